What follows belongs to an exercise in optimizing a design on an open flow for small area, a short achievable clock period and few clock cycles; a production flow would make more cautious choices.
Only simulation tests tie the RTL to the original design; equivalence was not proved.
Runs are listed by start time; runs that overlapped did not see each other's results, and the first one shown may already differ from the original design.
The series may have gaps, and a smaller design here may also do less where the tests do not look.
Power figures rest on the tool's default switching activity, not on a simulated workload.

==> design.v <==
module bus_ram_responder #(
  parameter int          DEPTH       = 64,
  parameter logic [31:0] BASE_ADDR   = 32'h1000_0000,
  parameter int          WAIT_CYCLES = 0
) (
  input  logic        clk,
  input  logic        reset,
  input  logic        busReq,
  input  logic        busWe,
  input  logic [31:0] busAddr,
  input  logic [2:0]  busFunct3,
  input  logic [31:0] busWData,
  output logic [31:0] busRData,
  output logic        busReady,
  output logic        busErr
);
  localparam int          AW        = (DEPTH > 1) ? $clog2(DEPTH) : 1;
  localparam logic [31:0] SPAN      = 32'(DEPTH * 4);
  localparam logic [3:0]  WAIT_LOAD = (WAIT_CYCLES > 0) ? 4'(WAIT_CYCLES - 1) : 4'd0;
  typedef enum logic [1:0] {IDLE, WAIT, RESP} state_t;
  state_t      state_reg, state_next;
  logic [3:0]  cnt_reg, cnt_next;
  logic        we_reg;
  logic [31:0] addr_reg;
  logic [2:0]  funct3_reg;
  logic [31:0] wdata_reg;
  logic [31:0] rdata_reg;
  logic        err_reg;
  logic [31:0] src_addr;
  logic [2:0]  src_funct3;
  logic [31:0] off;
  logic        in_range;
  logic [AW-1:0] idx;
  logic [1:0]  lane_raw;
  logic [1:0]  lane;
  logic [1:0]  size;
  logic        unsupported;
  logic        misaligned;
  logic        acc_err;
  logic [31:0] rd_word;
  logic [7:0]  byte_sel;
  logic [15:0] half_sel;
  logic [31:0] load_data;
  logic [3:0]  be;
  logic [31:0] wr_data;
  logic        wr_en;
  assign src_addr   = (state_reg == IDLE) ? busAddr   : addr_reg;
  assign src_funct3 = (state_reg == IDLE) ? busFunct3 : funct3_reg;
  assign off         = src_addr - BASE_ADDR;
  assign in_range    = (off < SPAN);
  assign idx         = off[AW+1:2];
  assign lane_raw    = off[1:0];
  assign size        = src_funct3[1:0];
  assign unsupported = (src_funct3 == 3'b011) || (src_funct3[2:1] == 2'b11);
  assign misaligned  = ((size == 2'b01) && lane_raw[0]) || (size[1] && (lane_raw != 2'b00));
  assign acc_err = !in_range;
  always_comb begin
    lane = 2'b00;
    case (size)
      2'b00:   lane = lane_raw;
      2'b01:   lane = {lane_raw[1], 1'b0};
      default: lane = 2'b00;
    endcase
  end
  genvar gi;
  generate
    for (gi = 0; gi < 4; gi++) begin : g_lane
      logic [7:0] mem [DEPTH];
      always_ff @(posedge clk) begin
        if (wr_en && be[gi]) begin
          mem[idx] <= wr_data[8*gi +: 8];
        end
      end
      assign rd_word[8*gi +: 8] = mem[idx];
    end
  endgenerate
  always_comb begin
    byte_sel = rd_word[7:0];
    case (lane)
      2'd0: byte_sel = rd_word[7:0];
      2'd1: byte_sel = rd_word[15:8];
      2'd2: byte_sel = rd_word[23:16];
      2'd3: byte_sel = rd_word[31:24];
      default: byte_sel = rd_word[7:0];
    endcase
  end
  assign half_sel = lane[1] ? rd_word[31:16] : rd_word[15:0];
  always_comb begin
    load_data = rd_word;
    case (src_funct3)
      3'b000:  load_data = {{24{byte_sel[7]}}, byte_sel};
      3'b001:  load_data = {{16{half_sel[15]}}, half_sel};
      3'b100:  load_data = {24'd0, byte_sel};
      3'b101:  load_data = {16'd0, half_sel};
      default: load_data = rd_word;
    endcase
    if (acc_err) begin
      load_data = 32'd0;
    end
  end
  always_comb begin
    be      = 4'b1111;
    wr_data = wdata_reg;
    case (size)
      2'b00: begin
        be      = 4'b0001 << lane;
        wr_data = {4{wdata_reg[7:0]}};
      end
      2'b01: begin
        be      = 4'b0011 << lane;
        wr_data = {2{wdata_reg[15:0]}};
      end
      default: begin
        be      = 4'b1111;
        wr_data = wdata_reg;
      end
    endcase
  end
  assign wr_en = (state_reg == RESP) && we_reg && !acc_err;
  always_comb begin
    state_next = state_reg;
    cnt_next   = cnt_reg;
    case (state_reg)
      IDLE: begin
        if (busReq) begin
          if (WAIT_CYCLES > 0) begin
            state_next = WAIT;
            cnt_next   = WAIT_LOAD;
          end else begin
            state_next = RESP;
          end
        end
      end
      WAIT: begin
        if (cnt_reg == 4'd0) begin
          state_next = RESP;
        end else begin
          cnt_next = cnt_reg - 4'd1;
        end
      end
      RESP:    state_next = IDLE;
      default: state_next = IDLE;
    endcase
  end
  always_ff @(posedge clk or negedge reset) begin
    if (!reset) begin
      state_reg  <= IDLE;
      cnt_reg    <= 4'd0;
      we_reg     <= 1'b0;
      addr_reg   <= 32'd0;
      funct3_reg <= 3'd0;
      wdata_reg  <= 32'd0;
      rdata_reg  <= 32'd0;
      err_reg    <= 1'b0;
    end else begin
      state_reg <= state_next;
      cnt_reg   <= cnt_next;
      if ((state_reg == IDLE) && busReq) begin
        we_reg     <= busWe;
        addr_reg   <= busAddr;
        funct3_reg <= busFunct3;
        wdata_reg  <= busWData;
      end
      if (state_next == RESP) begin
        rdata_reg <= load_data;
        err_reg   <= acc_err;
      end
    end
  end
  assign busReady = (state_reg == RESP);
  assign busRData = rdata_reg;
  assign busErr   = err_reg;
endmodule
==> run.sh <==
#!/bin/bash
# synth_recipe.tcl (not shown) runs the flow's synth.tcl, then flattens the netlist and writes it again
# the make line also repeats each setting of config.mk as NAME=value (left out here)
make -C /OpenROAD-flow-scripts/flow DESIGN_CONFIG=/design/flow/config.mk WORK_HOME=/design/flow/orfs CLKGATE_MAP_FILE= SYNTH_SCRIPT=/design/flow/synth_recipe.tcl finish
==> config.mk <==
export PLATFORM = sky130hd
export DESIGN_NAME = bus_ram_responder
export DESIGN_NICKNAME = bus_ram_responder
export VERILOG_FILES = /design/flow/design.v
export SDC_FILE = /design/flow/constraint.sdc
export NUM_CORES = 4
export LEC_CHECK = 0
export CAP_MARGIN = 20
export CORE_MARGIN = 2
export CORE_UTILIZATION = 35
export SLEW_MARGIN = 20
==> constraint.sdc <==
create_clock -name core_clock -period 8.0 [get_ports {clk}]
set_input_delay 1.6000 -clock core_clock [delete_from_list [all_inputs] [get_ports {clk}]]
set_output_delay 1.6000 -clock core_clock [all_outputs]
set_load 0.01 [all_outputs]
==> results of run 1 <==
## worst reg2reg max path, stage by stage (launching register included)
cell	delay (ps)
dfrtp_1	830
buf_4	390
nor2_2	100
buf_4	410
o21a_4	870
buf_12	470
o22ai_1	230
o21ai_0	850
a21oi_1	270
nor4_1	290
buf_4	220
a211oi_1	100
nand4bb_1	310
o211a_2	280
o31ai_1	300
## area by class of cell
cell class                 count  area (um^2)  area share [%]
sequential                  2155        64190           66.25
multi-input combinational   3026        17980           18.56
clock buffer                 274         5652           5.833
tap                         3167         3963           4.090
timing repair buffer         429         3859           3.983
clock inverter               117         1166           1.204
inverter                      13        48.80         0.05037
antenna                       11        27.53         0.02841
## kinds of logic (layout without fill, tap and decap cells)
kind of cell | count (synthesis) | count (layout)
DFF | 2155 | 2155
and+or+nand+nor | 1568 | 1568
AOI/OAI and AO/OA | 1284 | 1284
buffers and inverters | 421 | 833
muxes | 171 | 171
xor gates and xnor gates | 2 | 2
adders and majority gates | 1 | 1
other | 0 | 11
## metal layers
layer / GRT usage [%] / vias to the layer above / part of all wire, %
met3: 5.928 / 689 / 12
met2: 34.37 / 3878 / 44
li1: - / 22730 / -
met4: 11.12 / 8 / 5.3
met5: 0 / - / 0.023
met1: 31.00 / 28410 / 38
## final timing paths
kind                       slack [ps]          from            end  cells past startpoint
max                              1740    busAddr[2]   rdata_reg[8]                     12
max in group asynchronous        5770         reset   wdata_reg[2]                      2
min reg2reg                       500       err_reg        err_reg                      2
min in group asynchronous         790         reset   addr_reg[15]                      1
min                               500       err_reg        err_reg                      2
max reg2reg                      2000  state_reg[0]  rdata_reg[22]                     14
## layout by cell type (no fill, tap or decap), types with 37 or more instances in the layout
cell type | netlist | routed
nor4_1 | 46 | 44
nor3_1 | 268 | 223
nand3_1 | 179 | 179
a21oi_1 | 110 | 110
mux2_2 | 73 | 73
clkbuf_1 | 158 | 54
clkbuf_16 | 0 | 215
clkinv_1 | 0 | 37
nand2_1 | 671 | 644
clkinv_2 | 0 | 39
a211oi_1 | 59 | 59
buf_4 | 26 | 295
o221ai_1 | 68 | 68
and3_1 | 61 | 61
a32oi_1 | 38 | 38
edfxtp_1 | 2048 | 2048
o22ai_1 | 564 | 562
dfrtp_1 | 107 | 99
mux2i_1 | 98 | 96
a31oi_1 | 105 | 104
o21ai_0 | 143 | 133
nor3_2 | 0 | 43
nor2_1 | 271 | 256
clkdlybuf4s50_1 | 0 | 103
## power by group
| group | switching [W] | internal (W) | leakage [nW] |
|---|---|---|---|
| logic | 0.00240 | 0.000710 | 7.60 |
| clock network | 0.00432 | 0.00557 | 3.33 |
| registers | 0.0000849 | 0.0129 | 19.8 |
| total | 0.00680 | 0.0192 | 30.7 |
## stage by stage
| stage | hold WS [ps] | cell area [um^2] | power [W] | setup WS [ps] |
|---|---|---|---|---|
| after floorplan | 467.8 | 83500 | 0.01473 | 2357 |
| after global placement | 474.7 | 89910 | 0.01616 | 1059 |
| after detailed placement | 487.7 | 89980 | 0.01621 | 979.4 |
| after CTS | 501.1 | 96790 | 0.02591 | 1873 |
| after global routing | 525.7 | 96870 | 0.02655 | 1585 |
| final | 497.2 | 96890 | 0.02598 | 1736 |
==> impl_metrics.json, run 1 <==
{
  "avgSynthCellArea_um2": 14.91,
  "firstDrtPassIters": 6,
  "min_period_over_period_pct": 78.30,
  "max_stage_delay_ps": 830,
  "synth_common_cells": "edfxtp_1 (2048), nand2_1 (671), o22ai_1 (564), nor2_1 (271), nor3_1 (268)",
  "cts_hold_buf": 0,
  "path_cells": "clkdlybuf4s50_1 -> or3b_4 -> nand2_8 -> buf_12 -> a211oi_1 -> a2111oi_0 -> o22ai_1 -> a2111oi_0 -> buf_4 -> nor4b_2 -> o221ai_1 -> a221oi_2",
  "max-clock-path-buffers": 3,
  "outcome": "finished clean",
  "ys_seq_area_share_pct": 76.86,
  "synth.most_common_cell": "edfxtp_1",
  "synth_comb_area_leader": "compound AO/OA/AOI/OAI gates",
  "finalSetupTns_ps": 0,
  "crit_required_ps": 8790,
  "synthCells": 5602,
  "fin_util_pct": 40.77,
  "fmax_ghz": 0.1597,
  "synth.area.top_cells": "edfxtp_1 (74%), o22ai_1 (4.2%), dfrtp_1 (3.2%)",
  "initial_utilization_pct": 35.14,
  "grt_pass1_vias": 52620,
  "die_h_um": 492.4,
  "synth_area_um2": 83500,
  "cts_resized": 0,
  "rsz0062_at_grt": "no",
  "cp_max_fo": 71,
  "routabilityCongestion": 0.9687,
  "setup_violations": 0,
  "synth_ff_type": "edfxtp_1",
  "vdd_drop_max_mv": 0.2506,
  "ctsRootBufferMaster": "clkbuf_16",
  "vias_per_cell": 6.061,
  "cts.sink_count": 2155,
  "synth.top_cell.area_share_pct": 73.65,
  "power_density_nw_per_um2": 268.2,
  "final_nets": 5911,
  "ys_types": 87,
  "clkLatencyLatePin_ps": 880,
  "crit_family": "compound AO/OA/AOI/OAI gates",
  "boundaryPins": 105,
  "post-cts-setup-buffer-count": 0,
  "regMostFlops": "g_lane.mem",
  "largest_reg_flops": 2048,
  "drive_above_1_share_pct": 14.10,
  "fin_skew_ps": 44.81,
  "syn_nets": 5674,
  "arrival_ps": 7050,
  "p_leak_nw": 30.71,
  "areaGrowthSynthToFinish_pct": 16.03,
  "maxSlewViolCount": 0,
  "place_hpwl_mm": 178.9,
  "core_um2": 237600,
  "startpoint_type": "input port",
  "drv_cap": 0,
  "fill_cells": 21440,
  "setup.worst_path.class": "in -> reg",
  "slowest_stage": "clkdlybuf4s50_1",
  "yosys-mux-area-fraction_pct": 2.159,
  "synth_fa_ha_area_share_pct": 0.01498,
  "placedCellCount": 8789,
  "ant_nets": 0,
  "dieArea_um2": 242500,
  "synth_edf_count": 2048,
  "antenna_found_initial": 20,
  "yosysTopAreaCell": "edfxtp_1",
  "grt_overflow": 0,
  "synth_xor_xnor_area_share_pct": 0.02098,
  "drt_iter0_drc": 9154,
  "slew_headroom_pct": 5.900,
  "synth-compound-area-share_pct": 10.20,
  "grt_use_total_pct": 22.92,
  "cp_num_buf_inv": 3,
  "critPathCaptureType": "flop",
  "hold_viol": 0,
  "synthSimpleGateAreaFrac_pct": 8.369,
  "port_buffers": 104,
  "crit_top_cell": "a2111oi_0",
  "fin_crit_ps": 6264,
  "path_clk_slew_ps": 60,
  "drc": 0,
  "rows": 179,
  "route.vias.total": 55710,
  "grt_pass1_wl_mm": 401.9,
  "async_reset_ff_share_pct": 4.965,
  "worst_slew_pin_slew_ps": 1406,
  "die_x_um": 492.4,
  "cts_buffers": 214,
  "grt_max_degree": 91,
  "hp-class": "reg -> reg",
  "wire_per_inst_um": 31.07,
  "tritoncts": "built",
  "htreeDepth": 4,
  "final_cells": 9192,
  "ys_warn_count": 1,
  "ys_ff_latch": 2155,
  "wl_mm": 285.6
}
Testbench counts, summed over its fixed seeds: cycles 64,000.
==> run 2: changes to the inputs <==
==> design.v (replaced) <==
module bus_ram_responder #(
  parameter int          DEPTH       = 64,
  parameter logic [31:0] BASE_ADDR   = 32'h1000_0000,
  parameter int          WAIT_CYCLES = 0
) (
  input  logic        clk,
  input  logic        reset,
  input  logic        busReq,
  input  logic        busWe,
  input  logic [31:0] busAddr,
  input  logic [2:0]  busFunct3,
  input  logic [31:0] busWData,
  output logic [31:0] busRData,
  output logic        busReady,
  output logic        busErr
);
  localparam int          AW   = (DEPTH > 1) ? $clog2(DEPTH) : 1;
  localparam logic [31:0] SPAN = 32'(DEPTH * 4);
  logic [31:0]   off;
  logic          in_range;
  logic [AW-1:0] idx;
  logic [1:0]    lo;
  logic [1:0]    size;
  logic [3:0]    be;
  logic [31:0]   wr_data;
  logic          wr_en;
  logic [31:0]   rd_word;
  logic [7:0]    byte_sel;
  logic [15:0]   half_sel;
  logic [31:0]   load_data;
  assign off      = busAddr - BASE_ADDR;
  assign in_range = (off < SPAN);
  assign idx      = off[AW+1:2];
  assign lo       = off[1:0];
  assign size     = busFunct3[1:0];
  always_comb begin
    case (size)
      2'b00: begin
        be      = 4'b0001 << lo;
        wr_data = {4{busWData[7:0]}};
      end
      2'b01: begin
        be      = lo[1] ? 4'b1100 : 4'b0011;
        wr_data = {2{busWData[15:0]}};
      end
      default: begin
        be      = 4'b1111;
        wr_data = busWData;
      end
    endcase
  end
  assign wr_en = busReq && busWe && in_range;
  genvar gi;
  generate
    for (gi = 0; gi < 4; gi++) begin : g_lane
      logic [7:0] mem [DEPTH];
      always_ff @(posedge clk) begin
        if (wr_en && be[gi]) begin
          mem[idx] <= wr_data[8*gi +: 8];
        end
      end
      assign rd_word[8*gi +: 8] = mem[idx];
    end
  endgenerate
  always_comb begin
    case (lo)
      2'd0:    byte_sel = rd_word[7:0];
      2'd1:    byte_sel = rd_word[15:8];
      2'd2:    byte_sel = rd_word[23:16];
      default: byte_sel = rd_word[31:24];
    endcase
  end
  assign half_sel = lo[1] ? rd_word[31:16] : rd_word[15:0];
  always_comb begin
    case (busFunct3)
      3'b000:  load_data = {{24{byte_sel[7]}}, byte_sel};
      3'b001:  load_data = {{16{half_sel[15]}}, half_sel};
      3'b100:  load_data = {24'd0, byte_sel};
      3'b101:  load_data = {16'd0, half_sel};
      default: load_data = rd_word;
    endcase
    if (!in_range) begin
      load_data = 32'd0;
    end
  end
  assign busReady = busReq && reset;
  assign busRData = load_data;
  assign busErr   = !in_range;
endmodule
==> impl_metrics.json, run 2 <==
{
  "outcome": "finished clean",
  "slowest_stage": "or4_1",
  "worst_slew_pin_slew_ps": 1183,
  "fin_crit_ps": 7769,
  "cts.sink_count": 2048,
  "grt_overflow": 0,
  "initial_utilization_pct": 35.16,
  "drc": 0,
  "cts_resized": 0,
  "crit_start": "busAddr[3]",
  "yosys-mux-area-fraction_pct": 3.384,
  "tritoncts": "built",
  "synth_ff_type": "edfxtp_1",
  "synth.top_cell.area_share_pct": 78.75,
  "antenna_found_initial": 12,
  "path_clk_slew_ps": 60,
  "synth.area.top_cells": "edfxtp_1 (79%), a22oi_1 (4.6%), mux2i_1 (1.8%)",
  "drv_cap": 0,
  "layout_common_cells": "edfxtp_1 (2048), a22oi_1 (478), nor2_1 (295), clkbuf_16 (202), buf_4 (197)",
  "wl_met2_mm": 118.4,
  "placedCellCount": 7468,
  "final_cell_area_um2": 90200,
  "firstDrtPassIters": 6,
  "grt_pass1_wl_mm": 365.7,
  "hp-class": "in -> reg",
  "yosysTopAreaCell": "edfxtp_1",
  "finalSetupTns_ps": 0,
  "avgSynthCellArea_um2": 17.43,
  "ys_seq_area_share_pct": 78.75,
  "synth-compound-area-share_pct": 11.21,
  "syn_nets": 4552,
  "final_nets": 4769,
  "synthCells": 4481,
  "route.met3.wl_mm": 31.50,
  "hold_viol": 0,
  "p_leak_nw": 27.27,
  "ant_nets": 0,
  "cp_max_fo": 39,
  "drive_above_1_share_pct": 13.85,
  "synth.most_common_cell": "edfxtp_1",
  "htreeDepth": 4,
  "synth_fa_ha_area_share_pct": 0,
  "largest_reg_flops": 2048,
  "place_area_um2": 83670,
  "ys_warn_count": 1,
  "fin_util_pct": 40.62,
  "wire_per_inst_um": 34.17,
  "die_h_um": 476.4,
  "grt_pass1_vias": 44640,
  "die_x_um": 476.4,
  "holdCritStartpoint": "busWData[4]",
  "critPathCaptureType": "output port",
  "arrival_ps": 6170,
  "ys_types": 76,
  "fmax_ghz": 0.1287,
  "setup_violations": 0,
  "boundaryPins": 105,
  "power_density_nw_per_um2": 250.3,
  "grt_use_total_pct": 22.77,
  "route.top_layer_used": "met5",
  "synth_area_um2": 78090,
  "vdd_drop_max_mv": 0.2298,
  "slew_headroom_pct": 21.15,
  "total_power_w": 0.02258,
  "dieArea_um2": 226900,
  "wl_met1_mm": 100.6,
  "maxSlewViolCount": 0,
  "crit_required_ps": 6400,
  "min_period_over_period_pct": 97.11,
  "max_stage_delay_ps": 620,
  "route.vias.total": 47590,
  "synth_common_cells": "edfxtp_1 (2048), a22oi_1 (478), nor2_1 (307), buf_2 (154), a22o_1 (143)",
  "async_reset_ff_share_pct": 0,
  "ys_ff_latch": 2048,
  "wl_mm": 268.1,
  "grt_max_degree": 68,
  "final_cells": 7846,
  "crit_top_cell": "buf_4",
  "areaGrowthSynthToFinish_pct": 15.51,
  "port_buffers": 104,
  "synthSimpleGateAreaFrac_pct": 4.579,
  "rsz0062_at_grt": "no",
  "final_common_cell": "edfxtp_1",
  "drt_iter0_drc": 8283,
  "post-cts-setup-buffer-count": 0,
  "max-clock-path-buffers": 3,
  "cts_hold_buf": 0,
  "crit_family": "compound AO/OA/AOI/OAI gates",
  "regMostFlops": "g_lane.mem",
  "synth_xor_xnor_area_share_pct": 0,
  "rows": 173,
  "setup.worst_path.class": "in -> out",
  "place_hpwl_mm": 170.4,
  "routabilityCongestion": 0.9444,
  "ctsRootBufferMaster": "clkbuf_16",
  "startpoint_type": "input port",
  "synth_edf_count": 2048,
  "cp_num_buf_inv": 5,
  "vias_per_cell": 6.065,
  "synth_comb_area_leader": "compound AO/OA/AOI/OAI gates",
  "top_regs": "g_lane.mem (2048)",
  "cts_buffers": 202,
  "path_cells": "buf_6 -> buf_4 -> nor3_4 -> buf_12 -> buf_4 -> a22o_1 -> o31ai_1 -> o221ai_1 -> or4_1 -> o31a_1 -> a32oi_2 -> o22ai_1 -> clkdlybuf4s50_1",
  "core_um2": 222100
}
## run 2: worst paths after layout
| path | to | depth (start not counted) |
|---|---|---|
| worst max-delay path | busRData[31] | 13 |
| worst min-delay path | g_lane[0].mem[3][4] | 1 |
## run 2: power breakdown
group	switching [W]	internal, W	leakage (nW)
sequential	0.00000000000122	0.0119	18.2
clock	0.00415	0.00528	3.14
combinational	0.000932	0.000339	5.88
total	0.00508	0.0175	27.3
## run 2: cell type report
type	count	area (um^2)
fill	19910	131900
sequential	2048	61500
multi-input combinational	2092	15210
clock buffer	253	5246
tap	2975	3722
timing repair buffer	337	3197
clock inverter	119	1247
inverter	17	63.81
antenna	5	12.51
## run 2: metrics by stage
stage	setup WS (ps)	hold WS (ps)
after floorplan	2302	1699
after CTS	451.6	1185
after global routing	287.3	1198
after detailed placement	454.3	2078
after global placement	456.7	2076
final	230.8	1236
## run 2: logic make-up (layout without fill, tap and decap cells)
group,after synthesis,count (layout)
flops,2048,2048
compound gates,1154,1154
simple gates,717,717
buf+inv,341,726
mux,221,221
other cells,0,5
## run 2: routing by layer
metal | track usage, % | vias up
li1 | - | 19010
met1 | 30.08 | 24620
met2 | 33.83 | 3312
met3 | 6.186 | 638
met4 | 13.01 | 4
met5 | 0 | -
Testbench counts for the RTL of run 2, summed over its fixed seeds: cycles 32,000.
==> run 3: changes to the inputs <==
==> design.v (replaced) <==
module brr_aoi22 (input logic a, b, c, d, output logic y);
  assign y = !((a & b) | (c & d));
endmodule
module brr_nand2 (input logic a, b, output logic y);
  assign y = !(a & b);
endmodule
module brr_nand3 (input logic a, b, c, output logic y);
  assign y = !(a & b & c);
endmodule
module brr_nor2 (input logic a, b, output logic y);
  assign y = !(a | b);
endmodule
module brr_nor3 (input logic a, b, c, output logic y);
  assign y = !(a | b | c);
endmodule
module brr_nor2and (input logic a, b, c, output logic y);
  assign y = !(a | b) & c;
endmodule
module brr_nand4 (input logic a, b, c, d, output logic y);
  assign y = !(a & b & c & d);
endmodule
module brr_nor4 (input logic a, b, c, d, output logic y);
  assign y = !(a | b | c | d);
endmodule
module brr_or2 (input logic a, b, output logic y);
  assign y = a | b;
endmodule
module brr_err (
  input  logic [23:0] a,
  output logic        err
);
  logic [7:0] ok;
  logic [1:0] bad;
  brr_nor3    u0 (.a(a[23]), .b(a[22]), .c(a[21]), .y(ok[0]));
  brr_nor2and u1 (.a(a[19]), .b(a[18]), .c(a[20]), .y(ok[1]));
  brr_nor3    u2 (.a(a[17]), .b(a[16]), .c(a[15]), .y(ok[2]));
  brr_nor3    u3 (.a(a[14]), .b(a[13]), .c(a[12]), .y(ok[3]));
  brr_nor3    u4 (.a(a[11]), .b(a[10]), .c(a[9]),  .y(ok[4]));
  brr_nor3    u5 (.a(a[8]),  .b(a[7]),  .c(a[6]),  .y(ok[5]));
  brr_nor3    u6 (.a(a[5]),  .b(a[4]),  .c(a[3]),  .y(ok[6]));
  brr_nor3    u7 (.a(a[2]),  .b(a[1]),  .c(a[0]),  .y(ok[7]));
  brr_nand4   u8 (.a(ok[0]), .b(ok[1]), .c(ok[2]), .d(ok[3]), .y(bad[0]));
  brr_nand4   u9 (.a(ok[4]), .b(ok[5]), .c(ok[6]), .d(ok[7]), .y(bad[1]));
  brr_or2     u10 (.a(bad[0]), .b(bad[1]), .y(err));
endmodule
module brr_rdbit (
  input  logic [63:0] wl,
  input  logic [63:0] d,
  output logic        y
);
  logic [63:0] p;   
  logic [15:0] q;   
  logic [3:0]  r;   
  genvar i;
  generate
    for (i = 0; i < 64; i++) begin : g_p
      brr_nand2 u (.a(wl[i]), .b(d[i]), .y(p[i]));
    end
    for (i = 0; i < 16; i++) begin : g_q
      brr_nand4 u (.a(p[4*i]), .b(p[4*i+1]), .c(p[4*i+2]), .d(p[4*i+3]), .y(q[i]));
    end
    for (i = 0; i < 4; i++) begin : g_r
      brr_nor4 u (.a(q[4*i]), .b(q[4*i+1]), .c(q[4*i+2]), .d(q[4*i+3]), .y(r[i]));
    end
  endgenerate
  brr_nand4 u_y (.a(r[0]), .b(r[1]), .c(r[2]), .d(r[3]), .y(y));
endmodule
module bus_ram_responder #(
  parameter int          DEPTH       = 64,
  parameter logic [31:0] BASE_ADDR   = 32'h1000_0000,
  parameter int          WAIT_CYCLES = 0
) (
  input  logic        clk,
  input  logic        reset,
  input  logic        busReq,
  input  logic        busWe,
  input  logic [31:0] busAddr,
  input  logic [2:0]  busFunct3,
  input  logic [31:0] busWData,
  output logic [31:0] busRData,
  output logic        busReady,
  output logic        busErr
);
  localparam logic [31:0] SPAN = 32'(DEPTH * 4);
  logic [31:0] off;
  logic        in_range;
  logic [5:0]  idx;
  logic [1:0]  lo;
  logic [1:0]  size;
  logic [3:0]  be;
  logic [31:0] wr_data;
  logic        wr_en;
  logic [7:0]  hi_n;           
  logic [7:0]  lo_n [4];       
  logic [3:0]  wen [64];
  logic [31:0] mem [64];
  logic [31:0] rd_word;
  logic [31:0] load_data;
  logic [31:0] rd_q;
  logic        pend;
  assign off      = busAddr - BASE_ADDR;
  assign in_range = (off < SPAN);
  assign idx      = off[7:2];
  assign lo       = off[1:0];
  assign size     = busFunct3[1:0];
  always_comb begin
    case (size)
      2'b00: begin
        be      = 4'b0001 << lo;
        wr_data = {4{busWData[7:0]}};
      end
      2'b01: begin
        be      = lo[1] ? 4'b1100 : 4'b0011;
        wr_data = {2{busWData[15:0]}};
      end
      default: begin
        be      = 4'b1111;
        wr_data = busWData;
      end
    endcase
  end
  assign wr_en = busReq && busWe && in_range;
  always_comb begin
    for (int k = 0; k < 8; k++) begin
      hi_n[k] = !(wr_en && (idx[5:3] == 3'(k)));
      for (int g = 0; g < 4; g++) begin
        lo_n[g][k] = !((idx[2:0] == 3'(k)) && be[g]);
      end
    end
  end
  genvar gw, gg;
  generate
    for (gw = 0; gw < 64; gw++) begin : g_w
      for (gg = 0; gg < 4; gg++) begin : g_g
        brr_nor2 u_wen (.a(hi_n[gw / 8]), .b(lo_n[gg][gw % 8]), .y(wen[gw][gg]));
      end
    end
  endgenerate
  always_ff @(posedge clk) begin
    for (int i = 0; i < 64; i++) begin
      for (int g = 0; g < 4; g++) begin
        if (wen[i][g]) begin
          mem[i][8*g +: 8] <= wr_data[8*g +: 8];
        end
      end
    end
  end
  logic [7:0]  rhi_n;
  logic [7:0]  rlo_n;
  logic [63:0] wl;
  always_comb begin
    for (int k = 0; k < 8; k++) begin
      rhi_n[k] = !(idx[5:3] == 3'(k));
      rlo_n[k] = !(idx[2:0] == 3'(k));
    end
  end
  genvar gb;
  generate
    for (gw = 0; gw < 64; gw++) begin : g_wl
      brr_nor2 u (.a(rhi_n[gw / 8]), .b(rlo_n[gw % 8]), .y(wl[gw]));
    end
    for (gb = 0; gb < 32; gb++) begin : g_rd
      logic [63:0] col;
      for (gw = 0; gw < 64; gw++) begin : g_col
        assign col[gw] = mem[gw][gb];
      end
      brr_rdbit u_rd (.wl(wl), .d(col), .y(rd_word[gb]));
    end
  endgenerate
  logic is_b, is_h, is_w, sgn;
  logic [3:0] sel_d, sel_q;     
  logic [1:0] selh_d, selh_q;   
  logic       selw_d, selw_q;   
  logic [3:0] sgn_d, sgn_q;     
  logic [1:0] sgb_d, sgb_q;     
  assign is_b = (size == 2'b00);
  assign is_h = (size == 2'b01);
  assign is_w = size[1];
  assign sgn  = !busFunct3[2];
  assign sel_d[0]  = in_range && (is_w || (is_h && !lo[1]) || (is_b && (lo == 2'd0)));
  assign sel_d[1]  = in_range && is_b && (lo == 2'd1);
  assign sel_d[2]  = in_range && ((is_h && lo[1]) || (is_b && (lo == 2'd2)));
  assign sel_d[3]  = in_range && is_b && (lo == 2'd3);
  assign selh_d[0] = in_range && (is_w || (is_h && !lo[1]));
  assign selh_d[1] = in_range && is_h && lo[1];
  assign selw_d    = in_range && is_w;
  assign sgn_d[0]  = in_range && sgn && is_b && (lo == 2'd0);
  assign sgn_d[1]  = in_range && sgn && ((is_b && (lo == 2'd1)) || (is_h && !lo[1]));
  assign sgn_d[2]  = in_range && sgn && is_b && (lo == 2'd2);
  assign sgn_d[3]  = in_range && sgn && ((is_b && (lo == 2'd3)) || (is_h && lo[1]));
  assign sgb_d[0]  = in_range && sgn && is_b && (lo == 2'd1);
  assign sgb_d[1]  = in_range && sgn && is_b && (lo == 2'd3);
  always_ff @(posedge clk) begin
    rd_q   <= rd_word;
    sel_q  <= sel_d;
    selh_q <= selh_d;
    selw_q <= selw_d;
    sgn_q  <= sgn_d;
    sgb_q  <= sgb_d;
  end
  logic [2:0] sp, sq;
  genvar gs, gj;
  generate
    brr_aoi22 u_p0 (.a(sgn_q[0]), .b(rd_q[7]),  .c(sgb_q[0]), .d(rd_q[15]), .y(sp[0]));
    brr_aoi22 u_q0 (.a(sgn_q[2]), .b(rd_q[23]), .c(sgb_q[1]), .d(rd_q[31]), .y(sq[0]));
    for (gs = 1; gs < 3; gs++) begin : g_sign
      brr_aoi22 u_p (.a(sgn_q[0]), .b(rd_q[7]),  .c(sgn_q[1]), .d(rd_q[15]), .y(sp[gs]));
      brr_aoi22 u_q (.a(sgn_q[2]), .b(rd_q[23]), .c(sgn_q[3]), .d(rd_q[31]), .y(sq[gs]));
    end
    for (gj = 0; gj < 8; gj++) begin : g_b0
      logic x, z;
      brr_aoi22 u_x (.a(sel_q[0]), .b(rd_q[gj]),      .c(sel_q[1]), .d(rd_q[gj + 8]),  .y(x));
      brr_aoi22 u_z (.a(sel_q[2]), .b(rd_q[gj + 16]), .c(sel_q[3]), .d(rd_q[gj + 24]), .y(z));
      brr_nand2 u_o (.a(x), .b(z), .y(load_data[gj]));
    end
    for (gj = 8; gj < 16; gj++) begin : g_b1
      logic x;
      brr_aoi22 u_x (.a(selh_q[0]), .b(rd_q[gj]), .c(selh_q[1]), .d(rd_q[gj + 16]), .y(x));
      brr_nand3 u_o (.a(x), .b(sp[0]), .c(sq[0]), .y(load_data[gj]));
    end
    for (gj = 16; gj < 32; gj++) begin : g_b23
      logic x;
      brr_nand2 u_x (.a(selw_q), .b(rd_q[gj]), .y(x));
      brr_nand3 u_o (.a(x), .b(sp[gj / 8 - 1]), .c(sq[gj / 8 - 1]), .y(load_data[gj]));
    end
  endgenerate
  always_ff @(posedge clk or negedge reset) begin
    if (!reset) begin
      pend <= 1'b0;
    end else begin
      pend <= busReq && !busWe && !pend;
    end
  end
  brr_err u_err (.a(busAddr[31:8]), .err(busErr));
  assign busReady = busReq && reset && (busWe || pend);
  assign busRData = load_data;
endmodule
--- a/config.mk
+++ b/config.mk
@@ -8,4 +8,10 @@
 export CAP_MARGIN = 20
 export CORE_MARGIN = 2
-export CORE_UTILIZATION = 35
-export SLEW_MARGIN = 20
+export CORE_UTILIZATION = 55
+export CTS_CLUSTER_DIAMETER = 100
+export CTS_CLUSTER_SIZE = 30
+export PLACE_DENSITY = 0.65
+export SETUP_SLACK_MARGIN = 4.2
+export SLEW_MARGIN = 70
+export SYNTH_HIERARCHICAL = 1
+export SYNTH_MINIMUM_KEEP_SIZE = 0
==> impl_metrics.json, run 3 <==
{
  "fin_skew_ps": 22.70,
  "critPathCaptureType": "output port",
  "sw_frac_of_total_pct": 21.46,
  "boundaryPins": 105,
  "ant_nets": 0,
  "async_reset_ff_share_pct": 0.04776,
  "final_nets": 5942,
  "cts_buffers": 79,
  "grt_max_degree": 65,
  "max_stage_delay_ps": 230,
  "maxSlewViolCount": 0,
  "crit_required_ps": 6400,
  "slowest_stage": "or2_1",
  "setup.worst_path.class": "in -> out",
  "p_leak_nw": 28.07,
  "ys_types": 34,
  "hp-class": "reg -> reg",
  "max-clock-path-buffers": 3,
  "drt_iter0_drc": 7482,
  "synth_fa_ha_area_share_pct": 0,
  "top_regs": "mem (2048), rd_q (32)",
  "fmax_ghz": 0.2532,
  "path_cells": "clkbuf_2 -> nor3_2 -> nand4_1 -> or2_1 -> buf_2",
  "clkLatencyLatePin_ps": 740,
  "pwr-share-clk_pct": 28.1,
  "firstDrtPassIters": 6,
  "setup_violations": 0,
  "switchingPower_w": 0.003912,
  "cts.sink_count": 2094,
  "cp_max_fo": 2,
  "path_clk_slew_ps": 110,
  "die_h_um": 380.5,
  "tritoncts": "built",
  "yosys-mux-area-fraction_pct": 0.3338,
  "wl_mm": 232.9,
  "arrival_ps": 2350,
  "die_x_um": 380.5,
  "fin_crit_ps": 3949,
  "synth_ff_type": "edfxtp_1",
  "synth.most_common_cell": "nand2_1",
  "power_density_nw_per_um2": 201.1,
  "grt_overflow": 0,
  "total_power_w": 0.01823,
  "synth_common_cells": "nand2_1 (2120), edfxtp_1 (2048), nand4_1 (547), nor2_1 (327), nor4_2 (130)",
  "route.vias.total": 48520,
  "drc": 0,
  "startpoint_type": "input port",
  "rows": 138,
  "port_buffers": 104,
  "grt_use_total_pct": 31.89,
  "ys_seq_area_share_pct": 80.07,
  "place_hpwl_mm": 163.5,
  "syn_nets": 5454,
  "hold_ws_ps": 441.7,
  "vdd_drop_max_mv": 0.1513,
  "dieArea_um2": 144800,
  "drive_above_1_share_pct": 17.73,
  "finalSetupTns_ps": 0,
  "areaGrowthSynthToFinish_pct": 16.26,
  "avgSynthCellArea_um2": 14.48,
  "synth.area.top_cells": "edfxtp_1 (79%), nand2_1 (10%), nand4_1 (4.4%)",
  "synth_edf_count": 2048,
  "slew_headroom_pct": 69.26,
  "core_um2": 141100,
  "pwr-share-comb_pct": 5.0,
  "synth_comb_area_leader": "simple AND/OR/NAND/NOR gates",
  "synth.top_cell.area_share_pct": 78.88,
  "grt_pass1_vias": 45760,
  "min_period_over_period_pct": 49.37,
  "vias_per_cell": 6.200,
  "routabilityCongestion": 0.9350,
  "htreeDepth": 3,
  "synth_area_um2": 77960,
  "drv_cap": 0,
  "p_seq_share_pct": 67.0,
  "initial_utilization_pct": 55.27,
  "largest_reg_flops": 2048,
  "ys_ff_latch": 2094,
  "ctsRootBufferMaster": "clkbuf_16",
  "final_common_cell": "nand2_1",
  "yosysTopAreaCell": "edfxtp_1",
  "power.internal_w": 0.01432,
  "rsz0062_at_grt": "yes",
  "synthSimpleGateAreaFrac_pct": 18.91,
  "ys_warn_count": 12,
  "synth-compound-area-share_pct": 0.5777,
  "synth_xor_xnor_area_share_pct": 0,
  "layout_common_cells": "nand2_1 (2080), edfxtp_1 (2048), nand4_1 (547), nor2_4 (286), buf_4 (152)",
  "hold_viol": 0,
  "regMostFlops": "mem",
  "wire_per_inst_um": 29.76,
  "outcome": "finished clean",
  "grt_pass1_wl_mm": 328.2,
  "worst_slew_pin_slew_ps": 457.2,
  "antenna_found_initial": 12,
  "synthCells": 5383
}
[run 3: changes by cell type in the layout (fill, tap and decap cells not counted), moves of 120 or more]
cell	change
clkbuf_16	-121
a221oi_1	-131
nand4_1	+506
a22o_1	-143
a31oi_1	-120
mux2i_1	-130
nor2_4	+285
nor2_1	-291
nand2_1	+1958
a22oi_1	-478
[run 3: metrics by stage]
step / setup WS (ps) / area [um^2] / std cells / util [%]
after global placement: 1986 / 82630 / 7461 / 58.57
final: 4051 / 90640 / 7825 / 64.26
after global routing: 4014 / 90630 / 7819 / 64.25
after CTS: 4002 / 90140 / 7804 / 63.90
after detailed placement: 2992 / 87570 / 7658 / 62.08
after floorplan: 3865 / 78080 / 5383 / -
[run 3: final timing paths]
kind | start | endpoint | slack (ps) | depth (start not counted)
max | busAddr[18] | busErr | 4050 | 5
min | pend | pend | 440 | 1
max reg2reg | mem[39][24] | rd_q[24] | 6440 | 4
min reg2reg | pend | pend | 440 | 1
max in group asynchronous | reset | pend | 7160 | 1
min in group asynchronous | reset | pend | 740 | 1
[run 3: per-layer routing]
layer | share of wire (%) | global-route usage (%) | routed length, um | vias up
li1 | - | - | - | 20920
met1 | 38 | 45.24 | 89170 | 24360
met2 | 45 | 48.30 | 105400 | 2815
met3 | 12 | 7.812 | 28320 | 408
met4 | 4.1 | 11.90 | 9616 | 16
met5 | 0.13 | 0 | 301 | -
[run 3: critical path, delay by kind of cell]
| family | cells | cell delay (ps) |
|---|---|---|
| buffers and inverters | 2 | 240 |
| AND/OR/NAND/NOR | 3 | 520 |
[run 3: kinds of logic after synthesis]
| logic type | after synthesis |
|---|---|
| simple gates | 3200 |
| mux | 24 |
| buf+inv | 21 |
| flops | 2094 |
| compound gates | 44 |
[run 3: final cells by class]
type	count	area [um^2]
clock buffers	133	2222
flip-flops and latches	2094	62470
diodes	7	17.52
repair buffers	417	4679
multi-input cells	3268	18780
well taps	1890	2365
fillers	10090	50420
clock inverters	5	43.79
inverters	11	68.82
[run 3: modules after synthesis (local to each module, per instance), excerpt]
module	cells	times used	flip-flops and latches
brr_nand4	1	546	0
brr_nor2and	1	1	0
brr_nand2	1	2072	0
brr_nor2	1	320	0
bus_ram_responder	2254	1	2094
brr_nor4	1	128	0
brr_aoi22	1	30	0
brr_nand3	1	24	0
brr_nor3	1	7	0
brr_or2	1	1	0
[run 3: repair_timing]
action	4_1_cts	5_1_grt
setup endpoints to repair	779	372
pin swaps	18	16
hold buffers	0	0
setup buffers	8	7
gates cloned	0	0
resized for setup	203	38
[run 3: power by group through the flow]
stage	Combinational, W	Sequential, W	Clock [W]
2_1_floorplan	0.000272	0.0124	0
3_3_place_gp	0.000699	0.0125	0
5_1_grt	0.000928	0.0122	0.00550
4_1_cts	0.000875	0.0122	0.00515
3_5_place_dp	0.000876	0.0125	0
6_report	0.000903	0.0122	0.00512
Testbench counts for the RTL of run 3, summed over its fixed seeds: cycles 48,063.
==> run 4: changes to the inputs <==
--- a/design.v
+++ b/design.v
@@ -11,9 +11,6 @@
   assign y = !(a | b);
 endmodule
-module brr_nor3 (input logic a, b, c, output logic y);
-  assign y = !(a | b | c);
-endmodule
-module brr_nor2and (input logic a, b, c, output logic y);
-  assign y = !(a | b) & c;
+module brr_nor2b (input logic a, b, output logic y);
+  assign y = !a & b;
 endmodule
 module brr_nand4 (input logic a, b, c, d, output logic y);
@@ -22,7 +19,4 @@
 module brr_nor4 (input logic a, b, c, d, output logic y);
   assign y = !(a | b | c | d);
-endmodule
-module brr_or2 (input logic a, b, output logic y);
-  assign y = a | b;
 endmodule
 module brr_err (
@@ -30,17 +24,24 @@
   output logic        err
 );
-  logic [7:0] ok;
-  logic [1:0] bad;
-  brr_nor3    u0 (.a(a[23]), .b(a[22]), .c(a[21]), .y(ok[0]));
-  brr_nor2and u1 (.a(a[19]), .b(a[18]), .c(a[20]), .y(ok[1]));
-  brr_nor3    u2 (.a(a[17]), .b(a[16]), .c(a[15]), .y(ok[2]));
-  brr_nor3    u3 (.a(a[14]), .b(a[13]), .c(a[12]), .y(ok[3]));
-  brr_nor3    u4 (.a(a[11]), .b(a[10]), .c(a[9]),  .y(ok[4]));
-  brr_nor3    u5 (.a(a[8]),  .b(a[7]),  .c(a[6]),  .y(ok[5]));
-  brr_nor3    u6 (.a(a[5]),  .b(a[4]),  .c(a[3]),  .y(ok[6]));
-  brr_nor3    u7 (.a(a[2]),  .b(a[1]),  .c(a[0]),  .y(ok[7]));
-  brr_nand4   u8 (.a(ok[0]), .b(ok[1]), .c(ok[2]), .d(ok[3]), .y(bad[0]));
-  brr_nand4   u9 (.a(ok[4]), .b(ok[5]), .c(ok[6]), .d(ok[7]), .y(bad[1]));
-  brr_or2     u10 (.a(bad[0]), .b(bad[1]), .y(err));
+  logic [11:0] ok2;    
+  logic [3:0]  bad6;   
+  logic [1:0]  ok12;
+  genvar i;
+  generate
+    for (i = 0; i < 12; i++) begin : g_ok2
+      if (i == 10) begin : g_one
+        brr_nor2b u (.a(a[2*i+1]), .b(a[2*i]), .y(ok2[i]));
+      end else begin : g_zero
+        brr_nor2 u (.a(a[2*i+1]), .b(a[2*i]), .y(ok2[i]));
+      end
+    end
+    for (i = 0; i < 4; i++) begin : g_bad6
+      brr_nand3 u (.a(ok2[3*i]), .b(ok2[3*i+1]), .c(ok2[3*i+2]), .y(bad6[i]));
+    end
+    for (i = 0; i < 2; i++) begin : g_ok12
+      brr_nor2 u (.a(bad6[2*i]), .b(bad6[2*i+1]), .y(ok12[i]));
+    end
+  endgenerate
+  brr_nand2 u_err (.a(ok12[0]), .b(ok12[1]), .y(err));
 endmodule
 module brr_rdbit (
==> flow/run.sh (new file) <==
#!/bin/bash
set -euo pipefail
bash standard.sh "BUFFER_PORTS_ARGS=-buffer_cell sky130_fd_sc_hd__buf_4" finish > flow_make.log 2>&1
==> standard.sh (new file) <==
#!/bin/bash
# synth_recipe.tcl (not shown) runs the flow's synth.tcl, then flattens the netlist and writes it again
# the make line also repeats each setting of config.mk as NAME=value (left out here)
make -C /OpenROAD-flow-scripts/flow DESIGN_CONFIG=/design/flow/config.mk WORK_HOME=/design/flow/orfs CLKGATE_MAP_FILE= SYNTH_SCRIPT=/design/flow/synth_recipe.tcl "${@:-finish}"
--- a/config.mk
+++ b/config.mk
@@ -10,7 +10,7 @@
 export CORE_UTILIZATION = 55
 export CTS_CLUSTER_DIAMETER = 100
-export CTS_CLUSTER_SIZE = 30
+export CTS_CLUSTER_SIZE = 25
 export PLACE_DENSITY = 0.65
-export SETUP_SLACK_MARGIN = 4.2
+export SETUP_SLACK_MARGIN = 4.5
 export SLEW_MARGIN = 70
 export SYNTH_HIERARCHICAL = 1
removed: run.sh
==> impl_metrics.json, run 4 <==
{
  "cts_hold_buf": 0,
  "placedCellCount": 7704,
  "wl_mm": 235.3,
  "p_seq_share_pct": 65.6,
  "rows": 138,
  "ctsRootBufferMaster": "clkbuf_16",
  "fmax_ghz": 0.2618,
  "sw_frac_of_total_pct": 21.54,
  "synth.most_common_cell": "nand2_1",
  "die_x_um": 380.5,
  "synth_edf_count": 2048,
  "synth.top_cell.area_share_pct": 78.90,
  "cp_max_fo": 2,
  "total_power_w": 0.01865,
  "largest_reg_flops": 2048,
  "final_cells": 7913,
  "yosysTopAreaCell": "edfxtp_1",
  "final_common_cell": "nand2_1",
  "grt_use_total_pct": 32.35,
  "ys_warn_count": 12,
  "dp_slack_ps": 3784,
  "power.internal_w": 0.01464,
  "maxSlewViolCount": 0,
  "wire_per_inst_um": 29.73,
  "ant_nets": 0,
  "switchingPower_w": 0.004019,
  "regMostFlops": "mem",
  "crit_required_ps": 6400,
  "hp-class": "reg -> reg",
  "pwr-share-clk_pct": 29.8,
  "port_buffers": 104,
  "fin_ws_ps": 4181,
  "drc": 0,
  "htreeDepth": 3,
  "drt_iter0_drc": 6452,
  "synthCells": 5391,
  "critPathCaptureType": "output port",
  "rsz0062_at_grt": "yes",
  "synth_ff_type": "edfxtp_1",
  "syn_nets": 5462,
  "routabilityCongestion": 0.9292,
  "ys_seq_area_share_pct": 80.08,
  "hold_viol": 0,
  "synth_area_um2": 77950,
  "dieArea_um2": 144800,
  "grt_max_degree": 65,
  "vdd_drop_max_mv": 0.1583,
  "drv_cap": 0,
  "finalSetupTns_ps": 0,
  "grt_pass1_vias": 46510,
  "fill_cells": 10020,
  "final_nets": 6010,
  "path_clk_slew_ps": 90,
  "boundaryPins": 105,
  "cts.sink_count": 2094,
  "ys_ff_latch": 2094,
  "outcome": "finished clean",
  "power_density_nw_per_um2": 204.4,
  "slew_headroom_pct": 68.63,
  "route.vias.total": 48720,
  "startpoint_type": "input port",
  "grt_pass1_wl_mm": 333.0,
  "die_h_um": 380.5,
  "antenna_found_initial": 7,
  "setup_violations": 0,
  "pwr-share-comb_pct": 4.6,
  "clkLatencyLatePin_ps": 770,
  "synth.area.top_cells": "edfxtp_1 (79%), nand2_1 (10%), nand4_1 (4.4%)",
  "fin_util_pct": 64.71,
  "areaGrowthSynthToFinish_pct": 17.11,
  "vias_per_cell": 6.157,
  "layout_common_cells": "nand2_1 (2102), edfxtp_1 (2048), nand4_1 (545), nor2_4 (320), buf_4 (247)",
  "place_hpwl_mm": 163.9,
  "max-clock-path-buffers": 3,
  "avgSynthCellArea_um2": 14.46,
  "initial_utilization_pct": 55.26,
  "arrival_ps": 2220,
  "fin_crit_ps": 3819,
  "min_period_over_period_pct": 47.74,
  "grt_overflow": 0,
  "ys_types": 32,
  "async_reset_ff_share_pct": 0.04776,
  "drive_above_1_share_pct": 19.54,
  "fin_skew_ps": 38.48,
  "synth_common_cells": "nand2_1 (2121), edfxtp_1 (2048), nand4_1 (545), nor2_1 (340), nor4_2 (130)",
  "worst_slew_pin_slew_ps": 466.6,
  "tritoncts": "built",
  "p_leak_nw": 28.28,
  "setup.worst_path.class": "in -> out",
  "cts_buffers": 94,
  "firstDrtPassIters": 6,
  "core_um2": 141100,
  "top_regs": "mem (2048), rd_q (32)"
}
-- run 4: modules after synthesis, one instance, submodules excluded, excerpt --
module / flops+latches / copies in the design / cells inside / cell area, um^2
brr_nand2: 0 / 2073 / 1 / 3.754
brr_nor4: 0 / 128 / 1 / 12.51
brr_nor2b: 0 / 1 / 1 / 13.76
brr_nand3: 0 / 28 / 1 / 5.005
brr_nor2: 0 / 333 / 1 / 3.754
brr_aoi22: 0 / 30 / 1 / 12.51
brr_nand4: 0 / 544 / 1 / 6.256
bus_ram_responder: 2094 / 1 / 2254 / 63380
-- run 4: metrics by stage --
step / hold slack [ps] / cell area, um^2
2_1_floorplan: 407.4 / 79370
3_3_place_gp: 418.1 / 83500
3_5_place_dp: 427.6 / 87480
4_1_cts: 440.9 / 90570
5_1_grt: 482.8 / 91270
6_report: 458.6 / 91280
-- run 4: final timing paths --
| path | from | endpoint | slack (ps) | cells after the start |
|---|---|---|---|---|
| worst max-delay path | busAddr[15] | busErr | 4180 | 6 |
| worst min-delay path | pend | pend | 460 | 1 |
| worst max register to register | mem[54][26] | rd_q[26] | 6440 | 4 |
| worst min register to register | pend | pend | 460 | 1 |
| max in group asynchronous | reset | pend | 7300 | 1 |
| min in group asynchronous | reset | pend | 620 | 1 |
-- run 4: cell type report --
| cell class | instances | area, um^2 | area share [%] |
|---|---|---|---|
| antenna | 4 | 10.01 | 0.01097 |
| clock buffer | 169 | 2634 | 2.885 |
| clock inverter | 7 | 87.58 | 0.09595 |
| inverter | 11 | 41.29 | 0.04523 |
| multi-input combinational | 3276 | 18660 | 20.44 |
| sequential | 2094 | 62470 | 68.44 |
| tap | 1890 | 2365 | 2.591 |
| timing repair buffer | 462 | 5012 | 5.491 |
-- run 4: worst max-delay path, stage by stage --
cell and delay (ps):
buf_8 100, nor2_4 110, nand3_2 100, nor2_2 110, nand2_1 80, buf_6 120
-- run 4: layer usage --
layer	global-route usage (%)	wire length, um	vias up
met1	44.89	89130	24430
met4	13.04	10820	18
met5	1.190	509	-
met3	8.344	27790	429
li1	-	-	21080
met2	49.19	107000	2764
-- run 4: kinds of logic after synthesis --
kind of cell	synth area share, %
AO/OA/AOI/OAI	0.5778
flip-flops	80.08
multiplexers	0.3339
AND/OR/NAND/NOR	18.90
buffers and inverters	0.1091
-- run 4: power groups by stage --
stage | combinational (W) | clock (W) | sequential [W]
global route | 0.000890 | 0.00597 | 0.0122
detailed placement | 0.000814 | 0 | 0.0125
finish | 0.000861 | 0.00556 | 0.0122
CTS | 0.000823 | 0.00563 | 0.0122
floorplan | 0.000290 | 0 | 0.0124
global placement | 0.000699 | 0 | 0.0125
-- run 4: repair_timing --
action | CTS | global route
pin swaps | 28 | 17
endpoints found under the setup margin | 34 | 50
resized for setup | 75 | 43
setup buffers | 11 | 5
Testbench counts for the RTL of run 4, summed over its fixed seeds: cycles 48,063.
==> run 5: changes to the inputs <==
--- a/design.v
+++ b/design.v
@@ -13,7 +13,4 @@
 module brr_nor2b (input logic a, b, output logic y);
   assign y = !a & b;
-endmodule
-module brr_nand4 (input logic a, b, c, d, output logic y);
-  assign y = !(a & b & c & d);
 endmodule
 module brr_nor4 (input logic a, b, c, d, output logic y);
@@ -45,4 +42,11 @@
   brr_nand2 u_err (.a(ok12[0]), .b(ok12[1]), .y(err));
 endmodule
+module brr_or8w (
+  input  logic [7:0] wl,
+  input  logic [7:0] d,
+  output logic       y
+);
+  assign y = |(wl & d);
+endmodule
 module brr_rdbit (
   input  logic [63:0] wl,
@@ -50,20 +54,16 @@
   output logic        y
 );
-  logic [63:0] p;   
-  logic [15:0] q;   
-  logic [3:0]  r;   
+  logic [7:0] q;   
+  logic [1:0] r;   
   genvar i;
   generate
-    for (i = 0; i < 64; i++) begin : g_p
-      brr_nand2 u (.a(wl[i]), .b(d[i]), .y(p[i]));
-    end
-    for (i = 0; i < 16; i++) begin : g_q
-      brr_nand4 u (.a(p[4*i]), .b(p[4*i+1]), .c(p[4*i+2]), .d(p[4*i+3]), .y(q[i]));
-    end
-    for (i = 0; i < 4; i++) begin : g_r
+    for (i = 0; i < 8; i++) begin : g_q
+      brr_or8w u (.wl(wl[8*i +: 8]), .d(d[8*i +: 8]), .y(q[i]));
+    end
+    for (i = 0; i < 2; i++) begin : g_r
       brr_nor4 u (.a(q[4*i]), .b(q[4*i+1]), .c(q[4*i+2]), .d(q[4*i+3]), .y(r[i]));
     end
   endgenerate
-  brr_nand4 u_y (.a(r[0]), .b(r[1]), .c(r[2]), .d(r[3]), .y(y));
+  brr_nand2 u_y (.a(r[0]), .b(r[1]), .y(y));
 endmodule
 module bus_ram_responder #(
==> impl_metrics.json, run 5 <==
{
  "yosysTopAreaCell": "edfxtp_1",
  "slew_headroom_pct": 66.78,
  "drive_above_1_share_pct": 24.08,
  "cts_buffers": 93,
  "pwr-share-comb_pct": 5.1,
  "antenna_cells": 0,
  "arrival_ps": 2180,
  "critPathCaptureType": "output port",
  "synth_area_um2": 75470,
  "ys_types": 33,
  "route.vias.total": 44680,
  "grt_pass1_vias": 41890,
  "drt_iter0_drc": 7845,
  "setup_violations": 0,
  "worst_slew_pin_slew_ps": 494.1,
  "startpoint_type": "input port",
  "cts_hold_buf": 0,
  "synth_ff_type": "edfxtp_1",
  "layout_common_cells": "edfxtp_1 (2048), a22oi_1 (1021), nor2_4 (310), nand4_1 (257), buf_4 (219)",
  "finalSetupTns_ps": 0,
  "drv_cap": 0,
  "grt_pass1_wl_mm": 313.7,
  "die_h_um": 374.4,
  "port_buffers": 104,
  "wl_mm": 224.5,
  "fin_crit_ps": 3779,
  "final_nets": 4670,
  "synth_edf_count": 2048,
  "regMostFlops": "mem",
  "rsz0062_at_grt": "yes",
  "die_x_um": 374.4,
  "syn_nets": 4118,
  "vias_per_cell": 6.940,
  "ys_ff_latch": 2094,
  "grt_use_total_pct": 31.59,
  "routabilityCongestion": 0.9480,
  "fmax_ghz": 0.2646,
  "total_power_w": 0.01862,
  "power_density_nw_per_um2": 209.0,
  "sw_frac_of_total_pct": 21.32,
  "rows": 135,
  "clkLatencyLatePin_ps": 750,
  "dp_slack_ps": 3579,
  "final_cell_area_um2": 89120,
  "grt_overflow": 0,
  "ys_seq_area_share_pct": 82.72,
  "firstDrtPassIters": 6,
  "vdd_drop_max_mv": 0.2161,
  "max-clock-path-buffers": 3,
  "drc": 0,
  "setup.worst_path.class": "in -> out",
  "grt_max_degree": 50,
  "synthCells": 4047,
  "p_seq_share_pct": 65.5,
  "final_common_cell": "edfxtp_1",
  "synth_common_cells": "edfxtp_1 (2048), a22oi_1 (1024), nor2_1 (340), nand4_1 (257), nand2_1 (105)",
  "maxSlewViolCount": 0,
  "ys_warn_count": 12,
  "largest_reg_flops": 2048,
  "synth.top_cell.area_share_pct": 81.49,
  "hold_ws_ps": 473.7,
  "hold_viol": 0,
  "top_regs": "mem (2048), rd_q (32)",
  "fin_skew_ps": 30.77,
  "fin_ws_ps": 4221,
  "power.internal_w": 0.01465,
  "place_hpwl_mm": 155.3,
  "cp_max_fo": 2,
  "pwr-share-clk_pct": 29.5,
  "p_leak_nw": 26.61,
  "areaGrowthSynthToFinish_pct": 18.09,
  "avgSynthCellArea_um2": 18.65,
  "hp-class": "reg -> reg",
  "synth.most_common_cell": "edfxtp_1",
  "wire_per_inst_um": 34.88,
  "place_area_um2": 84910,
  "ant_nets": 0,
  "fill_cells": 9079,
  "synth.area.top_cells": "edfxtp_1 (81%), a22oi_1 (10%), nand4_1 (2.1%)",
  "initial_utilization_pct": 55.57,
  "dieArea_um2": 140200,
  "async_reset_ff_share_pct": 0.04776,
  "boundaryPins": 105,
  "antenna_found_initial": 6,
  "tritoncts": "built",
  "switchingPower_w": 0.003970,
  "cts.sink_count": 2094,
  "min_period_over_period_pct": 47.24,
  "outcome": "finished clean",
  "crit_required_ps": 6400,
  "path_clk_slew_ps": 90,
  "core_um2": 135800,
  "ctsRootBufferMaster": "clkbuf_16",
  "htreeDepth": 3
}
[run 5: metrics by stage]
stage	utilization, %	cells
detailed placement	62.52	6243
CTS	64.99	6410
global placement	59.49	5980
finish	65.62	6437
global route	65.62	6437
floorplan	-	4047
[run 5: path summary, 6_finish.rpt]
path                       depth (start not counted)       end  slack (ps)   startpoint
setup / recovery                                   6    busErr        4220  busAddr[29]
hold / removal                                     1      pend         470         pend
setup reg to reg                                   4  rd_q[12]        6180  mem[43][12]
hold reg to reg                                    1      pend         470         pend
max in group asynchronous                          1      pend        7300        reset
min in group asynchronous                          1      pend         610        reset
[run 5: metal layers]
metal  vias up  wire, um  track usage, %
met5         -        61               0
met4        10      5877           7.616
met3       311     27860           7.714
met2      3086    104200           48.25
met1     22850     86540           46.32
li1      18420         -               -
[run 5: kinds of logic (layout without fill, tap and decap cells)]
kind of cell / after synthesis / in the layout / share of synthesized area, %
flops: 2094 / 2094 / 82.72
compound gates: 1068 / 1068 / 10.78
simple gates: 840 / 840 / 6.042
mux: 24 / 24 / 0.3449
buf+inv: 21 / 630 / 0.1127
[run 5: final cells by class]
| type | instances | area, um^2 | area share (%) |
|---|---|---|---|
| clock buffers | 148 | 2619 | 2.938 |
| clock inverters | 4 | 45.04 | 0.05054 |
| inverters | 11 | 62.56 | 0.07020 |
| multi-input cells | 1932 | 16540 | 18.56 |
| flip-flops and latches | 2094 | 62440 | 70.07 |
| well taps | 1781 | 2228 | 2.500 |
| repair buffers | 467 | 5181 | 5.814 |
[run 5: worst max-delay path, stage by stage]
cell	delay [ps]
buf_8	100
nor2b_4	100
nand3_2	80
nor2_2	100
nand2_1	70
buf_6	120
[run 5: power groups by stage]
stage | sequential [W] | combinational, W | clock [W]
detailed placement | 0.0124 | 0.000892 | 0
CTS | 0.0122 | 0.000905 | 0.00553
global placement | 0.0124 | 0.000752 | 0
global route | 0.0122 | 0.000970 | 0.00587
floorplan | 0.0124 | 0.000295 | 0
finish | 0.0122 | 0.000946 | 0.00549
[run 5: Yosys stat by module, one instance, submodules excluded, a selection]
module	area, um^2	cells inside
brr_or8w	36.28	5
brr_nor2b	13.76	1
brr_aoi22	12.51	1
brr_nor4	12.51	1
brr_nand3	5.005	1
brr_nand2	3.754	1
brr_nor2	3.754	1
[run 5: repair_timing]
action	4_1_cts	5_1_grt
resized for setup	117	57
cloned	0	1
endpoints found under the setup margin	114	139
setup buffers	15	18
pin swaps	38	27
Testbench counts for the RTL of run 5, summed over its fixed seeds: cycles 48,063.
==> run 6: changes to the inputs <==
--- a/config.mk
+++ b/config.mk
@@ -13,5 +13,5 @@
 export PLACE_DENSITY = 0.65
 export SETUP_SLACK_MARGIN = 4.5
-export SLEW_MARGIN = 70
+export SLEW_MARGIN = 45
 export SYNTH_HIERARCHICAL = 1
 export SYNTH_MINIMUM_KEEP_SIZE = 0
==> impl_metrics.json, run 6 <==
{
  "outcome": "finished clean",
  "clkLatencyLatePin_ps": 760,
  "route.vias.total": 43840,
  "ant_nets": 0,
  "layout_common_cells": "edfxtp_1 (2048), a22oi_1 (1024), nand4_1 (257), nor2_4 (215), buf_4 (129)",
  "pwr-share-clk_pct": 29.5,
  "final_common_cell": "edfxtp_1",
  "power.internal_w": 0.01455,
  "initial_utilization_pct": 55.57,
  "wire_per_inst_um": 35.57,
  "async_reset_ff_share_pct": 0.04776,
  "total_power_w": 0.01849,
  "setup_violations": 0,
  "crit_family": "simple AND/OR/NAND/NOR gates",
  "syn_nets": 4118,
  "multi_input_area_um2": 15620,
  "drv_cap": 0,
  "vias_per_cell": 7.003,
  "port_buffers": 104,
  "routabilityCongestion": 0.9480,
  "rows": 135,
  "synth.area.top_cells": "edfxtp_1 (81%), a22oi_1 (10%), nand4_1 (2.1%)",
  "regArea_um2": 62450,
  "slew_headroom_pct": 35.26,
  "regMostFlops": "mem",
  "crit_top_cell": "buf_6",
  "p_leak_nw": 25.38,
  "synth_common_cells": "edfxtp_1 (2048), a22oi_1 (1024), nor2_1 (340), nand4_1 (257), nand2_1 (105)",
  "die_x_um": 374.4,
  "place_hpwl_mm": 149.0,
  "drive_above_1_share_pct": 20.98,
  "rsz0062_at_grt": "yes",
  "min_period_over_period_pct": 47.43,
  "maxSlewViolCount": 0,
  "arrival_ps": 2190,
  "final_nets": 4498,
  "die_h_um": 374.4,
  "firstDrtPassIters": 8,
  "fin_crit_ps": 3794,
  "path_cells": "buf_6 -> nor2_4 -> nand3_2 -> nor2_2 -> nand2_1 -> buf_6",
  "max-clock-path-buffers": 3,
  "synth_ff_type": "edfxtp_1",
  "yosysTopAreaCell": "edfxtp_1",
  "ctsRootBufferMaster": "clkbuf_16",
  "startpoint_type": "input port",
  "sw_frac_of_total_pct": 21.32,
  "hp-class": "reg -> reg",
  "grt_max_degree": 65,
  "fmax_ghz": 0.2635,
  "ys_seq_area_share_pct": 82.72,
  "cts.sink_count": 2094,
  "grt_pass1_vias": 41520,
  "hold_viol": 0,
  "finalSetupTns_ps": 0,
  "antenna_found_initial": 9,
  "boundaryPins": 105,
  "setup.worst_path.class": "in -> out",
  "antenna_cells": 0,
  "cp_max_fo": 2,
  "largest_reg_flops": 2048,
  "fill_cells": 9225,
  "top_regs": "mem (2048), rd_q (32)",
  "drc": 0,
  "synth_area_um2": 75470,
  "ys_types": 33,
  "synth_edf_count": 2048,
  "grt_overflow": 0,
  "cts_hold_buf": 0,
  "ys_ff_latch": 2094,
  "vdd_drop_max_mv": 0.1868,
  "dieArea_um2": 140200,
  "path_clk_slew_ps": 100,
  "cts_buffers": 93,
  "power_density_nw_per_um2": 212.9,
  "tritoncts": "built",
  "synth.most_common_cell": "edfxtp_1",
  "crit_required_ps": 6400,
  "cp_num_buf_inv": 2,
  "critPathCaptureType": "output port",
  "pwr-share-comb_pct": 4.5,
  "wl_mm": 222.7,
  "switchingPower_w": 0.003940,
  "ys_warn_count": 12,
  "worst_slew_pin_slew_ps": 964.7,
  "grt_use_total_pct": 31.56,
  "htreeDepth": 3,
  "synth.top_cell.area_share_pct": 81.49,
  "grt_pass1_wl_mm": 313.1,
  "drt_iter0_drc": 7777,
  "areaGrowthSynthToFinish_pct": 15.07,
  "synthCells": 4047,
  "p_seq_share_pct": 66.0,
  "avgSynthCellArea_um2": 18.65,
  "slowest_stage": "nor2_2",
  "fin_skew_ps": 43.52,
  "core_um2": 135800,
  "max_stage_delay_ps": 120
}
## run 6: repair_timing
item                                    CTS  global route
endpoints found under the setup margin  173           349
pin swaps                                34            28
gates resized for setup                 138            67
setup buffers                            27            17
## run 6: final cells by class
cell class                      instances  share of cell area, %
Tap cell                             1781                  2.566
Multi-Input combinational cell       1932                  17.98
Inverter                               11                0.07492
Timing Repair Buffer                  295                  4.458
Clock buffer                          143                  2.945
Sequential cell                      2094                  71.91
Clock inverter                          5                0.06196
## run 6: worst paths after layout
check | from | to | slack, ps | cells after the start
max in group asynchronous | reset | pend | 7310 | 1
max | busAddr[31] | busErr | 4210 | 6
max reg2reg | mem[45][21] | rd_q[21] | 6130 | 4
min reg2reg | pend | pend | 460 | 1
min in group asynchronous | reset | pend | 600 | 1
min | pend | pend | 460 | 1
## run 6: modules after synthesis, one instance, submodules excluded, excerpt
module	flip-flops and latches	cells
brr_nand2	0	1
brr_nor4	0	1
bus_ram_responder	2094	2254
brr_or8w	0	5
brr_nor2	0	1
brr_nor2b	0	1
brr_nand3	0	1
brr_aoi22	0	1
## run 6: power groups by stage
| stage | Sequential, W | Combinational, W | Clock, W |
|---|---|---|---|
| after floorplan | 0.0124 | 0.000295 | 0 |
| after global placement | 0.0124 | 0.000752 | 0 |
| after detailed placement | 0.0124 | 0.000789 | 0 |
| after CTS | 0.0122 | 0.000804 | 0.00550 |
| after global routing | 0.0122 | 0.000863 | 0.00583 |
| final | 0.0122 | 0.000840 | 0.00545 |
## run 6: kinds of logic (layout without fill, tap and decap cells)
group,count (synthesis),in the layout,synth area share [%]
DFF,2094,2094,82.72
and+or+nand+nor,840,840,6.042
buffers and inverters,21,454,0.1127
AOI/OAI and AO/OA,1068,1068,10.78
muxes,24,24,0.3449
## run 6: stage by stage
step / cells / utilization [%] / setup WS (ps) / cell area [um^2] / hold slack [ps]
2_1_floorplan: 4047 / - / 3865 / 76990 / 407.4
3_3_place_gp: 5980 / 59.49 / 3256 / 80790 / 418.3
3_5_place_dp: 6068 / 60.97 / 3243 / 82800 / 444.2
4_1_cts: 6243 / 63.55 / 4244 / 86300 / 458.0
5_1_grt: 6261 / 63.94 / 4196 / 86840 / 489.5
6_report: 6261 / 63.94 / 4206 / 86840 / 456.8
## run 6: routing by layer
metal	up-vias	wire length [um]	global-route usage (%)
li1	18030	-	-
met1	22470	86260	46.74
met2	3006	103600	48.23
met3	328	26890	7.089
met4	14	5874	7.517
met5	-	94	0
==> run 7: changes to the inputs <==
==> flow/run.sh (replaced) <==
#!/bin/bash
set -euo pipefail
bash standard.sh "BUFFER_PORTS_ARGS=-buffer_cell sky130_fd_sc_hd__buf_4" \
  "IO_CONSTRAINTS=$PWD/flow/io.tcl" finish > flow_make.log 2>&1
==> flow/io.tcl (new file) <==
# Keep the pins of the paths with the shortest budget next to each other on
# the die edge: busAddr[31:8] -> busErr, and busReq/busWe -> busReady.
set_io_pin_constraint -group -order -pin_names {busAddr[8] busAddr[9] busAddr[10] busAddr[11] busAddr[12] busAddr[13] busAddr[14] busAddr[15] busAddr[16] busAddr[17] busAddr[18] busAddr[19] busErr busReady busReq busWe busAddr[20] busAddr[21] busAddr[22] busAddr[23] busAddr[24] busAddr[25] busAddr[26] busAddr[27] busAddr[28] busAddr[29] busAddr[30] busAddr[31]}
==> impl_metrics.json, run 7 <==
{
  "initial_utilization_pct": 55.57,
  "die_h_um": 374.4,
  "avgSynthCellArea_um2": 18.65,
  "port_buffers": 104,
  "hold_ws_ps": 432.7,
  "ys_ff_latch": 2094,
  "arrival_ps": 2180,
  "antenna_found_initial": 6,
  "core_um2": 135800,
  "worst_slew_pin_slew_ps": 1068,
  "path_clk_slew_ps": 100,
  "layout_common_cells": "edfxtp_1 (2048), a22oi_1 (1023), nand4_1 (257), nor2_4 (248), buf_4 (136)",
  "synth.area.top_cells": "edfxtp_1 (81%), a22oi_1 (10%), nand4_1 (2.1%)",
  "htreeDepth": 3,
  "ys_seq_area_share_pct": 82.72,
  "startpoint_type": "input port",
  "vdd_drop_max_mv": 0.1927,
  "multi_input_area_um2": 15830,
  "die_x_um": 374.4,
  "wl_mm": 233.4,
  "syn_nets": 4118,
  "route.vias.total": 44610,
  "regArea_um2": 62450,
  "synth.top_cell.area_share_pct": 81.49,
  "rows": 135,
  "vias_per_cell": 7.073,
  "fin_crit_ps": 3783,
  "cts.sink_count": 2094,
  "ctsRootBufferMaster": "clkbuf_16",
  "grt_overflow": 0,
  "min_period_over_period_pct": 47.28,
  "slew_headroom_pct": 28.82,
  "rsz0062_at_grt": "yes",
  "boundaryPins": 105,
  "regMostFlops": "mem",
  "areaGrowthSynthToFinish_pct": 15.94,
  "outcome": "finished clean",
  "synth_edf_count": 2048,
  "critPathCaptureType": "output port",
  "async_reset_ff_share_pct": 0.04776,
  "max-clock-path-buffers": 3,
  "power_density_nw_per_um2": 213.0,
  "setup.worst_path.class": "in -> out",
  "grt_pass1_vias": 42380,
  "synthCells": 4047,
  "synth_area_um2": 75470,
  "hp-class": "reg -> reg",
  "setup_violations": 0,
  "yosysTopAreaCell": "edfxtp_1",
  "drc": 0,
  "p_leak_nw": 25.63,
  "ys_warn_count": 12,
  "ys_types": 33,
  "wire_per_inst_um": 37.00,
  "fmax_ghz": 0.2644,
  "hold_viol": 0,
  "final_common_cell": "edfxtp_1",
  "grt_max_degree": 65,
  "synth_common_cells": "edfxtp_1 (2048), a22oi_1 (1024), nor2_1 (340), nand4_1 (257), nand2_1 (105)",
  "dieArea_um2": 140200,
  "clkLatencyLatePin_ps": 750,
  "grt_pass1_wl_mm": 324.2,
  "cts_buffers": 93,
  "place_hpwl_mm": 157.6,
  "finalSetupTns_ps": 0,
  "drt_iter0_drc": 7362,
  "drive_above_1_share_pct": 21.67,
  "drv_cap": 0,
  "fin_skew_ps": 37.04,
  "grt_use_total_pct": 32.99,
  "routabilityCongestion": 0.9665,
  "synth_ff_type": "edfxtp_1",
  "ant_nets": 0,
  "tritoncts": "built",
  "total_power_w": 0.01864,
  "final_nets": 4534,
  "cp_max_fo": 2,
  "maxSlewViolCount": 0,
  "firstDrtPassIters": 6,
  "fill_cells": 9236,
  "crit_required_ps": 6400,
  "top_regs": "mem (2048), rd_q (32)",
  "largest_reg_flops": 2048,
  "antenna_cells": 0,
  "synth.most_common_cell": "edfxtp_1"
}
==> run 7: cell counts after synthesis <==
No cell type changed its count.
==> run 7: per-layer routing <==
metal | wire, um | global-route usage [%] | vias to the layer above
li1 | - | - | 18120
met1 | 87150 | 47.26 | 22850
met2 | 107100 | 50.10 | 3184
met3 | 29470 | 7.953 | 457
met4 | 9384 | 11.07 | 8
met5 | 245 | 1.098 | -
==> run 7: cell type report <==
class / instances / area share (%)
clock buffer: 154 / 3.019
clock inverter: 4 / 0.05291
inverter: 11 / 0.07722
multi-input combinational: 1932 / 18.09
sequential: 2094 / 71.37
tap: 1781 / 2.547
timing repair buffer: 331 / 4.840
==> run 7: cells by family after synthesis <==
kind of cell,count (synthesis),share of synthesized area [%]
DFF,2094,82.72
AOI/OAI and AO/OA,1068,10.78
and+or+nand+nor,840,6.042
muxes,24,0.3449
buffers and inverters,21,0.1127
==> run 7: per-module statistics from Yosys, one instance, submodules excluded, excerpt <==
module | cells inside | copies in the design
bus_ram_responder | 2254 | 1
brr_or8w | 5 | 256
brr_nor2b | 1 | 1
brr_aoi22 | 1 | 30
brr_nor4 | 1 | 64
brr_nand3 | 1 | 28
brr_nand2 | 1 | 57
brr_nor2 | 1 | 333
==> run 7: per-stage QoR <==
step | cells | cell area, um^2 | utilization, % | setup slack [ps]
6_report | 6307 | 87500 | 64.43 | 4217
5_1_grt | 6307 | 87500 | 64.43 | 4175
4_1_cts | 6284 | 86650 | 63.81 | 4218
3_5_place_dp | 6100 | 83150 | 61.23 | 3156
3_3_place_gp | 5988 | 80850 | 59.53 | 3146
2_1_floorplan | 4047 | 76990 | - | 3865
==> run 7: what timing repair did <==
action	CTS	global route
gates resized for setup	133	113
setup endpoints to repair	498	669
setup buffers	26	21
hold buffers	0	0
pin swaps	21	30
==> run 7: final timing paths <==
kind	end	depth (start not counted)	from	slack, ps
max in group asynchronous	pend	1	reset	7280
setup reg to reg	rd_q[12]	4	mem[48][12]	6110
min in group asynchronous	pend	1	reset	620
hold / removal	pend	1	pend	430
hold reg to reg	pend	1	pend	430
setup / recovery	busErr	6	busAddr[23]	4220
==> run 7: critical path, cell delays in order <==
cell and delay (ps):
buf_6 100, nor2_4 100, nand3_2 80, nor2_1 100, nand2_1 80, buf_6 120
==> run 7: power by group <==
part           internal (W)  total [W]  switching (W)
Clock               0.00229    0.00555        0.00327
Combinational      0.000201   0.000860       0.000660
Sequential           0.0121     0.0122      0.0000978
Total                0.0146     0.0186        0.00402
==> run 8: changes to the inputs <==
--- a/config.mk
+++ b/config.mk
@@ -12,5 +12,5 @@
 export CTS_CLUSTER_SIZE = 25
 export PLACE_DENSITY = 0.65
-export SETUP_SLACK_MARGIN = 4.5
+export SETUP_SLACK_MARGIN = 4.3
 export SLEW_MARGIN = 45
 export SYNTH_HIERARCHICAL = 1
==> impl_metrics.json, run 8 <==
{
  "outcome": "finished clean",
  "route.vias.total": 43390,
  "die_h_um": 374.4,
  "ys_seq_area_share_pct": 82.72,
  "grt_pass1_wl_mm": 298.3,
  "yosysTopAreaCell": "edfxtp_1",
  "drc": 0,
  "slowest_stage": "nor2_2",
  "worst_slew_pin_slew_ps": 939.7,
  "antenna_found_initial": 14,
  "setup_violations": 0,
  "critPathCaptureType": "output port",
  "async_reset_ff_share_pct": 0.04776,
  "reg2reg_to": "rd_q[5]",
  "arrival_ps": 2220,
  "busiest_layer": "met2",
  "cp_num_buf_inv": 2,
  "hold_viol": 0,
  "port_buffers": 104,
  "grt_overflow": 0,
  "path_clk_slew_ps": 90,
  "vias_per_cell": 6.929,
  "rsz0062_at_grt": "yes",
  "cts_hold_buf": 0,
  "wire_per_inst_um": 34.60,
  "crit_required_ps": 6400,
  "power.internal_w": 0.01459,
  "p_leak_nw": 24.91,
  "htreeDepth": 3,
  "drv_cap": 0,
  "ant_nets": 0,
  "grt_use_total_pct": 30.15,
  "hp-class": "reg -> reg",
  "tritoncts": "built",
  "switchingPower_w": 0.003892,
  "finalSetupTns_ps": 0,
  "pwr-share-comb_pct": 4.3,
  "largest_reg_flops": 2048,
  "layout_common_cells": "edfxtp_1 (2048), a22oi_1 (1024), nand4_1 (257), nor2_2 (217), buf_4 (157)",
  "grt_max_degree": 68,
  "cts.sink_count": 2094,
  "power_density_nw_per_um2": 217.0,
  "slew_headroom_pct": 37.20,
  "dieArea_um2": 140200,
  "crit_start": "busAddr[15]",
  "use_met2_pct": 44.97,
  "regArea_um2": 62430,
  "ys_ff_latch": 2094,
  "final_nets": 4485,
  "reg2reg_from": "mem[37][5]",
  "grt_pass1_vias": 40160,
  "p_seq_share_pct": 66.1,
  "holdPathStages": 1,
  "cp-endpoint": "busErr",
  "ys_types": 33,
  "synth.top_cell.area_share_pct": 81.49,
  "synth_area_um2": 75470,
  "synth_ff_type": "edfxtp_1",
  "crit_family": "simple AND/OR/NAND/NOR gates",
  "synth_edf_count": 2048,
  "crit_cells": 6,
  "drive_above_1_share_pct": 19.68,
  "rows": 135,
  "top_regs": "mem (2048), rd_q (32)",
  "fin_skew_ps": 32.85,
  "wl_mm": 216.7,
  "ys_warn_count": 12,
  "areaGrowthSynthToFinish_pct": 12.84,
  "clkLatencyLatePin_ps": 740,
  "synthCells": 4047,
  "initial_utilization_pct": 55.57,
  "synth_common_cells": "edfxtp_1 (2048), a22oi_1 (1024), nor2_1 (340), nand4_1 (257), nand2_1 (105)",
  "vdd_drop_max_mv": 0.1525,
  "max-clock-path-buffers": 3,
  "syn_nets": 4118,
  "max_stage_delay_ps": 130,
  "drt_iter0_drc": 6907,
  "multi_input_area_um2": 14620,
  "maxSlewViolCount": 0,
  "fin_crit_ps": 3818,
  "sw_frac_of_total_pct": 21.06,
  "regMostFlops": "mem",
  "pwr-share-clk_pct": 29.6,
  "routabilityCongestion": 0.8944,
  "startpoint_type": "input port",
  "r2r_setup_slack_ps": 5990,
  "ff2ff_path_depth": 4,
  "firstDrtPassIters": 6,
  "cp_max_fo": 2,
  "total_power_w": 0.01848,
  "core_um2": 135800,
  "cts_buffers": 93,
  "synth.most_common_cell": "edfxtp_1",
  "die_x_um": 374.4,
  "grt_use_met1_pct": 44.15,
  "final_common_cell": "edfxtp_1",
  "avgSynthCellArea_um2": 18.65,
  "synth.area.top_cells": "edfxtp_1 (81%), a22oi_1 (10%), nand4_1 (2.1%)",
  "fmax_ghz": 0.2619,
  "use_met3_pct": 7.383,
  "fill_cells": 9426,
  "min_period_over_period_pct": 47.72,
  "boundaryPins": 105,
  "ctsRootBufferMaster": "clkbuf_16",
  "place_hpwl_mm": 140.4,
  "path_cells": "buf_6 -> nor2_2 -> nand3_2 -> nor2_2 -> nand2_1 -> buf_6",
  "setup.worst_path.class": "in -> out"
}
-- run 8: cell counts after synthesis --
No cell type changed its count.
-- run 8: area by class of cell --
class / count / share of cell area, %
clock buffers: 161 / 3.133
repair buffers: 279 / 3.673
clock inverters: 1 / 0.008816
diodes: 1 / 0.002939
flip-flops and latches: 2094 / 73.31
inverters: 11 / 0.08375
multi-input cells: 1935 / 17.17
well taps: 1781 / 2.617
-- run 8: layer usage --
metal,vias to the layer above,part of all wire [%]
met1,22140,38
met4,18,3.6
met5,-,0.048
met2,2831,45
li1,18010,-
met3,399,13
-- run 8: power by group through the flow --
| stage | Clock (W) | Sequential [W] | Combinational (W) |
|---|---|---|---|
| 4_1_cts | 0.00553 | 0.0122 | 0.000752 |
| 2_1_floorplan | 0 | 0.0124 | 0.000275 |
| 5_1_grt | 0.00590 | 0.0122 | 0.000816 |
| 6_report | 0.00548 | 0.0122 | 0.000795 |
| 3_5_place_dp | 0 | 0.0125 | 0.000742 |
| 3_3_place_gp | 0 | 0.0125 | 0.000693 |
-- run 8: worst min-delay path by stage --
stage	from	slack [ps]	to
finish	pend	440	pend
detailed placement	pend	420	pend
global placement	pend	420	pend
global route	pend	480	pend
CTS	pend	440	pend
floorplan	pend	410	pend
-- run 8: cells by family after synthesis --
| kind of cell | Yosys count | share of synthesized area [%] |
|---|---|---|
| multiplexers | 24 | 0.3449 |
| AO/OA/AOI/OAI | 1068 | 10.78 |
| flip-flops | 2094 | 82.72 |
| buffers and inverters | 21 | 0.1127 |
| AND/OR/NAND/NOR | 840 | 6.042 |
-- run 8: per-stage QoR --
stage / hold WS [ps] / instances / worst slack, ps / instance area [um^2] / util, %
finish: 436.5 / 6263 / 4182 / 85160 / 62.71
global route: 481.9 / 6262 / 4129 / 85150 / 62.70
CTS: 437.3 / 6230 / 4200 / 84160 / 61.97
detailed placement: 423.3 / 6050 / 3307 / 80990 / 59.64
global placement: 418.5 / 5969 / 3060 / 79420 / 58.48
floorplan: 407.4 / 4047 / 3865 / 75620 / -
-- run 8: worst reg2reg max path: stages, from the launching register on --
cell	delay (ps)
edfxtp_1	370
a22oi_1	350
nand4_1	220
nor4_2	770
nand2_1	130
-- run 8: repair_timing --
action                     CTS  global route
setup endpoints to repair  605          1740
setup buffers               18            28
gates cloned                 0             3
resized for setup          101           176
pin swaps                   15            14
-- run 8: modules after synthesis (local to each module, per instance), a selection --
module / area (um^2) / times used
brr_or8w: 36.28 / 256
brr_nor2b: 13.76 / 1
bus_ram_responder: 63380 / 1
brr_nor2: 3.754 / 333
brr_aoi22: 12.51 / 30
brr_nand3: 5.005 / 28
brr_nand2: 3.754 / 57
brr_nor4: 12.51 / 64
==> run 9: changes to the inputs <==
--- a/config.mk
+++ b/config.mk
@@ -8,8 +8,8 @@
 export CAP_MARGIN = 20
 export CORE_MARGIN = 2
-export CORE_UTILIZATION = 55
+export CORE_UTILIZATION = 60
 export CTS_CLUSTER_DIAMETER = 100
 export CTS_CLUSTER_SIZE = 25
-export PLACE_DENSITY = 0.65
+export PLACE_DENSITY = 0.7
 export SETUP_SLACK_MARGIN = 4.3
 export SLEW_MARGIN = 45
==> impl_metrics.json, run 9 <==
{
  "fin_skew_ps": 31.91,
  "routabilityCongestion": 0.9606,
  "startpoint_type": "input port",
  "initial_utilization_pct": 60.26,
  "drc": 0,
  "route.vias.total": 43530,
  "ys_ff_latch": 2094,
  "outcome": "finished clean",
  "crit_family": "simple AND/OR/NAND/NOR gates",
  "rsz0062_at_grt": "yes",
  "cts.sink_count": 2094,
  "path_cells": "buf_6 -> nor4_1 -> nand2_2 -> or4_4 -> nor2_1",
  "reg2reg_to": "rd_q[20]",
  "pwr-share-clk_pct": 29.1,
  "reg2reg_from": "mem[5][20]",
  "synth_common_cells": "edfxtp_1 (2048), a22oi_1 (1024), nor2_1 (340), nand4_1 (257), nand2_1 (105)",
  "critPathCaptureType": "flop",
  "ys_types": 33,
  "holdPathEnd": "pend",
  "fmax_ghz": 0.2596,
  "setup_violations": 0,
  "power_density_nw_per_um2": 217.8,
  "grt_use_met1_pct": 46.43,
  "clkLatencyLatePin_ps": 730,
  "yosysTopAreaCell": "edfxtp_1",
  "synthCells": 4047,
  "firstDrtPassIters": 8,
  "max-clock-path-buffers": 3,
  "synth_fa_ha_area_share_pct": 0,
  "grt_pass1_vias": 41310,
  "use_met3_pct": 8.777,
  "drv_cap": 0,
  "wl_mm": 216.1,
  "switchingPower_w": 0.003828,
  "synth_ff_type": "edfxtp_1",
  "layout_common_cells": "edfxtp_1 (2048), a22oi_1 (1024), nand4_1 (257), nor2_2 (232), buf_4 (128)",
  "antenna_found_initial": 17,
  "die_x_um": 358.7,
  "vias_per_cell": 7.185,
  "avgSynthCellArea_um2": 18.65,
  "cts_buffers": 93,
  "synthSimpleGateAreaFrac_pct": 6.042,
  "drive_above_1_share_pct": 18.07,
  "worst_slew_pin_slew_ps": 844.3,
  "grt_overflow": 0,
  "vdd_drop_max_mv": 0.2214,
  "ff2ff_path_depth": 4,
  "fin_crit_ps": 3853,
  "pwr-share-comb_pct": 4.6,
  "min_period_over_period_pct": 48.16,
  "syn_nets": 4118,
  "synth_edf_count": 2048,
  "hp-class": "reg -> reg",
  "cp_max_fo": 32,
  "crit_required_ps": 8340,
  "slowest_stage": "or4_4",
  "synth.top_cell.area_share_pct": 81.49,
  "largest_reg_flops": 2048,
  "maxSlewViolCount": 0,
  "synth.most_common_cell": "edfxtp_1",
  "yosys-mux-area-fraction_pct": 0.3449,
  "holdCritStartpoint": "pend",
  "rows": 130,
  "areaGrowthSynthToFinish_pct": 11.78,
  "boundaryPins": 105,
  "place_hpwl_mm": 137.5,
  "ant_nets": 0,
  "grt_use_total_pct": 33.42,
  "async_reset_ff_share_pct": 0.04776,
  "path_clk_slew_ps": 90,
  "sw_frac_of_total_pct": 20.84,
  "die_h_um": 358.7,
  "final_common_cell": "edfxtp_1",
  "max_stage_delay_ps": 920,
  "port_buffers": 104,
  "synth_comb_area_leader": "compound AO/OA/AOI/OAI gates",
  "final_nets": 4436,
  "power.internal_w": 0.01454,
  "synth.area.top_cells": "edfxtp_1 (81%), a22oi_1 (10%), nand4_1 (2.1%)",
  "hold_viol": 0,
  "holdPathStages": 1,
  "cp_num_buf_inv": 1,
  "tritoncts": "built",
  "grt_max_degree": 68,
  "busiest_layer": "met2",
  "synth-compound-area-share_pct": 10.78,
  "p_seq_share_pct": 66.3,
  "top_regs": "mem (2048), rd_q (32)",
  "slew_headroom_pct": 43.71,
  "ctsRootBufferMaster": "clkbuf_16",
  "finalSetupTns_ps": 0,
  "ys_seq_area_share_pct": 82.72,
  "arrival_ps": 4200,
  "placedCellCount": 5894,
  "setup.worst_path.class": "in -> reg",
  "synth_area_um2": 75470,
  "dieArea_um2": 128600,
  "use_met2_pct": 50.81,
  "core_um2": 125200,
  "final_cells": 6058,
  "htreeDepth": 3,
  "ys_warn_count": 12,
  "synth_xor_xnor_area_share_pct": 0,
  "grt_pass1_wl_mm": 299.3,
  "regMostFlops": "mem",
  "drt_iter0_drc": 8232,
  "wire_per_inst_um": 35.67,
  "r2r_setup_slack_ps": 5990,
  "p_leak_nw": 24.65
}
-- run 9: cell counts after synthesis --
No cell type changed its count.
-- run 9: worst register-to-register path: cells and delay by family, from the launching register on --
family / cells / cell delay [ps]
and+or+nand+nor: 3 / 1190
DFF: 1 / 370
AOI/OAI and AO/OA: 1 / 300
-- run 9: through the flow --
step | area, um^2 | hold slack, ps | util, % | setup WS, ps | total power (W)
after global routing | 84350 | 469.2 | 67.35 | 4109 | 0.01877
after floorplan | 75620 | 407.4 | - | 3865 | 0.01268
final | 84360 | 443.6 | 67.35 | 4147 | 0.01837
after detailed placement | 80650 | 423.5 | 64.39 | 3317 | 0.01321
after global placement | 79210 | 418.1 | 63.25 | 2927 | 0.01318
after CTS | 83490 | 440.7 | 66.66 | 4239 | 0.01834
-- run 9: routing by layer --
metal | part of all wire [%] | up-vias
li1 | - | 17870
met3 | 14 | 520
met4 | 4.5 | 12
met5 | 0.034 | -
met2 | 46 | 3435
met1 | 36 | 21690
-- run 9: per-module statistics from Yosys (local to each module, per instance), excerpt --
module / copies in the design / flip-flops and latches / cells / area [um^2]
brr_nand2: 57 / 0 / 1 / 3.754
brr_nand3: 28 / 0 / 1 / 5.005
brr_nor2: 333 / 0 / 1 / 3.754
brr_nor2b: 1 / 0 / 1 / 13.76
brr_nor4: 64 / 0 / 1 / 12.51
brr_or8w: 256 / 0 / 5 / 36.28
bus_ram_responder: 1 / 2094 / 2254 / 63380
-- run 9: cell families after synthesis --
family	count (synthesis)
flops	2094
compound gates	1068
mux	24
simple gates	840
buf+inv	21
-- run 9: how the worst max path moves through the flow --
stage,startpoint,end,slack (ps),cells past startpoint
6_report,busAddr[26],mem[20][6],4150,5
5_1_grt,busAddr[26],mem[21][6],4110,5
4_1_cts,busAddr[13],busErr,4240,6
3_5_place_dp,busAddr[3],rd_q[3],3320,9
3_3_place_gp,busAddr[30],mem[62][18],2930,5
2_1_floorplan,busFunct3[1],mem[0][24],3860,3
-- run 9: power by group through the flow --
stage	clock, W	combinational (W)	sequential [W]
2_1_floorplan	0	0.000275	0.0124
3_3_place_gp	0	0.000746	0.0124
3_5_place_dp	0	0.000781	0.0124
4_1_cts	0.00537	0.000791	0.0122
5_1_grt	0.00574	0.000858	0.0122
6_report	0.00535	0.000845	0.0122
-- run 9: cell type report --
| class | instances | area (um^2) |
|---|---|---|
| Antenna cell | 2 | 5.005 |
| Clock buffer | 135 | 2570 |
| Clock inverter | 1 | 8.758 |
| Fill cell | 8034 | 40890 |
| Inverter | 11 | 71.32 |
| Multi-Input combinational cell | 1932 | 14370 |
| Sequential cell | 2094 | 62420 |
| Tap cell | 1650 | 2064 |
| Timing Repair Buffer | 233 | 2848 |
-- run 9: timing repair --
item | 4_1_cts | 5_1_grt
resized for setup | 44 | 195
pin swaps | 20 | 15
endpoints found under the setup margin | 80 | 1785
hold buffers | 0 | 0
setup buffers | 8 | 18
==> run 10: changes to the inputs <==
--- a/config.mk
+++ b/config.mk
@@ -12,5 +12,5 @@
 export CTS_CLUSTER_SIZE = 25
 export PLACE_DENSITY = 0.7
-export SETUP_SLACK_MARGIN = 4.3
+export SETUP_SLACK_MARGIN = 4.4
 export SLEW_MARGIN = 45
 export SYNTH_HIERARCHICAL = 1
==> impl_metrics.json, run 10 <==
{
  "setup.worst_path.class": "in -> out",
  "grt_pass1_vias": 41190,
  "die_h_um": 358.7,
  "ys_seq_area_share_pct": 82.72,
  "ys_warn_count": 12,
  "max_stage_delay_ps": 120,
  "wl_mm": 215.8,
  "grt_pass1_wl_mm": 299.9,
  "final_common_cell": "edfxtp_1",
  "slew_headroom_pct": 29.83,
  "yosysTopAreaCell": "edfxtp_1",
  "regMostFlops": "mem",
  "tritoncts": "built",
  "synthCells": 4047,
  "worst_slew_pin_slew_ps": 1053,
  "async_reset_ff_share_pct": 0.04776,
  "drc": 0,
  "core_um2": 125200,
  "ant_nets": 0,
  "routabilityCongestion": 1.016,
  "grt_max_degree": 66,
  "cp_max_fo": 2,
  "crit_family": "simple AND/OR/NAND/NOR gates",
  "vias_per_cell": 7.143,
  "fmax_ghz": 0.2635,
  "cp_num_buf_inv": 2,
  "antenna_cells": 0,
  "layout_common_cells": "edfxtp_1 (2048), a22oi_1 (1024), nand4_1 (257), nor2_2 (192), buf_4 (152)",
  "hp-class": "reg -> reg",
  "boundaryPins": 105,
  "grt_overflow": 0,
  "crit_required_ps": 6400,
  "htreeDepth": 3,
  "hold_viol": 0,
  "maxSlewViolCount": 0,
  "route.vias.total": 43760,
  "cts.sink_count": 2094,
  "top_regs": "mem (2048), rd_q (32)",
  "syn_nets": 4118,
  "cts_buffers": 94,
  "finalSetupTns_ps": 0,
  "antenna_found_initial": 6,
  "path_clk_slew_ps": 90,
  "firstDrtPassIters": 7,
  "power_density_nw_per_um2": 217.0,
  "areaGrowthSynthToFinish_pct": 12.75,
  "dieArea_um2": 128600,
  "place_hpwl_mm": 143.1,
  "total_power_w": 0.01846,
  "startpoint_type": "input port",
  "die_x_um": 358.7,
  "synth_ff_type": "edfxtp_1",
  "max-clock-path-buffers": 3,
  "path_cells": "buf_8 -> nor2b_4 -> nand3_2 -> nor2_2 -> nand2_1 -> buf_6",
  "grt_use_total_pct": 33.20,
  "vdd_drop_max_mv": 0.1664,
  "synth.top_cell.area_share_pct": 81.49,
  "synth_area_um2": 75470,
  "wire_per_inst_um": 35.23,
  "synth.most_common_cell": "edfxtp_1",
  "setup_violations": 0,
  "slowest_stage": "nor2_2",
  "ys_types": 33,
  "rows": 130,
  "synth_edf_count": 2048,
  "p_leak_nw": 24.84,
  "ctsRootBufferMaster": "clkbuf_16",
  "drt_iter0_drc": 8011,
  "final_nets": 4469,
  "critPathCaptureType": "output port",
  "port_buffers": 104,
  "cts_hold_buf": 0,
  "avgSynthCellArea_um2": 18.65,
  "ys_ff_latch": 2094,
  "drive_above_1_share_pct": 19.91,
  "drv_cap": 0,
  "synth_common_cells": "edfxtp_1 (2048), a22oi_1 (1024), nor2_1 (340), nand4_1 (257), nand2_1 (105)",
  "arrival_ps": 2190,
  "clkLatencyLatePin_ps": 730,
  "synth.area.top_cells": "edfxtp_1 (81%), a22oi_1 (10%), nand4_1 (2.1%)",
  "outcome": "finished clean",
  "largest_reg_flops": 2048,
  "fin_skew_ps": 26.68,
  "fin_crit_ps": 3795,
  "initial_utilization_pct": 60.26,
  "min_period_over_period_pct": 47.44,
  "rsz0062_at_grt": "yes"
}
## run 10: changes by cell type in the layout (fill, tap and decap cells not counted), sizes merged
cell	change
clkbuf	+32
buf	+31
clkinv	+3
inv	+3
diode	-2
or4	+1
## run 10: layout make-up
class	count	area, um^2
Inverter	11	71.32
Clock buffer	167	2648
Timing Repair Buffer	264	2883
Clock inverter	7	93.84
Fill cell	8042	40160
Multi-Input combinational cell	1933	14890
Sequential cell	2094	62430
Tap cell	1650	2064
## run 10: logic make-up after synthesis
logic type / count (synthesis) / share of synthesized area, %
DFF: 2094 / 82.72
and+or+nand+nor: 840 / 6.042
muxes: 24 / 0.3449
buffers and inverters: 21 / 0.1127
AOI/OAI and AO/OA: 1068 / 10.78
## run 10: path summary, 6_finish.rpt
path                        startpoint        to  slack, ps  depth (start not counted)
max in group asynchronous        reset      pend       7260                          1
max                        busAddr[29]    busErr       4210                          6
max reg2reg                mem[26][27]  rd_q[27]       6110                          4
min reg2reg                       pend      pend        450                          1
min in group asynchronous        reset      pend        650                          1
min                               pend      pend        450                          1
## run 10: worst register-to-register path: cells and delay by family (launching register included)
kind	cells	cell delay, ps
simple gates	3	1060
flops	1	380
compound gates	1	320
## run 10: metal layers
metal | part of all wire [%] | track usage, % | vias up
li1 | - | - | 17980
met1 | 36 | 47.59 | 22030
met2 | 46 | 50.15 | 3298
met3 | 13 | 7.198 | 444
met4 | 4.7 | 13.88 | 6
met5 | 0.016 | 0 | -
## run 10: power by group
part | total [W] | switching [W] | internal, W
combinational | 0.000778 | 0.000608 | 0.000171
clock | 0.00549 | 0.00320 | 0.00228
sequential | 0.0122 | 0.0000701 | 0.0121
## run 10: timing repair
| item | CTS | global route |
|---|---|---|
| setup buffers | 9 | 16 |
| setup endpoints to repair | 1170 | 1178 |
| cloned | 0 | 1 |
| gates resized for setup | 103 | 145 |
| pin swaps | 17 | 21 |
## run 10: stage by stage
step | utilization (%) | instance area (um^2) | worst slack [ps] | std cells | hold slack (ps)
after detailed placement | 64.68 | 81010 | 3320 | 5925 | 425.2
after CTS | 67.23 | 84200 | 4125 | 6108 | 441.6
after global placement | 63.66 | 79730 | 3256 | 5861 | 420.0
after global routing | 67.94 | 85090 | 4175 | 6126 | 454.1
final | 67.94 | 85090 | 4205 | 6126 | 448.6
after floorplan | - | 76100 | 3865 | 4047 | 407.4
## run 10: per-module statistics from Yosys, one instance, submodules excluded, excerpt
module / cells / times used / flops+latches / area, um^2
bus_ram_responder: 2254 / 1 / 2094 / 63380
brr_nand3: 1 / 28 / 0 / 5.005
brr_nand2: 1 / 57 / 0 / 3.754
brr_nor2: 1 / 333 / 0 / 3.754
brr_nor2b: 1 / 1 / 0 / 13.76
brr_aoi22: 1 / 30 / 0 / 12.51
brr_or8w: 5 / 256 / 0 / 36.28
brr_nor4: 1 / 64 / 0 / 12.51
==> run 11: changes to the inputs <==
--- a/config.mk
+++ b/config.mk
@@ -12,5 +12,5 @@
 export CTS_CLUSTER_SIZE = 25
 export PLACE_DENSITY = 0.7
-export SETUP_SLACK_MARGIN = 4.4
+export SETUP_SLACK_MARGIN = 4.5
 export SLEW_MARGIN = 45
 export SYNTH_HIERARCHICAL = 1
==> impl_metrics.json, run 11 <==
{
  "crit_required_ps": 6400,
  "cts_buffers": 93,
  "tritoncts": "built",
  "synth.most_common_cell": "edfxtp_1",
  "p_leak_nw": 25.48,
  "fin_crit_ps": 3789,
  "critPathCaptureType": "output port",
  "ys_types": 33,
  "drc": 0,
  "grt_use_total_pct": 35.89,
  "finalSetupTns_ps": 0,
  "initial_utilization_pct": 60.26,
  "setup_violations": 0,
  "cp_max_fo": 2,
  "avgSynthCellArea_um2": 18.65,
  "wl_mm": 232.1,
  "die_h_um": 358.7,
  "vdd_drop_max_mv": 0.1795,
  "slew_headroom_pct": 39.21,
  "clkLatencyLatePin_ps": 730,
  "port_buffers": 104,
  "worst_slew_pin_slew_ps": 908.5,
  "synth-compound-area-share_pct": 10.78,
  "drive_above_1_share_pct": 20.99,
  "cts.sink_count": 2094,
  "synth_ff_type": "edfxtp_1",
  "regMostFlops": "mem",
  "final_cells": 6177,
  "boundaryPins": 105,
  "synth.area.top_cells": "edfxtp_1 (81%), a22oi_1 (10%), nand4_1 (2.1%)",
  "placedCellCount": 5980,
  "power_density_nw_per_um2": 212.3,
  "yosys-mux-area-fraction_pct": 0.3449,
  "fin_skew_ps": 17.61,
  "synth_common_cells": "edfxtp_1 (2048), a22oi_1 (1024), nor2_1 (340), nand4_1 (257), nand2_1 (105)",
  "drt_iter0_drc": 9417,
  "htreeDepth": 3,
  "fill_cells": 7653,
  "synth_area_um2": 75470,
  "async_reset_ff_share_pct": 0.04776,
  "grt_pass1_wl_mm": 319.7,
  "arrival_ps": 2190,
  "dieArea_um2": 128600,
  "drv_cap": 0,
  "synth.top_cell.area_share_pct": 81.49,
  "rows": 130,
  "ys_seq_area_share_pct": 82.72,
  "synthSimpleGateAreaFrac_pct": 6.042,
  "ant_nets": 0,
  "dp_slack_ps": 3354,
  "yosysTopAreaCell": "edfxtp_1",
  "setup.worst_path.class": "in -> out",
  "areaGrowthSynthToFinish_pct": 15.41,
  "grt_max_degree": 65,
  "hp-class": "reg -> reg",
  "hold_viol": 0,
  "antenna_found_initial": 11,
  "top_regs": "mem (2048), rd_q (32)",
  "rsz0062_at_grt": "yes",
  "path_clk_slew_ps": 90,
  "final_common_cell": "edfxtp_1",
  "synthCells": 4047,
  "ys_ff_latch": 2094,
  "grt_overflow": 0,
  "wire_per_inst_um": 37.58,
  "grt_pass1_vias": 42180,
  "layout_common_cells": "edfxtp_1 (2048), a22oi_1 (1024), nand4_1 (257), nor2_4 (255), buf_4 (115)",
  "final_nets": 4523,
  "startpoint_type": "input port",
  "synth_edf_count": 2048,
  "place_hpwl_mm": 153.2,
  "route.vias.total": 45090,
  "synth_fa_ha_area_share_pct": 0,
  "max-clock-path-buffers": 3,
  "ys_warn_count": 12,
  "min_period_over_period_pct": 47.37,
  "outcome": "finished clean",
  "synth_comb_area_leader": "compound AO/OA/AOI/OAI gates",
  "vias_per_cell": 7.300,
  "largest_reg_flops": 2048,
  "die_x_um": 358.7,
  "syn_nets": 4118,
  "fmax_ghz": 0.2639,
  "synth_xor_xnor_area_share_pct": 0,
  "firstDrtPassIters": 9,
  "core_um2": 125200,
  "maxSlewViolCount": 0,
  "fin_ws_ps": 4211,
  "routabilityCongestion": 0.9203,
  "ctsRootBufferMaster": "clkbuf_16"
}
-- run 11: cell families after synthesis --
group,count (synthesis)
AOI/OAI and AO/OA,1068
buffers and inverters,21
DFF,2094
muxes,24
and+or+nand+nor,840
-- run 11: routing by layer --
layer	up-vias	GRT usage [%]	routed length [um]
met2	3896	51.34	101800
met3	574	11.96	37650
met5	-	0.07407	103
met1	22500	51.65	82010
met4	14	14.01	10600
li1	18110	-	-
-- run 11: area by class of cell --
| type | instances | area [um^2] | area share [%] |
|---|---|---|---|
| antenna | 1 | 2.502 | 0.002873 |
| tap | 1650 | 2064 | 2.370 |
| sequential | 2094 | 62450 | 71.71 |
| inverter | 11 | 60.06 | 0.06896 |
| multi-input combinational | 1932 | 15660 | 17.97 |
| timing repair buffer | 320 | 4195 | 4.817 |
| clock buffer | 167 | 2648 | 3.040 |
| clock inverter | 2 | 17.52 | 0.02011 |
-- run 11: path summary, 6_finish.rpt --
check,to,cells past startpoint,startpoint,slack [ps]
min,pend,1,pend,450
max in group asynchronous,pend,1,reset,7220
max reg2reg,rd_q[0],4,mem[37][0],6310
min reg2reg,pend,1,pend,450
min in group asynchronous,pend,1,reset,660
max,busErr,6,busAddr[12],4210
-- run 11: power breakdown --
group          internal, W  switching, W  leakage (nW)  total, W
registers           0.0121     0.0000951          18.6    0.0122
logic             0.000186      0.000628          5.58  0.000814
clock network      0.00227       0.00319          1.26   0.00546
-- run 11: per-module statistics from Yosys, one instance, submodules excluded, excerpt --
module,cells,area [um^2]
brr_or8w,5,36.28
brr_nor2,1,3.754
brr_nor2b,1,13.76
brr_aoi22,1,12.51
brr_nand3,1,5.005
brr_nor4,1,12.51
brr_nand2,1,3.754
bus_ram_responder,2254,63380
-- run 11: critical path: stages --
cell and delay, ps:
buf_4 130, nor2_4 80, nand3_2 70, nor2_2 110, nand2_1 70, buf_6 120
-- run 11: through the flow --
stage | utilization [%] | power, W | area (um^2) | hold WS (ps)
2_1_floorplan | - | 0.01270 | 76990 | 407.4
3_3_place_gp | 64.32 | 0.01318 | 80550 | 420.1
3_5_place_dp | 66.50 | 0.01323 | 83280 | 435.2
4_1_cts | 69.09 | 0.01845 | 86530 | 448.6
5_1_grt | 69.54 | 0.01887 | 87090 | 454.8
6_report | 69.54 | 0.01849 | 87090 | 449.1
-- run 11: repair_timing --
action,4_1_cts,5_1_grt
pin swaps,30,28
endpoints found under the setup margin,690,682
hold buffers,0,0
setup buffers,12,14
resized for setup,109,84

-- static timing again, ports no longer ideal --
The flow's constraints put no driver on any port. The routed layouts listed below were extracted and timed again, unchanged, in two steps. Step 1: set_driving_cell puts a clkbuf_16 on clk and a buf_2 on each other input, an assumption about the parent block. Step 2 also shifts input and output timing later by t, the mid clock arrival at the registers, as if the neighbouring blocks saw the same clock. Three values: ideal ports, drivers, drivers and shift; two values: the first two.
| run | t, ns | setup slack, ns | hold slack, ns | worst setup path at the end | cell pins on the clock port's net |
|---|---|---|---|---|---|
| run 1 | 0.962 | 1.736 / 1.694 / 0.733 | 0.497 / 0.497 / 0.497 | input to register | 1 |
| run 2 | 0.926 | 0.231 / 0.139 / 0.139 | 1.236 / 1.191 / 2.117 | input to output | 1 |
| run 3 | 0.806 | 4.051 / 4.030 / 3.453 | 0.442 / 0.442 / 0.442 | input to register | 1 |
| run 4 | 0.827 | 4.181 / 4.139 / 3.728 | 0.459 / 0.459 / 0.459 | input to register | 1 |
| run 5 | 0.824 | 4.221 / 4.173 / 3.612 | 0.474 / 0.474 / 0.474 | input to register | 1 |
| run 6 | 0.828 | 4.206 / 4.160 / 3.586 | 0.457 / 0.457 / 0.457 | input to register | 1 |
| run 7 | 0.825 | 4.217 / 4.175 / 3.619 | 0.433 / 0.433 / 0.433 | input to register | 1 |
| run 8 | 0.808 | 4.182 / 4.147 / 3.363 | 0.437 / 0.437 / 0.437 | input to register | 1 |
| run 9 | 0.798 | 4.147 / 4.070 / 3.272 | 0.444 / 0.444 / 0.444 | input to register | 1 |
| run 10 | 0.795 | 4.205 / 4.161 / 3.568 | 0.449 / 0.449 / 0.449 | input to register | 1 |
| run 11 | 0.795 | 4.211 / 4.174 / 3.622 | 0.449 / 0.449 / 0.449 | input to register | 1 |
After both steps setup and hold are still met in every run listed. The setup slack of run 1, which loses most, moves by -0.042 ns with the drivers and by -1.003 ns with both steps.
